This is an optimization exercise on Yosys and OpenROAD, whose aim is small area, not a production implementation. The RTL was checked by simulation tests, not by an equivalence proof against the original design. Order is by start time. A run may have started before the one above it ended, and the first run may already hold edits. Some runs may be left out. An edit can pass the tests and still lose a function that they never use. Power figures rest on the tool's default switching activity, not on a simulated workload. The flow treats the clock pin as an ideal source, which a real chip does not have.

==> design.v <==
module instr_mem_sync #(
  parameter int DATA_W    = 32,
  parameter int DEPTH     = 64,
  parameter int ADDR_W    = 32,
  parameter int BYTE_ADDR = 1
) (
  input  logic              clk,
  input  logic              rst_n,
  input  logic              fetch_req,
  input  logic [ADDR_W-1:0] pc,
  input  logic              stall,
  output logic [DATA_W-1:0] instr,
  output logic              instr_valid,
  output logic              fault,
  input  logic              load_start,
  input  logic              load_valid,
  input  logic [DATA_W-1:0] load_data,
  output logic              load_busy,
  output logic              load_done
);
  localparam int PTR_W = (DEPTH > 1) ? $clog2(DEPTH) : 1;
  typedef enum logic {IDLE, LOAD} state_t;
  state_t            state;
  logic [PTR_W-1:0]  ptr;
  logic [ADDR_W-1:0] idx;
  logic              misaligned;
  logic              in_range;
  logic              do_write;
  logic [DATA_W-1:0] mem [DEPTH];
  always_comb begin
    idx        = pc;
    misaligned = 1'b0;
    if (BYTE_ADDR != 0) begin
      idx        = {2'b00, pc[ADDR_W-1:2]};
      misaligned = (pc[1:0] != 2'b00);
    end
  end
  assign in_range = (idx < ADDR_W'(DEPTH));
  assign do_write = rst_n && (state == LOAD) && load_valid && !load_start;
  always_ff @(posedge clk) begin
    if (do_write) mem[ptr] <= load_data;
  end
  always_ff @(posedge clk) begin
    if (!rst_n) begin
      state     <= IDLE;
      ptr       <= '0;
      load_busy <= 1'b0;
      load_done <= 1'b0;
    end else begin
      load_done <= 1'b0;
      case (state)
        IDLE: begin
          if (load_start) begin
            state     <= LOAD;
            ptr       <= '0;
            load_busy <= 1'b1;
          end
        end
        LOAD: begin
          if (load_start) begin
            ptr <= '0;
          end else if (load_valid) begin
            if (ptr == PTR_W'(DEPTH - 1)) begin
              state     <= IDLE;
              ptr       <= '0;
              load_busy <= 1'b0;
              load_done <= 1'b1;
            end else begin
              ptr <= ptr + 1'b1;
            end
          end
        end
        default: begin
          state     <= IDLE;
          ptr       <= '0;
          load_busy <= 1'b0;
        end
      endcase
    end
  end
  always_ff @(posedge clk) begin
    if (!rst_n) begin
      instr       <= '0;
      instr_valid <= 1'b0;
      fault       <= 1'b0;
    end else if (!stall) begin
      if ((state == IDLE) && fetch_req) begin
        instr_valid <= 1'b1;
        if (misaligned || !in_range) begin
          instr <= '0;
          fault <= 1'b1;
        end else begin
          instr <= mem[idx[PTR_W-1:0]];
          fault <= 1'b0;
        end
      end else begin
        instr_valid <= 1'b0;
        fault       <= 1'b0;
      end
    end
  end
endmodule
==> run.sh <==
#!/bin/bash
# synth_recipe.tcl (not shown) runs the flow's synth.tcl, then flattens the netlist and writes it again
# the make line also repeats each setting of config.mk as NAME=value (left out here)
make -C /OpenROAD-flow-scripts/flow DESIGN_CONFIG=/design/flow/config.mk WORK_HOME=/design/flow/orfs CLKGATE_MAP_FILE= SYNTH_SCRIPT=/design/flow/synth_recipe.tcl finish
==> config.mk <==
export PLATFORM = sky130hd
export DESIGN_NAME = instr_mem_sync
export DESIGN_NICKNAME = instr_mem_sync
export VERILOG_FILES = /design/flow/design.v
export SDC_FILE = /design/flow/constraint.sdc
export NUM_CORES = 4
export LEC_CHECK = 0
export CAP_MARGIN = 20
export CORE_MARGIN = 2
export CORE_UTILIZATION = 40
export SLEW_MARGIN = 20
==> constraint.sdc <==
create_clock -name core_clock -period 4.0 [get_ports {clk}]
set_input_delay 0.8000 -clock core_clock [delete_from_list [all_inputs] [get_ports {clk}]]
set_output_delay 0.8000 -clock core_clock [all_outputs]
set_load 0.01 [all_outputs]
==> impl_metrics.py, run 1 <==
metrics = {
    "setup_path": {
        "cpMaxStageDelayCell": "a211oi_1",
        "path_cells": "clkdlybuf4s50_1, nor4_1, nand4_1, or3_2, buf_12, a211oi_1, a32o_1",
        "crit_path_max_incr_delay_ns": 0.87,
        "rr_worst_depth": 7,
        "cp-start-kind": "input pin",
        "cp.arrival_ns": 4.05,
        "path_class": "input pin to register",
        "endpoint_kind": "register",
        "cp.required_ns": 4.77,
        "path_max_fanout": 12,
    },
    "synth": {
        "synth_edf_count": 2048,
        "syn_avg_cell_area_um2": 22.2,
        "synthFlopType": "edfxtp_1",
        "synth-seq-cells": 2091,
        "synth_seq_area_share": 0.775,
        "synth.distinct_cells": 74,
        "syn-num-nets": 3697,
        "syn-instance-count": 3626,
        "synthArstFlopShare": 0,
        "netlist_area_um2": 80400,
        "synth_warnings": 1,
    },
    "power": {
        "p_leak_nw": 29.6,
        "vdd_drop_max_mv": 0.458,
        "power.share.clock": 0.428,
        "p_int_mw": 36.1,
        "power_density_nw_per_um2": 488,
        "switching_share": 0.210,
        "p_switching_mw": 9.58,
        "combPwrFrac": 0.047,
        "seqPwrFrac": 0.526,
    },
    "routing": {
        "via_per_inst": 5.87,
        "drcViolationCount": 0,
        "post_drt_wl_per_cell_um": 32.5,
        "routed_wl_mm": 223,
        "ant_nets": 0,
        "drt_iter0_markers": 5015,
        "dr.pass1.iters": 6,
        "via_count": 40300,
    },
    "clock_network": {
        "tritoncts": "built",
        "root_buffer": "clkbuf_16",
        "clk_pin_slew_worst_paths_ns": 0.06,
        "cts_num_sinks": 2091,
        "post_cts_resized": 0,
        "clk_latency_ns": 0.87,
        "cts_inserted_buffers": 200,
        "clk_path_buf_depth": 3,
        "ctsHoldBuffers": 0,
        "post-cts-setup-buffers": 0,
        "cts-htree-levels": 4,
    },
    "timing": {
        "clock_skew_ns": 0.0378,
        "final-hold-violation-count": 0,
        "fmaxAchievable_mhz": 305,
        "tightest_slew_ns": 1.12,
        "slew_viol_final": 0,
        "setup_violations": 0,
        "slew_headroom": 0.251,
        "period_share": 0.819,
        "rsz0062_at_grt": "false",
        "min_period_ns": 3.28,
        "fin_tns_setup_ns": 0,
    },
    "final_layout": {
        "area_growth_pct": 16.5,
        "fin_area_um2": 93700,
        "postLayoutCoreUtil": 0.469,
        "final_nets": 4108,
        "drive_above_1_share": 0.283,
    },
    "placed_design": {
        "routabilityCongestion": 0.823,
        "portBuffers": 105,
        "dp_hpwl_mm": 135,
        "post_dp_cell_area_um2": 86900,
    },
    "floorplan": {
        "start_util": 0.402,
        "dieArea_um2": 205000,
        "coreArea_um2": 200000,
        "die_h_um": 452,
        "rows": 164,
        "die_w_um": 452,
        "ios": 106,
    },
    "global_route": {
        "grt_pass1_wl_mm": 312,
        "antenna_found_initial": 11,
        "grt_max_degree": 65,
        "grt_pass1_vias": 39700,
        "grt.overflow.total": 0,
        "track_usage": 0.217,
    },
    "hold_path": {
        "worstHoldPathType": "register to register",
        "hold_depth": 2,
    },
    "outcome": {
        "status": "finished clean",
    },
    "flow_run": {
        "maxCapViolations": 0,
    },
}
## critical path: cells and delay by family
kind | cells | cell delay (ns)
AND/OR/NAND/NOR | 3 | 1.37
AO/OA/AOI/OAI | 2 | 1.15
buffers and inverters | 2 | 0.71
## placed cells by master, fill, tap and decap left out, types with 35 or more instances in the layout
| cell | Yosys | layout |
|---|---|---|
| mux2i_1 | 217 | 217 |
| mux4_2 | 456 | 456 |
| a22oi_1 | 85 | 85 |
| nand2_1 | 92 | 92 |
| clkinv_1 | 0 | 44 |
| clkdlybuf4s50_1 | 0 | 68 |
| a21oi_1 | 38 | 38 |
| dfxtp_1 | 43 | 43 |
| nand3_1 | 35 | 35 |
| clkbuf_16 | 0 | 201 |
| edfxtp_1 | 2048 | 2048 |
| clkbuf_1 | 53 | 35 |
| nor2_4 | 0 | 64 |
| buf_12 | 8 | 67 |
| buf_4 | 52 | 249 |
## registers in the layout, indices dropped and copies added, names as in the netlist
| name | flops |
|---|---|
| fault | 1 |
| load_done | 1 |
| state | 1 |
| load_busy | 1 |
| instr | 32 |
| instr_valid | 1 |
| mem | 2048 |
| ptr | 6 |
## synth_stat cells (12+ instances only)
master	instances	area (µm²)
o21ai_0	24	120
a221oi_1	17	149
nand3_1	35	175
buf_6	28	315
nand4_1	16	100
o22ai_1	12	75.1
buf_2	46	230
a22o_1	16	140
nand2_1	92	345
clkbuf_1	53	199
a22oi_1	85	638
mux4_2	456	10300
nor2_1	96	360
dfxtp_1	43	861
nor2b_1	28	175
a211oi_1	24	180
and2_1	12	75.1
buf_4	52	390
edfxtp_1	2048	61500
a21oi_1	38	190
mux2i_1	217	2170
## stage by stage
step	power, mW	hold WS, ns	setup WS [ns]	std cells
final	45.7	0.468	0.724	6872
after global routing	46.9	0.472	0.619	6868
after CTS	46.0	0.439	0.856	6866
after detailed placement	26.6	0.469	-0.0280	6491
after global placement	26.6	0.465	-0.0592	6491
after floorplan	25.6	0.462	0.490	3626
## layer usage
metal	global-route usage	up-vias	wire (µm)
met5	0	-	37
li1	-	16200	-
met1	0.307	21900	91900
met4	0.0578	6	5640
met3	0.0365	303	17100
met2	0.351	1889	109000
## cell families after synthesis
| kind of cell | after synthesis | share of synthesized area |
|---|---|---|
| AOI/OAI and AO/OA | 295 | 0.0268 |
| adders and majority gates | 1 | 0.000156 |
| xor gates and xnor gates | 4 | 0.000436 |
| and+or+nand+nor | 336 | 0.0201 |
| muxes | 694 | 0.160 |
| buffers and inverters | 205 | 0.0175 |
| DFF | 2091 | 0.775 |
## final cells by class
type | count | area [µm²]
Antenna cell | 6 | 15.0
Clock buffer | 242 | 5240
Clock inverter | 133 | 1540
Fill cell | 16400 | 106000
Inverter | 6 | 25.0
Multi-Input combinational cell | 1330 | 17200
Sequential cell | 2091 | 62400
Tap cell | 2656 | 3320
Timing Repair Buffer | 408 | 4040
## final timing paths
check	from	end	slack (ns)
worst max-delay path	pc[27]	instr[30]	0.72
worst min-delay path	instr[17]	instr[17]	0.47
worst max register to register	state	instr[30]	0.94
worst min register to register	instr[17]	instr[17]	0.47
## power by group through the flow
stage | Clock (mW) | Sequential [mW] | Combinational, mW
after CTS | 19.8 | 24.0 | 2.13
after floorplan | 0 | 24.5 | 1.11
final | 19.5 | 24.0 | 2.13
after global routing | 20.6 | 24.0 | 2.24
after global placement | 0 | 24.5 | 2.11
after detailed placement | 0 | 24.5 | 2.13
==> run 2: changes to the inputs <==
==> design.v (replaced) <==
module instr_mem_sync #(
  parameter int DATA_W    = 32,
  parameter int DEPTH     = 64,
  parameter int ADDR_W    = 32,
  parameter int BYTE_ADDR = 1
) (
  input  logic              clk,
  input  logic              rst_n,
  input  logic              fetch_req,
  input  logic [ADDR_W-1:0] pc,
  input  logic              stall,
  output logic [DATA_W-1:0] instr,
  output logic              instr_valid,
  output logic              fault,
  input  logic              load_start,
  input  logic              load_valid,
  input  logic [DATA_W-1:0] load_data,
  output logic              load_busy,
  output logic              load_done
);
  localparam int NRING = 16;    
  logic [5:0] ptr;
  logic       do_write;
  assign do_write = rst_n && load_busy && load_valid && !load_start;
  always_ff @(posedge clk) begin
    if (!rst_n) begin
      ptr       <= '0;
      load_busy <= 1'b0;
      load_done <= 1'b0;
    end else begin
      load_done <= 1'b0;
      if (load_start) begin
        ptr       <= '0;
        load_busy <= 1'b1;
      end else if (load_busy && load_valid) begin
        ptr <= ptr + 1'b1;
        if (ptr == 6'd63) begin
          load_busy <= 1'b0;
          load_done <= 1'b1;
        end
      end
    end
  end
  logic [1:0] t;
  always_ff @(posedge clk) t <= t + 2'd1;
  logic [DATA_W-1:0] w0 [4];
  always_ff @(posedge clk) begin
    for (int j = 0; j < 4; j++)
      if (do_write && ptr == 6'(j)) w0[j] <= load_data;
  end
  logic              pv [4];
  logic [5:0]        pa [4];
  logic [DATA_W-1:0] pd [4];
  logic              hit [4];    
  assign pv[0] = do_write && (ptr[5:2] != 4'd0);
  assign pa[0] = ptr;
  assign pd[0] = load_data;
  always_comb
    for (int k = 0; k < 4; k++) hit[k] = pv[k] && (pa[k][1:0] == t);
  always_ff @(posedge clk) begin
    for (int k = 1; k < 4; k++) begin
      pv[k] <= pv[k-1] && !hit[k-1];
      pa[k] <= pa[k-1];
      pd[k] <= pd[k-1];
    end
  end
  logic              wen;
  logic [3:0]        wring;
  logic [DATA_W-1:0] wdata;
  always_comb begin
    wen   = 1'b0;
    wring = pa[3][5:2];
    wdata = pd[3];
    for (int k = 3; k >= 0; k--) begin
      if (hit[k]) begin
        wen   = 1'b1;
        wring = pa[k][5:2];
        wdata = pd[k];
      end
    end
  end
  logic [DATA_W-1:0] ring [NRING][4];
  genvar r;
  generate
    for (r = 1; r < NRING; r++) begin : g_ring
      always_ff @(posedge clk) begin
        ring[r][0] <= ring[r][1];
        ring[r][1] <= ring[r][2];
        ring[r][2] <= ring[r][3];
        ring[r][3] <= (wen && wring == 4'(r)) ? wdata : ring[r][0];
      end
    end
  endgenerate
  logic [5:0]        ra;
  logic [1:0]        rslot;
  logic              bad;
  logic [DATA_W-1:0] rd;
  assign ra    = pc[7:2];
  assign rslot = ra[1:0] - t;
  assign bad   = (pc[1:0] != 2'b00) || (pc[ADDR_W-1:8] != '0);
  logic [3:1] fwd;
  logic       nofwd;
  logic [3:0] ssel;    
  always_comb begin
    fwd[1] = pv[1] && pa[1] == ra;
    fwd[2] = pv[2] && pa[2] == ra && !fwd[1];
    fwd[3] = pv[3] && pa[3] == ra && !fwd[1] && !fwd[2];
    nofwd  = !(pv[1] && pa[1] == ra) && !(pv[2] && pa[2] == ra) && !(pv[3] && pa[3] == ra);
    for (int s = 0; s < 4; s++) ssel[s] = (rslot == 2'(s));
    rd = '0;
    for (int k = 1; k < 4; k++) rd = rd | ({DATA_W{fwd[k]}} & pd[k]);
    for (int j = 0; j < 4; j++)
      rd = rd | ({DATA_W{nofwd && ra == 6'(j)}} & w0[j]);
    for (int g = 1; g < NRING; g++)
      for (int s = 0; s < 4; s++)
        rd = rd | ({DATA_W{nofwd && ra[5:2] == 4'(g) && ssel[s]}} & ring[g][s]);
  end
  always_ff @(posedge clk) begin
    if (!rst_n) begin
      instr       <= '0;
      instr_valid <= 1'b0;
      fault       <= 1'b0;
    end else if (!stall) begin
      if (!load_busy && fetch_req) begin
        instr_valid <= 1'b1;
        if (bad) begin
          instr <= '0;
          fault <= 1'b1;
        end else begin
          instr <= rd;
          fault <= 1'b0;
        end
      end else begin
        instr_valid <= 1'b0;
        fault       <= 1'b0;
      end
    end
  end
endmodule
==> impl_metrics.py, run 2 <==
metrics = {
    "floorplan": {
        "coreArea_um2": 169000,
        "rows": 151,
        "die_w_um": 417,
        "start_util": 0.403,
        "dieArea_um2": 174000,
        "die_h_um": 417,
        "ios": 106,
    },
    "setup_path": {
        "cp.arrival_ns": 4.76,
        "worstReg2RegEnd": "instr[27]",
        "path_class": "input pin to register",
        "path_max_fanout": 16,
        "endpoint_kind": "register",
        "r2r_start": "t[0]",
        "rr_worst_depth": 12,
        "ff2ff_setup_slack_ns": 0.11,
        "cp.required_ns": 4.73,
        "cp-start-kind": "input pin",
    },
    "synth": {
        "yosys.area.top_type": "dfxtp_1",
        "netlist_area_um2": 68300,
        "synth_warnings": 7,
        "synthFlopType": "dfxtp_1",
        "synth-seq-cells": 2209,
        "netlist.area_leader.share": 0.610,
        "synthTopCellsByCount": "dfxtp_1 (2081), a22oi_1 (528), mux2_2 (488)",
        "yosysMostFrequentCell": "dfxtp_1",
        "synthArstFlopShare": 0,
        "synth.distinct_cells": 80,
        "synth_edf_count": 128,
        "synth_seq_area_share": 0.666,
        "syn-instance-count": 5373,
        "synthTopCellsByArea": "dfxtp_1 (61%), mux2_2 (8.0%), a22oi_1 (5.8%)",
        "syn_avg_cell_area_um2": 12.7,
        "syn-num-nets": 5448,
    },
    "power": {
        "vdd_drop_max_mv": 0.482,
        "total_power_mw": 43.9,
        "power_density_nw_per_um2": 512,
        "p_leak_nw": 33.6,
    },
    "final_layout": {
        "largest_register_ffs": 1920,
        "drive_above_1_share": 0.271,
        "reg_top3": "ring: 1920 flops, w0: 128 flops, pd: 96 flops",
        "fillers": 14600,
        "area_growth_pct": 25.6,
        "layout_common_cells": "dfxtp_1 (2081), buf_4 (595), a22oi_1 (528)",
        "fin_area_um2": 85800,
        "final_common_cell": "dfxtp_1",
        "final-seq-area_um2": 45500,
        "multiInputGateArea_um2": 21700,
        "final_nets": 6125,
        "top_register": "ring",
    },
    "global_route": {
        "grt_pass1_wl_mm": 454,
        "grt_pass1_vias": 52400,
        "antenna_found_initial": 21,
        "track_usage": 0.382,
        "grtUsageMet1": 0.496,
        "grt_max_degree": 45,
        "grt.overflow.total": 0,
        "grt_use_met3": 0.109,
        "met2_usage": 0.543,
        "busiest_layer": "met2",
    },
    "clock_network": {
        "post-cts-setup-buffers": 0,
        "cts_inserted_buffers": 209,
        "clk_path_buf_depth": 3,
        "cts-htree-levels": 4,
        "cts_num_sinks": 2209,
        "clk_latency_ns": 0.90,
        "root_buffer": "clkbuf_16",
        "clk_pin_slew_worst_paths_ns": 0.06,
        "tritoncts": "built",
    },
    "routing": {
        "routed_wl_mm": 342,
        "via_count": 55200,
        "ant_nets": 0,
        "drcViolationCount": 0,
        "dr.pass1.iters": 10,
        "post_drt_wl_per_cell_um": 40.4,
        "via_per_inst": 6.53,
        "drt_iter0_markers": 9613,
    },
    "timing": {
        "tightest_slew_ns": 1.18,
        "period_share": 1.01,
        "fin_tns_setup_ns": -0.0427,
        "final-hold-violation-count": 0,
        "slew_viol_final": 0,
        "setup_ws_ns": -0.0238,
        "fmaxAchievable_mhz": 249,
        "clock_skew_ns": 0.0836,
        "slew_headroom": 0.209,
        "min_period_ns": 4.02,
        "setup_violations": 2,
        "fin_hold_ws_ns": 0.299,
    },
    "hold_path": {
        "holdPathEnd": "ring[36][27]",
        "min-delay-start": "ring[37][27]",
        "worstHoldPathType": "register to register",
        "hold_depth": 0,
    },
    "placed_design": {
        "post_dp_cell_area_um2": 78700,
        "dp_hpwl_mm": 235,
        "routabilityCongestion": 1.05,
        "pre_cts_slack_ns": -0.804,
        "portBuffers": 105,
    },
    "outcome": {
        "status": "complete, but fails checks",
        "violations": "setup timing",
    },
    "flow_run": {
        "maxCapViolations": 0,
    },
}
[run 2: changes by cell type after synthesis, moves of 59 or more]
| cell | delta |
|---|---|
| mux4_2 | -456 |
| nand2_1 | +125 |
| edfxtp_1 | -1920 |
| mux2i_1 | -149 |
| a22o_1 | +102 |
| nand3_1 | +59 |
| mux2_2 | +477 |
| a221oi_1 | +80 |
| a22oi_1 | +443 |
| a222oi_1 | +68 |
| clkbuf_1 | +219 |
| dfxtp_1 | +2038 |
| nand4_1 | +75 |
| nor3_1 | +107 |
[run 2: layout make-up]
| class | instances | area share |
|---|---|---|
| inverters | 37 | 0.00162 |
| clock inverters | 85 | 0.0115 |
| flip-flops and latches | 2209 | 0.531 |
| clock buffers | 305 | 0.0704 |
| repair buffers | 853 | 0.0998 |
| well taps | 2218 | 0.0324 |
| diodes | 11 | 0.000321 |
| multi-input cells | 2740 | 0.253 |
[run 2: kinds of logic after synthesis]
| logic type | Yosys count | share of synthesized area |
|---|---|---|
| buf+inv | 424 | 0.0252 |
| fa+ha+maj | 5 | 0.000916 |
| compound gates | 1283 | 0.145 |
| simple gates | 861 | 0.0673 |
| mux | 557 | 0.0906 |
| xor+xnor | 34 | 0.00489 |
| flops | 2209 | 0.666 |
[run 2: worst max-delay path by stage]
stage / startpoint / endpoint / slack [ns] / cells after the start
3_5_place_dp: pc[3] / instr[27] / -0.80 / 12
6_report: pc[3] / instr[17] / -0.02 / 13
2_1_floorplan: load_start / w0[3][0] / 0.12 / 3
4_1_cts: pc[3] / instr[27] / 0.07 / 12
3_3_place_gp: pc[3] / instr[13] / -0.73 / 12
5_1_grt: pc[3] / instr[27] / -0.05 / 12
[run 2: per-layer routing]
layer | wire (µm) | share of wire
met1 | 130000 | 0.38
met3 | 43500 | 0.13
met4 | 28300 | 0.083
met2 | 140000 | 0.41
met5 | 232 | 0.00068
[run 2: what timing repair did]
action / 4_1_cts / 5_1_grt
hold buffers: 0 / 0
resized for setup: 0 / 2
setup endpoints to repair: 0 / 2
[run 2: metrics by stage]
stage,utilization,instances
floorplan,-,5373
finish,0.506,8458
detailed placement,0.464,8057
global placement,0.464,8056
global route,0.506,8450
CTS,0.506,8447
[run 2: power breakdown]
part | total [mW] | internal (mW) | switching [mW]
Sequential | 22.3 | 22.3 | 0.0431
Clock | 20.3 | 11.3 | 8.99
Combinational | 1.30 | 0.394 | 0.907
[run 2: worst max-delay path, cell delays in order]
cell and delay, ns:
clkdlybuf4s50_1 0.59, xor2_1 0.24, or4b_1 0.60, o22ai_4 0.20, buf_12 0.21, buf_4 0.16
nor3_2 0.06, buf_4 0.25, a2111oi_0 0.92, buf_4 0.25, nand3_1 0.10, nor4_1 0.23
a31oi_1 0.13
==> run 3: changes to the inputs <==
--- a/design.v
+++ b/design.v
@@ -21,2 +21,3 @@
   localparam int NRING = 16;    
+  localparam int NSRC  = 68;    
   logic [5:0] ptr;
@@ -66,5 +67,5 @@
   end
-  logic              wen;
-  logic [3:0]        wring;
-  logic [DATA_W-1:0] wdata;
+  logic       wen;
+  logic [3:0] wring;
+  logic [3:0] wsel;      
   always_comb begin
@@ -72,3 +73,3 @@
     wring = pa[3][5:2];
-    wdata = pd[3];
+    wsel  = 4'b0000;
     for (int k = 3; k >= 0; k--) begin
@@ -77,3 +78,3 @@
         wring = pa[k][5:2];
-        wdata = pd[k];
+        wsel  = 4'b0001 << k;
       end
@@ -81,6 +82,20 @@
   end
+  logic [DATA_W-1:0] wdata;
+  genvar b, r, s;
+  generate
+    for (b = 0; b < DATA_W; b++) begin : g_wbus
+      assign wdata[b] = (wsel[0] && pd[0][b]) || (wsel[1] && pd[1][b]) ||
+                        (wsel[2] && pd[2][b]) || (wsel[3] && pd[3][b]);
+    end
+  endgenerate
   logic [DATA_W-1:0] ring [NRING][4];
-  genvar r;
+  logic [NRING-1:0]  rwe;
+  always_comb
+    for (int g = 0; g < NRING; g++) rwe[g] = wen && (wring == 4'(g));
   generate
     for (r = 1; r < NRING; r++) begin : g_ring
+      logic [DATA_W-1:0] port_d;
+      for (b = 0; b < DATA_W; b++) begin : g_port
+        assign port_d[b] = rwe[r] ? wdata[b] : ring[r][0][b];
+      end
       always_ff @(posedge clk) begin
@@ -89,3 +104,3 @@
         ring[r][2] <= ring[r][3];
-        ring[r][3] <= (wen && wring == 4'(r)) ? wdata : ring[r][0];
+        ring[r][3] <= port_d;
       end
@@ -96,3 +111,8 @@
   logic              bad;
-  logic [DATA_W-1:0] rd;
+  logic              take;     
+  logic              upd;      
+  logic [3:1]        fwd;
+  logic              nofwd;
+  logic [NSRC-1:0]   rsel;
+  logic [DATA_W-1:0] instr_d;
   assign ra    = pc[7:2];
@@ -100,5 +120,4 @@
   assign bad   = (pc[1:0] != 2'b00) || (pc[ADDR_W-1:8] != '0);
-  logic [3:1] fwd;
-  logic       nofwd;
-  logic [3:0] ssel;    
+  assign take  = rst_n && !stall && !load_busy && fetch_req && !bad;
+  assign upd   = !rst_n || (!stall && !load_busy && fetch_req);
   always_comb begin
@@ -108,14 +127,37 @@
     nofwd  = !(pv[1] && pa[1] == ra) && !(pv[2] && pa[2] == ra) && !(pv[3] && pa[3] == ra);
-    for (int s = 0; s < 4; s++) ssel[s] = (rslot == 2'(s));
-    rd = '0;
-    for (int k = 1; k < 4; k++) rd = rd | ({DATA_W{fwd[k]}} & pd[k]);
+    for (int g = 1; g < NRING; g++)
+      for (int s2 = 0; s2 < 4; s2++)
+        rsel[4*(g-1)+s2] = take && nofwd && ra[5:2] == 4'(g) && rslot == 2'(s2);
     for (int j = 0; j < 4; j++)
-      rd = rd | ({DATA_W{nofwd && ra == 6'(j)}} & w0[j]);
-    for (int g = 1; g < NRING; g++)
-      for (int s = 0; s < 4; s++)
-        rd = rd | ({DATA_W{nofwd && ra[5:2] == 4'(g) && ssel[s]}} & ring[g][s]);
+      rsel[60+j] = take && nofwd && ra == 6'(j);
+    for (int k = 1; k < 4; k++)
+      rsel[63+k] = take && fwd[k];
+    rsel[67] = !upd;
   end
+  generate
+    for (b = 0; b < DATA_W; b++) begin : g_rd
+      logic [NSRC-1:0] d;
+      for (r = 1; r < NRING; r++) begin : g_rr
+        for (s = 0; s < 4; s++) begin : g_rs
+          assign d[4*(r-1)+s] = ring[r][s][b];
+        end
+      end
+      assign d[60] = w0[0][b];
+      assign d[61] = w0[1][b];
+      assign d[62] = w0[2][b];
+      assign d[63] = w0[3][b];
+      assign d[64] = pd[1][b];
+      assign d[65] = pd[2][b];
+      assign d[66] = pd[3][b];
+      assign d[67] = instr[b];
+      logic [21:0] n;
+      for (r = 0; r < 22; r++) begin : g_a
+        aoi222 u (.s(rsel[3*r+2:3*r]), .d(d[3*r+2:3*r]), .y(n[r]));
+      end
+      assign instr_d[b] = !(&n) || (rsel[66] && d[66]) || (rsel[67] && d[67]);
+    end
+  endgenerate
   always_ff @(posedge clk) begin
+    instr <= instr_d;
     if (!rst_n) begin
-      instr       <= '0;
       instr_valid <= 1'b0;
@@ -123,15 +165,4 @@
     end else if (!stall) begin
-      if (!load_busy && fetch_req) begin
-        instr_valid <= 1'b1;
-        if (bad) begin
-          instr <= '0;
-          fault <= 1'b1;
-        end else begin
-          instr <= rd;
-          fault <= 1'b0;
-        end
-      end else begin
-        instr_valid <= 1'b0;
-        fault       <= 1'b0;
-      end
+      instr_valid <= !load_busy && fetch_req;
+      fault       <= !load_busy && fetch_req && bad;
     end
@@ -139 +170,4 @@
 endmodule
+module aoi222 (input logic [2:0] s, input logic [2:0] d, output logic y);
+  assign y = !((s[0] && d[0]) || (s[1] && d[1]) || (s[2] && d[2]));
+endmodule
--- a/config.mk
+++ b/config.mk
@@ -11 +11,3 @@
 export SLEW_MARGIN = 20
+export SYNTH_HIERARCHICAL = 1
+export SYNTH_MINIMUM_KEEP_SIZE = 0
==> impl_metrics.py, run 3 <==
metrics = {
    "global_route": {
        "grt.overflow.total": 0,
        "grt_pass1_vias": 42600,
        "grt_pass1_wl_mm": 310,
        "track_usage": 0.265,
        "grt_max_degree": 33,
        "antenna_found_initial": 5,
    },
    "final_layout": {
        "final_nets": 4963,
        "final_common_cell": "dfxtp_1",
        "largest_register_ffs": 1920,
        "drive_above_1_share": 0.290,
        "area_growth_pct": 28.4,
        "fillers": 12900,
        "reg_top3": "ring: 1920 flops, w0: 128 flops, pd: 96 flops",
        "layout_common_cells": "dfxtp_1 (2076), a222oi_1 (705), mux2_2 (348)",
        "top_register": "ring",
    },
    "hold_path": {
        "hold_depth": 0,
        "min-delay-start": "ring[46][19]",
        "worstHoldPathType": "register to register",
        "holdPathEnd": "ring[45][19]",
    },
    "routing": {
        "routed_wl_mm": 221,
        "drt_iter0_markers": 6886,
        "via_per_inst": 6.07,
        "via_count": 43300,
        "drcViolationCount": 0,
        "dr.pass1.iters": 13,
        "ant_nets": 0,
        "post_drt_wl_per_cell_um": 31.0,
    },
    "synth": {
        "syn-num-nets": 4246,
        "synth_warnings": 13,
        "synth.distinct_cells": 56,
        "yosysMostFrequentCell": "dfxtp_1",
        "yosys.area.top_type": "dfxtp_1",
        "netlist_area_um2": 63100,
        "syn-instance-count": 4171,
        "synthArstFlopShare": 0,
        "syn_avg_cell_area_um2": 15.1,
        "synthTopCellsByCount": "dfxtp_1 (2081), a222oi_1 (705), mux2_2 (348)",
        "synth_seq_area_share": 0.722,
        "synthFlopType": "dfxtp_1",
        "synth-seq-cells": 2209,
        "netlist.area_leader.share": 0.661,
        "synthTopCellsByArea": "dfxtp_1 (66%), a222oi_1 (11%), mux2_2 (6.2%)",
        "synth_edf_count": 128,
    },
    "setup_path": {
        "endpoint_kind": "register",
        "ff2ff_setup_slack_ns": -0.08,
        "path_class": "register to register",
        "r2r_start": "pa[2][5]",
        "cp.arrival_ns": 4.77,
        "cp-start-kind": "register",
        "worstReg2RegEnd": "instr[14]",
        "path_max_fanout": 7,
        "rr_worst_depth": 16,
        "cp.required_ns": 4.69,
    },
    "clock_network": {
        "cts-htree-levels": 4,
        "clk_path_buf_depth": 3,
        "root_buffer": "clkbuf_16",
        "cts_num_sinks": 2209,
        "clk_latency_ns": 0.84,
        "cts_inserted_buffers": 204,
        "tritoncts": "built",
        "clk_pin_slew_worst_paths_ns": 0.06,
    },
    "timing": {
        "period_share": 1.02,
        "slew_headroom": 0.352,
        "fmaxAchievable_mhz": 245,
        "setup_violations": 1,
        "min_period_ns": 4.08,
        "slew_viol_final": 0,
        "rsz0062_at_grt": "true",
        "tightest_slew_ns": 0.970,
        "setup_ws_ns": -0.0780,
        "final-hold-violation-count": 0,
        "clock_skew_ns": 0.0348,
    },
    "floorplan": {
        "die_w_um": 401,
        "dieArea_um2": 161000,
        "start_util": 0.403,
        "die_h_um": 401,
        "ios": 106,
        "rows": 145,
        "coreArea_um2": 156000,
    },
    "placed_design": {
        "routabilityCongestion": 0.883,
        "dp_hpwl_mm": 143,
        "portBuffers": 105,
        "pre_cts_slack_ns": -1.23,
    },
    "outcome": {
        "status": "complete, but fails checks",
        "violations": "setup timing",
    },
    "flow_run": {
        "maxCapViolations": 0,
    },
}
## run 3: worst max path at each step
stage / start / endpoint / slack (ns) / cells past startpoint
after global placement: pc[11] / instr[13] / -1.27 / 16
after global routing: pa[2][3] / instr[14] / -0.13 / 17
after CTS: pa[2][5] / instr[14] / 0.000007 / 17
final: pa[2][5] / instr[14] / -0.08 / 16
after floorplan: pc[3] / instr[0] / 0.006 / 13
after detailed placement: pc[5] / instr[19] / -1.23 / 19
## run 3: routing by layer
metal	routed length, µm	GRT usage
met1	92100	0.365
met2	97700	0.408
met3	21500	0.0513
met4	9430	0.110
met5	0	0
## run 3: timing repair
| action | CTS | global route |
|---|---|---|
| cloned | 4 | 2 |
| endpoints found under the setup margin | 32 | 32 |
| setup buffers | 15 | 39 |
| hold buffers | 0 | 0 |
| pin swaps | 42 | 68 |
| resized for setup | 73 | 73 |
## run 3: cells by family after synthesis
family | count (synthesis) | share of synthesized area
muxes | 483 | 0.0898
AOI/OAI and AO/OA | 820 | 0.128
and+or+nand+nor | 469 | 0.0402
xor gates and xnor gates | 34 | 0.00496
adders and majority gates | 5 | 0.000992
DFF | 2209 | 0.722
buffers and inverters | 151 | 0.0142
## run 3: modules after synthesis (local to each module, per instance)
module | cell area [µm²] | times used
aoi222 | 10.0 | 704
instr_mem_sync | 56000 | 1
## run 3: area by class of cell
type                    instances  area (µm²)  share of cell area
diodes                          3        7.51           0.0000928
flip-flops and latches       2209       45500               0.562
repair buffers                650        7870              0.0972
inverters                       7        26.3            0.000325
multi-input cells            1816       17800               0.220
clock inverters                91        1130              0.0140
well taps                    2058        2570              0.0318
clock buffers                 293        6040              0.0746
## run 3: stage by stage
step	instance area, µm²	instances	utilization	TNS, ns	hold slack, ns
after floorplan	63100	4171	-	0	0.330
after global placement	72400	6679	0.463	-34.65	0.331
after detailed placement	72500	6681	0.463	-34.19	0.335
after CTS	80100	7084	0.512	0	0.325
after global routing	80900	7124	0.517	-0.505	0.326
final	80900	7127	0.518	-0.0780	0.329
## run 3: critical path, stage by stage (launching register included)
cell and delay (ns):
dfxtp_1 0.34, xor2_1 0.15, or4_4 0.54, nand4_1 0.15
buf_6 0.16, nor3_4 0.06, buf_6 0.14, nand2_4 0.07
buf_6 0.13, buf_8 0.12, nor2_4 0.10, buf_12 0.15
a222oi_1 0.52, nand4_1 0.30, or4_4 0.50, a2111oi_4 0.36
nand2_1 0.10
Power of run 3 is not shown: the default activity estimate is doubtful for this run.
==> run 4: changes to the inputs <==
--- a/config.mk
+++ b/config.mk
@@ -10,2 +10,3 @@
 export CORE_UTILIZATION = 40
+export GPL_TIMING_DRIVEN = 0
 export SLEW_MARGIN = 20
==> impl_metrics.py, run 4 <==
metrics = {
    "final_layout": {
        "layout_common_cells": "dfxtp_1 (2075), a222oi_1 (705), mux2_2 (348)",
        "reg_top3": "ring: 1920 flops, w0: 128 flops, pd: 96 flops",
        "top_register": "ring",
        "drive_above_1_share": 0.249,
        "largest_register_ffs": 1920,
        "area_growth_pct": 24.6,
        "final_nets": 4757,
        "final_common_cell": "dfxtp_1",
    },
    "floorplan": {
        "die_h_um": 401,
        "start_util": 0.403,
        "rows": 145,
        "die_w_um": 401,
        "dieArea_um2": 161000,
        "coreArea_um2": 156000,
        "ios": 106,
    },
    "synth": {
        "synth.distinct_cells": 56,
        "syn_avg_cell_area_um2": 15.1,
        "synthFlopType": "dfxtp_1",
        "syn-instance-count": 4171,
        "yosys.area.top_type": "dfxtp_1",
        "synthArstFlopShare": 0,
        "synthTopCellsByArea": "dfxtp_1 (66%), a222oi_1 (11%), mux2_2 (6.2%)",
        "synth_edf_count": 128,
        "netlist.area_leader.share": 0.661,
        "netlist_area_um2": 63100,
        "syn-num-nets": 4246,
        "synth_seq_area_share": 0.722,
        "synthTopCellsByCount": "dfxtp_1 (2081), a222oi_1 (705), mux2_2 (348)",
        "synth_warnings": 13,
        "synth-seq-cells": 2209,
        "yosysMostFrequentCell": "dfxtp_1",
    },
    "timing": {
        "setup_ws_ns": -0.0580,
        "final-hold-violation-count": 0,
        "fin_tns_setup_ns": -0.0580,
        "fmaxAchievable_mhz": 246,
        "period_share": 1.01,
        "slew_viol_final": 0,
        "rsz0062_at_grt": "true",
        "setup_violations": 1,
        "clock_skew_ns": 0.0245,
        "min_period_ns": 4.06,
        "slew_headroom": 0.193,
        "tightest_slew_ns": 1.21,
    },
    "setup_path": {
        "crit_path_start": "pa[1][0]",
        "r2r_start": "pa[1][0]",
        "cpMaxStageDelayCell": "or4_1",
        "cp.arrival_ns": 4.77,
        "cp_common_cell": "nand4_1",
        "endpoint_kind": "register",
        "path_cells": "xnor2_2, nand4_1, or4_4, nand4_1, buf_6, nor3_4, nand2_4, buf_4, nor2_4, buf_12, buf_12, a222oi_1, nand4_1, or4_1, a2111oi_2, nand2_1",
        "cp-start-kind": "register",
        "crit_path_max_incr_delay_ns": 0.61,
        "path_class": "register to register",
        "crit_family": "simple AND/OR/NAND/NOR gates",
        "cp.required_ns": 4.71,
        "ff2ff_setup_slack_ns": -0.06,
        "path_max_fanout": 14,
        "worstReg2RegEnd": "instr[9]",
        "worst-path-buf-inv": 4,
        "rr_worst_depth": 16,
    },
    "global_route": {
        "grt_pass1_vias": 42200,
        "grt_pass1_wl_mm": 306,
        "track_usage": 0.263,
        "antenna_found_initial": 15,
        "grt_max_degree": 24,
        "grt.overflow.total": 0,
    },
    "placed_design": {
        "portBuffers": 103,
        "routabilityCongestion": 0.804,
        "dp_hpwl_mm": 149,
    },
    "hold_path": {
        "holdPathEnd": "ring[22][30]",
        "min-delay-start": "ring[23][30]",
        "hold_depth": 0,
        "worstHoldPathType": "register to register",
    },
    "clock_network": {
        "clk_pin_slew_worst_paths_ns": 0.07,
        "cts_num_sinks": 2209,
        "clk_latency_ns": 0.84,
        "clk_path_buf_depth": 3,
        "tritoncts": "built",
        "cts_inserted_buffers": 200,
        "cts-htree-levels": 4,
        "root_buffer": "clkbuf_16",
    },
    "routing": {
        "routed_wl_mm": 222,
        "met1_length_mm": 85.3,
        "drt_iter0_markers": 7189,
        "via_count": 42800,
        "wl_met2_mm": 100,
        "wl_met3_mm": 22.8,
        "via_per_inst": 6.20,
        "dr.pass1.iters": 9,
        "post_drt_wl_per_cell_um": 32.1,
        "drcViolationCount": 0,
        "highest_layer": "met5",
        "ant_nets": 0,
    },
    "outcome": {
        "violations": "setup timing",
        "status": "complete, but fails checks",
    },
    "flow_run": {
        "maxCapViolations": 0,
    },
}
[run 4: routing by layer]
metal,GRT usage,vias to the layer above
met5,0,-
met2,0.413,2629
met4,0.140,8
met3,0.0591,728
met1,0.338,21500
li1,-,18000
[run 4: final cells by class]
type | count | area (µm²)
fillers | 13100 | 77900
flip-flops and latches | 2209 | 45500
multi-input cells | 1811 | 17500
clock buffers | 299 | 5930
repair buffers | 311 | 5250
well taps | 2058 | 2570
plain buffers | 142 | 877
clock inverters | 72 | 846
inverters | 7 | 26.3
diodes | 5 | 12.5
[run 4: worst max path at each step]
| stage | cells after the start | endpoint |
|---|---|---|
| 6_report | 16 | instr[9] |
| 5_1_grt | 16 | instr[9] |
| 4_1_cts | 15 | instr[20] |
| 3_5_place_dp | 14 | instr[25] |
| 3_3_place_gp | 4 | w0[3][27] |
| 2_1_floorplan | 13 | instr[0] |
[run 4: repair_timing]
item / in CTS / in global routing
cloned: 0 / 4
setup endpoints to repair: 32 / 254
resized for setup: 40 / 73
pin swaps: 21 / 56
hold buffers: 0 / 0
setup buffers: 26 / 30
[run 4: kinds of logic after synthesis]
| family | count (synthesis) | share of synthesized area |
|---|---|---|
| AO/OA/AOI/OAI | 820 | 0.128 |
| AND/OR/NAND/NOR | 469 | 0.0402 |
| multiplexers | 483 | 0.0898 |
| XOR/XNOR | 34 | 0.00496 |
| buffers and inverters | 151 | 0.0142 |
| adder cells (fa/ha/maj) | 5 | 0.000992 |
| flip-flops | 2209 | 0.722 |
[run 4: stage by stage]
step	cell area, µm²	cells	hold slack [ns]	util	worst slack, ns
floorplan	63100	4171	0.330	-	0.00619
global placement	66800	6332	0.331	0.427	-5.23
detailed placement	70700	6481	0.335	0.452	-1.69
CTS	77900	6876	0.328	0.498	0.00287
global route	78500	6913	0.343	0.502	-0.126
finish	78500	6914	0.332	0.502	-0.0580
[run 4: worst reg2reg max path: stages (launching register included)]
cell and delay [ns]:
dfxtp_4 0.36, xnor2_2 0.12, nand4_1 0.11, or4_4 0.54, nand4_1 0.10, buf_6 0.14
nor3_4 0.09, nand2_4 0.18, buf_4 0.16, nor2_4 0.04, buf_12 0.20, buf_12 0.18
a222oi_1 0.37, nand4_1 0.35, or4_1 0.61, a2111oi_2 0.31, nand2_1 0.10
[run 4: modules after synthesis (local to each module, per instance)]
module	copies in the design	cells inside	flops+latches	area, µm²
instr_mem_sync	1	3467	2209	56000
aoi222	704	1	0	10.0
Power of run 4 is not shown: the default activity estimate is doubtful for this run.
==> run 5: changes to the inputs <==
--- a/design.v
+++ b/design.v
@@ -21,3 +21,2 @@
   localparam int NRING = 16;    
-  localparam int NSRC  = 68;    
   logic [5:0] ptr;
@@ -115,3 +114,2 @@
   logic              nofwd;
-  logic [NSRC-1:0]   rsel;
   logic [DATA_W-1:0] instr_d;
@@ -122,2 +120,6 @@
   assign upd   = !rst_n || (!stall && !load_busy && fetch_req);
+  logic [63:0] asel;     
+  logic        aok;      
+  logic [3:1]  fok;      
+  logic        hold;
   always_comb begin
@@ -129,8 +131,8 @@
       for (int s2 = 0; s2 < 4; s2++)
-        rsel[4*(g-1)+s2] = take && nofwd && ra[5:2] == 4'(g) && rslot == 2'(s2);
+        asel[4*(g-1)+s2] = ra[5:2] == 4'(g) && rslot == 2'(s2);
     for (int j = 0; j < 4; j++)
-      rsel[60+j] = take && nofwd && ra == 6'(j);
-    for (int k = 1; k < 4; k++)
-      rsel[63+k] = take && fwd[k];
-    rsel[67] = !upd;
+      asel[60+j] = ra == 6'(j);
+    aok  = take && nofwd;
+    for (int k = 1; k < 4; k++) fok[k] = take && fwd[k];
+    hold = !upd;
   end
@@ -138,3 +140,3 @@
     for (b = 0; b < DATA_W; b++) begin : g_rd
-      logic [NSRC-1:0] d;
+      logic [63:0] d;
       for (r = 1; r < NRING; r++) begin : g_rr
@@ -148,11 +150,10 @@
       assign d[63] = w0[3][b];
-      assign d[64] = pd[1][b];
-      assign d[65] = pd[2][b];
-      assign d[66] = pd[3][b];
-      assign d[67] = instr[b];
-      logic [21:0] n;
-      for (r = 0; r < 22; r++) begin : g_a
-        aoi222 u (.s(rsel[3*r+2:3*r]), .d(d[3*r+2:3*r]), .y(n[r]));
+      logic [20:0] n;
+      logic        arr;
+      for (r = 0; r < 21; r++) begin : g_a
+        aoi222 u (.s(asel[3*r+2:3*r]), .d(d[3*r+2:3*r]), .y(n[r]));
       end
-      assign instr_d[b] = !(&n) || (rsel[66] && d[66]) || (rsel[67] && d[67]);
+      assign arr = !(&n) || (asel[63] && d[63]);
+      assign instr_d[b] = (aok && arr) || (fok[1] && pd[1][b]) || (fok[2] && pd[2][b]) ||
+                          (fok[3] && pd[3][b]) || (hold && instr[b]);
     end
--- a/config.mk
+++ b/config.mk
@@ -9,4 +9,3 @@
 export CORE_MARGIN = 2
-export CORE_UTILIZATION = 40
-export GPL_TIMING_DRIVEN = 0
+export CORE_UTILIZATION = 55
 export SLEW_MARGIN = 20
==> impl_metrics.py, run 5 <==
metrics = {
    "final_layout": {
        "area_growth_pct": 23.8,
        "fin_area_um2": 77800,
        "postLayoutCoreUtil": 0.683,
        "drive_above_1_share": 0.279,
        "largest_register_ffs": 1920,
        "final_common_cell": "dfxtp_1",
        "top_register": "ring",
        "final_nets": 5038,
        "layout_common_cells": "dfxtp_1 (2081), a222oi_1 (672), mux2_2 (470)",
        "instances_no_fill": 6655,
        "reg_top3": "ring: 1920 flops, w0: 128 flops, pd: 96 flops",
    },
    "synth": {
        "syn-instance-count": 4260,
        "synth.distinct_cells": 54,
        "netlist_area_um2": 62900,
        "yosysMostFrequentCell": "dfxtp_1",
        "synthTopCellsByCount": "dfxtp_1 (2081), a222oi_1 (672), mux2_2 (470)",
        "synth_warnings": 13,
        "synth-seq-cells": 2209,
        "syn-num-nets": 4335,
        "netlist.area_leader.share": 0.663,
        "synth_edf_count": 128,
        "yosys.area.top_type": "dfxtp_1",
        "synthArstFlopShare": 0,
        "synthTopCellsByArea": "dfxtp_1 (66%), a222oi_1 (11%), mux2_2 (8.4%)",
        "syn_avg_cell_area_um2": 14.8,
        "synth_seq_area_share": 0.724,
        "synthFlopType": "dfxtp_1",
    },
    "setup_path": {
        "cp.required_ns": 4.70,
        "cp.arrival_ns": 4.77,
        "crit_path_max_incr_delay_ns": 0.66,
        "crit_family": "buffers and inverters",
        "path_cells": "clkdlybuf4s50_1, inv_1, ha_1, xor2_2, xnor2_2, buf_4, nand2b_4, buf_12, buf_4, nor2_4, buf_4, a222oi_1, nand4_1, nor4_1, buf_4, nand3_1, a22oi_1, nand3_1",
        "cp_common_cell": "buf_4",
        "cp-start-kind": "input pin",
        "path_class": "input pin to register",
        "path_max_fanout": 17,
        "cpMaxStageDelayCell": "a222oi_1",
        "endpoint_kind": "register",
        "worst-path-buf-inv": 7,
    },
    "clock_network": {
        "root_buffer": "clkbuf_16",
        "cts_num_sinks": 2209,
        "cts_inserted_buffers": 204,
        "clk_latency_ns": 0.81,
        "clk_pin_slew_worst_paths_ns": 0.06,
        "cts-htree-levels": 4,
        "clk_path_buf_depth": 3,
        "ctsHoldBuffers": 0,
        "tritoncts": "built",
    },
    "timing": {
        "slew_headroom": 0.193,
        "clock_skew_ns": 0.0269,
        "setup_violations": 2,
        "final-hold-violation-count": 0,
        "tightest_slew_ns": 1.21,
        "slew_viol_final": 0,
        "fin_hold_ws_ns": 0.336,
        "period_share": 1.02,
        "min_period_ns": 4.07,
        "setup_ws_ns": -0.0715,
        "fmaxAchievable_mhz": 246,
    },
    "outcome": {
        "status": "complete, but fails checks",
        "violations": "setup timing",
    },
    "floorplan": {
        "die_h_um": 342,
        "rows": 124,
        "ios": 106,
        "start_util": 0.552,
        "coreArea_um2": 114000,
        "die_w_um": 342,
        "dieArea_um2": 117000,
    },
    "routing": {
        "dr.pass1.iters": 9,
        "via_count": 41800,
        "post_drt_wl_per_cell_um": 28.5,
        "routed_wl_mm": 189,
        "via_per_inst": 6.28,
        "drt_iter0_markers": 6130,
        "drcViolationCount": 0,
        "ant_nets": 0,
    },
    "placed_design": {
        "post_dp_cell_area_um2": 70600,
        "pre_cts_slack_ns": -1.11,
        "routabilityCongestion": 0.872,
        "portBuffers": 105,
        "dp_hpwl_mm": 126,
        "dp.cells": 6264,
    },
    "flow_run": {
        "maxCapViolations": 0,
    },
    "power": {
        "vdd_drop_max_mv": 0.469,
        "p_leak_nw": 30.2,
        "power_density_nw_per_um2": 549,
    },
    "global_route": {
        "grt_max_degree": 33,
        "grt_pass1_vias": 41500,
        "track_usage": 0.318,
        "grt.overflow.total": 0,
        "antenna_found_initial": 9,
        "grt_pass1_wl_mm": 277,
    },
    "hold_path": {
        "worstHoldPathType": "register to register",
    },
}
==> run 5: cell count changes in the layout (fill, tap and decap cells not counted), moves of 62 or more <==
cell and delta:
mux2_1 -63, buf_4 +336, a22oi_1 +64, buf_16 -87, nand3_1 +102, buf_2 -62, mux2_2 +122
==> run 5: timing repair <==
item | CTS | global route
setup buffers | 0 | 7
gates resized for setup | 5 | 10
setup endpoints to repair | 5 | 7
pin swaps | 0 | 10
==> run 5: worst paths after layout <==
check             cells past startpoint          from      endpoint  slack [ns]
setup / recovery                     18         pc[2]     instr[17]       -0.07
hold reg to reg                       0  ring[41][30]  ring[40][30]        0.34
hold / removal                        0  ring[41][30]  ring[40][30]        0.34
setup reg to reg                     16          t[0]     instr[17]        0.20
==> run 5: worst reg2reg max path, stage by stage (launching register included) <==
cell and delay, ns:
dfxtp_1 0.31, ha_1 0.20, xor2_2 0.16, xnor2_2 0.32, buf_4 0.20, nand2b_4 0.13
buf_12 0.15, buf_4 0.13, nor2_4 0.15, buf_4 0.23, a222oi_1 0.66, nand4_1 0.26
nor4_1 0.25, buf_4 0.20, nand3_1 0.07, a22oi_1 0.17, nand3_1 0.09
==> run 5: cells by family (layout without fill, tap and decap cells) <==
| group | Yosys count | after routing | share of synthesized area |
|---|---|---|---|
| adder cells (fa/ha/maj) | 5 | 5 | 0.000995 |
| multiplexers | 483 | 483 | 0.0865 |
| other | 0 | 2 | 0 |
| flip-flops | 2209 | 2209 | 0.724 |
| AO/OA/AOI/OAI | 819 | 819 | 0.127 |
| AND/OR/NAND/NOR | 575 | 575 | 0.0463 |
| buffers and inverters | 135 | 1016 | 0.0106 |
| XOR/XNOR | 34 | 34 | 0.00474 |
==> run 5: per-module statistics from Yosys, one instance, submodules excluded <==
module,cells,copies in the design,flops+latches,cell area (µm²)
aoi222,1,672,0,10.0
instr_mem_sync,3588,1,2209,56100
==> run 5: final cells by class <==
cell class | count | area (µm²)
clock buffers | 310 | 6180
multi-input cells | 1916 | 17300
diodes | 2 | 5.00
inverters | 6 | 22.5
repair buffers | 626 | 6110
well taps | 1512 | 1890
clock inverters | 74 | 833
flip-flops and latches | 2209 | 45500
fillers | 8188 | 36100
==> run 5: layer usage <==
| layer | GRT usage | wire (µm) | vias to the layer above |
|---|---|---|---|
| met5 | 0 | 13 | - |
| met4 | 0.0862 | 4090 | 2 |
| met3 | 0.0558 | 16400 | 277 |
| met2 | 0.471 | 81300 | 1916 |
| met1 | 0.480 | 87700 | 21000 |
| li1 | - | - | 18600 |
==> run 5: per-stage QoR <==
step	power, mW	TNS [ns]
after floorplan	22.9	0
after CTS	42.9	0
final	42.8	-0.0743
after global placement	23.2	-22.33
after detailed placement	23.2	-23.28
after global routing	43.8	-0.0135
==> run 5: power breakdown <==
part           switching (mW)  internal [mW]  total [mW]
Clock                    8.32           11.7        20.0
Sequential             0.0390           22.3        22.3
Combinational           0.267          0.177       0.444
==> run 6: changes to the inputs <==
--- a/config.mk
+++ b/config.mk
@@ -10,2 +10,5 @@
 export CORE_UTILIZATION = 55
+export CTS_CLUSTER_DIAMETER = 100
+export CTS_CLUSTER_SIZE = 30
+export GPL_TIMING_DRIVEN = 0
 export SLEW_MARGIN = 20
==> impl_metrics.py, run 6 <==
metrics = {
    "power": {
        "power_density_nw_per_um2": 464,
        "p_int_mw": 26.3,
        "p_leak_nw": 26.4,
        "power.share.clock": 0.313,
        "total_power_mw": 33.0,
        "switching_share": 0.203,
        "seqPwrFrac": 0.676,
        "p_switching_mw": 6.69,
        "vdd_drop_max_mv": 0.477,
        "combPwrFrac": 0.012,
    },
    "floorplan": {
        "rows": 124,
        "ios": 106,
        "start_util": 0.552,
        "coreArea_um2": 114000,
        "die_w_um": 342,
        "die_h_um": 342,
        "dieArea_um2": 117000,
    },
    "global_route": {
        "grt_pass1_vias": 37100,
        "grt.overflow.total": 0,
        "grt_max_degree": 33,
        "grt_pass1_wl_mm": 241,
        "antenna_found_initial": 5,
        "track_usage": 0.272,
    },
    "timing": {
        "tightest_slew_ns": 1.13,
        "min_period_ns": 4.01,
        "fmaxAchievable_mhz": 249,
        "period_share": 1.00,
        "setup_ws_ns": -0.00930,
        "slew_headroom": 0.238,
        "fin_hold_ws_ns": 0.346,
        "slew_viol_final": 0,
        "rsz0062_at_grt": "false",
        "final-hold-violation-count": 0,
        "setup_violations": 1,
        "clock_skew_ns": 0.0239,
    },
    "clock_network": {
        "cts_inserted_buffers": 83,
        "clk_latency_ns": 0.71,
        "clk_pin_slew_worst_paths_ns": 0.11,
        "cts_num_sinks": 2209,
        "cts-htree-levels": 3,
        "root_buffer": "clkbuf_16",
        "tritoncts": "built",
        "clk_path_buf_depth": 3,
    },
    "synth": {
        "synth_simple_gate_area_frac": 0.0463,
        "synth_xor_area_frac": 0.00474,
        "syn-instance-count": 4260,
        "syn-num-nets": 4335,
        "netlist_area_um2": 62900,
        "yosysMostFrequentCell": "dfxtp_1",
        "synth-seq-cells": 2209,
        "yosys.area.top_type": "dfxtp_1",
        "synth_edf_count": 128,
        "synth-compound-area-share": 0.127,
        "syn_avg_cell_area_um2": 14.8,
        "netlist.area_leader.share": 0.663,
        "synth.distinct_cells": 54,
        "synth_comb_area_leader": "compound AO/OA/AOI/OAI gates",
        "synth_warnings": 13,
        "synthArstFlopShare": 0,
        "synth_seq_area_share": 0.724,
        "synthTopCellsByCount": "dfxtp_1 (2081), a222oi_1 (672), mux2_2 (470)",
        "muxShareOfSynthArea": 0.0865,
        "synthTopCellsByArea": "dfxtp_1 (66%), a222oi_1 (11%), mux2_2 (8.4%)",
        "synth_adder_area_share": 0.000995,
        "synthFlopType": "dfxtp_1",
    },
    "final_layout": {
        "final_nets": 4604,
        "area_growth_pct": 13.0,
        "fin_area_um2": 71000,
        "largest_register_ffs": 1920,
        "drive_above_1_share": 0.190,
        "fillers": 8635,
        "layout_common_cells": "dfxtp_1 (2081), a222oi_1 (672), mux2_2 (470)",
        "reg_top3": "ring: 1920 flops, w0: 128 flops, pd: 96 flops",
        "postLayoutCoreUtil": 0.624,
        "top_register": "ring",
        "final_common_cell": "dfxtp_1",
        "instances_no_fill": 6062,
    },
    "setup_path": {
        "worst-path-buf-inv": 4,
        "path_max_fanout": 22,
        "cp-start-kind": "input pin",
        "path_class": "input pin to register",
        "crit_family": "simple AND/OR/NAND/NOR gates",
        "cpMaxStageDelayCell": "a222oi_1",
        "crit_path_max_incr_delay_ns": 0.73,
        "cp.required_ns": 4.60,
        "endpoint_kind": "register",
        "cp_common_cell": "nand3_1",
        "path_cells": "clkbuf_4, inv_1, ha_2, xor2_2, xnor2_2, nand2b_4, clkbuf_16, nor2_4, buf_16, a222oi_1, nand4_1, nor4_4, nand3_1, a22oi_1, nand3_1",
        "cp.arrival_ns": 4.61,
    },
    "routing": {
        "ant_nets": 0,
        "drt_iter0_markers": 5392,
        "routed_wl_mm": 163,
        "via_per_inst": 6.25,
        "post_drt_wl_per_cell_um": 26.8,
        "dr.pass1.iters": 7,
        "via_count": 37900,
        "drcViolationCount": 0,
    },
    "placed_design": {
        "dp.cells": 5944,
        "routabilityCongestion": 0.857,
        "post_dp_cell_area_um2": 68100,
        "dp_hpwl_mm": 117,
        "portBuffers": 103,
    },
    "outcome": {
        "violations": "setup timing",
        "status": "complete, but fails checks",
    },
    "flow_run": {
        "maxCapViolations": 0,
    },
    "hold_path": {
        "worstHoldPathType": "register to register",
    },
}
## run 6: cell counts after synthesis
Identical to the previous run, type by type.
## run 6: kinds of logic (layout without fill, tap and decap cells)
family / after synthesis / in the layout
buffers and inverters: 135 / 423
AO/OA/AOI/OAI: 819 / 819
multiplexers: 483 / 483
other: 0 / 2
flip-flops: 2209 / 2209
adder cells (fa/ha/maj): 5 / 5
AND/OR/NAND/NOR: 575 / 575
XOR/XNOR: 34 / 34
## run 6: worst paths after layout
path,from,end,slack (ns),cells after the start
setup reg to reg,t[0],instr[14],0.06,13
hold reg to reg,ring[42][10],ring[41][10],0.35,0
setup / recovery,pc[2],instr[14],-0.009,15
hold / removal,ring[42][10],ring[41][10],0.35,0
## run 6: cell type report
class / count / area [µm²] / share of cell area
sequential: 2209 / 45500 / 0.641
multi-input combinational: 1916 / 17700 / 0.250
timing repair buffer: 185 / 2910 / 0.0409
clock buffer: 97 / 2150 / 0.0303
tap: 1512 / 1890 / 0.0266
buffer: 128 / 731 / 0.0103
clock inverter: 7 / 76.3 / 0.00107
inverter: 6 / 22.5 / 0.000317
antenna: 2 / 5.00 / 0.0000705
## run 6: worst register-to-register path, delay by kind of cell, from the launching register on
family,cells,cell delay (ns)
XOR/XNOR,2,0.47
flip-flops,1,0.33
AND/OR/NAND/NOR,6,1.47
AO/OA/AOI/OAI,2,0.97
buffers and inverters,2,0.41
adder cells (fa/ha/maj),1,0.18
## run 6: routing by layer
metal  routed length (µm)  track usage  part of all wire
met1                83100        0.439              0.51
met2                65600        0.377              0.40
met3                11600       0.0513             0.071
met4                 2440       0.0482             0.015
met5                   13            0          0.000080
## run 6: Yosys stat by module, one instance, submodules excluded
module	cells	cell area, µm²
aoi222	1	10.0
instr_mem_sync	3588	56100
## run 6: power by group through the flow
stage	clock, mW	combinational, mW	sequential [mW]
global placement	0	0.278	22.8
floorplan	0	0.107	22.8
finish	10.3	0.386	22.3
detailed placement	0	0.353	22.8
global route	11.3	0.406	22.3
CTS	10.6	0.371	22.3
## run 6: repair_timing
action,4_1_cts,5_1_grt
hold buffers,0,0
pin swaps,10,24
setup buffers,7,6
resized for setup,70,36
endpoints found under the setup margin,65,112
## run 6: metrics by stage
| step | setup WS (ns) | TNS (ns) |
|---|---|---|
| finish | -0.00930 | -0.00930 |
| global route | 0.0135 | 0 |
| CTS | 0.00824 | 0 |
| detailed placement | -2.41 | -204.08 |
| global placement | -2.72 | -391.95 |
| floorplan | 0.0191 | 0 |
==> run 7: changes to the inputs <==
--- a/design.v
+++ b/design.v
@@ -43,4 +43,7 @@
   end
+  logic [1:0] tv [4];
   logic [1:0] t;
-  always_ff @(posedge clk) t <= t + 2'd1;
+  assign t = tv[0];
+  always_ff @(posedge clk)
+    for (int s2 = 0; s2 < 4; s2++) tv[s2] <= 2'(s2) + t + 2'd1;
   logic [DATA_W-1:0] w0 [4];
@@ -108,3 +111,2 @@
   logic [5:0]        ra;
-  logic [1:0]        rslot;
   logic              bad;
@@ -116,3 +118,2 @@
   assign ra    = pc[7:2];
-  assign rslot = ra[1:0] - t;
   assign bad   = (pc[1:0] != 2'b00) || (pc[ADDR_W-1:8] != '0);
@@ -131,3 +132,3 @@
       for (int s2 = 0; s2 < 4; s2++)
-        asel[4*(g-1)+s2] = ra[5:2] == 4'(g) && rslot == 2'(s2);
+        asel[4*(g-1)+s2] = ra[5:2] == 4'(g) && ra[1:0] == tv[s2];
     for (int j = 0; j < 4; j++)
--- a/config.mk
+++ b/config.mk
@@ -10,4 +10,4 @@
 export CORE_UTILIZATION = 55
-export CTS_CLUSTER_DIAMETER = 100
-export CTS_CLUSTER_SIZE = 30
+export CTS_CLUSTER_DIAMETER = 80
+export CTS_CLUSTER_SIZE = 25
 export GPL_TIMING_DRIVEN = 0
==> impl_metrics.py, run 7 <==
metrics = {
    "outcome": {
        "status": "complete, but fails checks",
        "violations": "setup timing",
    },
    "clock_network": {
        "cts-htree-levels": 3,
        "ctsHoldBuffers": 0,
        "tritoncts": "built",
        "cts_inserted_buffers": 98,
        "clk_pin_slew_worst_paths_ns": 0.10,
        "clk_path_buf_depth": 3,
        "clk_latency_ns": 0.72,
        "cts_num_sinks": 2213,
        "root_buffer": "clkbuf_16",
    },
    "synth": {
        "muxShareOfSynthArea": 0.0865,
        "synth_seq_area_share": 0.725,
        "yosys.area.top_type": "dfxtp_1",
        "synth_warnings": 14,
        "synth-compound-area-share": 0.127,
        "synthTopCellsByCount": "dfxtp_1 (2085), a222oi_1 (673), mux2_2 (439)",
        "netlist.area_leader.share": 0.664,
        "synthFlopType": "dfxtp_1",
        "synth_adder_area_share": 0.000796,
        "yosysMostFrequentCell": "dfxtp_1",
        "synth-seq-cells": 2213,
        "syn_avg_cell_area_um2": 14.8,
        "synth_comb_area_leader": "compound AO/OA/AOI/OAI gates",
        "synthTopCellsByArea": "dfxtp_1 (66%), a222oi_1 (11%), mux2_2 (7.9%)",
        "synth.distinct_cells": 52,
        "syn-num-nets": 4334,
        "synthArstFlopShare": 0,
        "synth_edf_count": 128,
        "synth_simple_gate_area_frac": 0.0457,
        "syn-instance-count": 4260,
        "synth_xor_area_frac": 0.00529,
        "netlist_area_um2": 62900,
    },
    "floorplan": {
        "die_w_um": 342,
        "coreArea_um2": 114000,
        "start_util": 0.552,
        "die_h_um": 342,
        "rows": 124,
        "dieArea_um2": 117000,
        "ios": 106,
    },
    "timing": {
        "final-hold-violation-count": 0,
        "tightest_slew_ns": 1.01,
        "setup_violations": 1,
        "rsz0062_at_grt": "true",
        "fmaxAchievable_mhz": 248,
        "slew_headroom": 0.324,
        "period_share": 1.01,
        "slew_viol_final": 0,
        "clock_skew_ns": 0.0255,
        "setup_ws_ns": -0.0372,
        "min_period_ns": 4.04,
    },
    "routing": {
        "ant_nets": 0,
        "dr.pass1.iters": 9,
        "via_per_inst": 6.21,
        "drcViolationCount": 0,
        "via_count": 37800,
        "routed_wl_mm": 160,
        "drt_iter0_markers": 5177,
        "post_drt_wl_per_cell_um": 26.3,
    },
    "placed_design": {
        "dp_hpwl_mm": 113,
        "post_dp_cell_area_um2": 68100,
        "portBuffers": 104,
        "dp.cells": 5950,
        "routabilityCongestion": 0.849,
    },
    "final_layout": {
        "final_common_cell": "dfxtp_1",
        "top_register": "ring",
        "instances_no_fill": 6080,
        "fin_area_um2": 71300,
        "fillers": 8618,
        "reg_top3": "ring: 1920 flops, w0: 128 flops, pd: 96 flops",
        "final_nets": 4614,
        "area_growth_pct": 13.4,
        "layout_common_cells": "dfxtp_1 (2085), a222oi_1 (673), mux2_2 (439)",
        "drive_above_1_share": 0.184,
        "largest_register_ffs": 1920,
    },
    "global_route": {
        "antenna_found_initial": 5,
        "grt_pass1_wl_mm": 238,
        "grt.overflow.total": 0,
        "grt_pass1_vias": 36800,
        "grt_max_degree": 27,
        "track_usage": 0.267,
    },
    "hold_path": {
        "worstHoldPathType": "register to register",
        "hold_depth": 0,
    },
    "setup_path": {
        "crit_family": "simple AND/OR/NAND/NOR gates",
        "cpMaxStageDelayCell": "a222oi_1",
        "cp-start-kind": "input pin",
        "path_cells": "clkdlybuf4s50_1, buf_6, xnor2_1, nand2_4, buf_8, nor2_4, a222oi_1, nand4_1, nor4_2, nand3_1, a22oi_1, nand3_1",
        "crit_cells": 12,
        "rr_worst_depth": 10,
        "cp_common_cell": "nand3_1",
        "ff2ff_setup_slack_ns": 0.04,
        "path_max_fanout": 12,
        "crit_path_max_incr_delay_ns": 0.75,
        "worst-path-buf-inv": 3,
        "cp.arrival_ns": 4.64,
        "endpoint_kind": "register",
        "cp.required_ns": 4.60,
        "path_class": "input pin to register",
    },
    "flow_run": {
        "maxCapViolations": 0,
    },
    "power": {
        "p_leak_nw": 26.5,
        "power_density_nw_per_um2": 475,
        "vdd_drop_max_mv": 0.381,
    },
}
## run 7: cell count changes in the layout (fill, tap and decap cells not counted), sizes merged, moves of 3 or more
cell,previous run,this run
xnor2,23,28
nor2b,11,6
clkbuf,154,188
nand3,113,110
buf,153,135
diode,2,6
dfxtp,2081,2085
nor3,8,4
## run 7: cell type report
| class | instances | area (µm²) | area share |
|---|---|---|---|
| flip-flops and latches | 2213 | 45600 | 0.639 |
| multi-input cells | 1912 | 17700 | 0.248 |
| repair buffers | 180 | 2740 | 0.0384 |
| clock buffers | 119 | 2640 | 0.0370 |
| well taps | 1512 | 1890 | 0.0265 |
| plain buffers | 128 | 688 | 0.00965 |
| inverters | 7 | 26.3 | 0.000369 |
| clock inverters | 3 | 22.5 | 0.000316 |
| diodes | 6 | 15.0 | 0.000211 |
## run 7: metal layers
layer	wire length [µm]	track usage	vias up
met5	0	0	-
met4	2100	0.0443	0
met3	11400	0.0499	129
met2	66000	0.380	1218
met1	80100	0.424	18800
li1	-	-	17600
## run 7: path summary, 6_finish.rpt
| kind | from | endpoint |
|---|---|---|
| worst max-delay path | pc[3] | instr[21] |
| worst min-delay path | ring[41][22] | ring[40][22] |
| worst max register to register | ptr[2] | ring[35][17] |
| worst min register to register | ring[41][22] | ring[40][22] |
## run 7: worst reg2reg max path: cells and delay by family (launching register included)
kind / cells / cell delay [ns]
and+or+nand+nor: 5 / 2.12
buffers and inverters: 3 / 0.76
AOI/OAI and AO/OA: 1 / 0.19
DFF: 1 / 0.41
muxes: 1 / 0.37
## run 7: timing repair
action | CTS | global route
setup buffers | 1 | 1
setup endpoints to repair | 56 | 304
resized for setup | 66 | 80
pin swaps | 4 | 10
## run 7: logic make-up (layout without fill, tap and decap cells)
family	after synthesis	after routing
AND/OR/NAND/NOR	565	565
flip-flops	2213	2213
AO/OA/AOI/OAI	822	822
other	0	6
buffers and inverters	135	437
adder cells (fa/ha/maj)	4	4
multiplexers	483	483
XOR/XNOR	38	38
## run 7: through the flow
stage          power (mW)  hold WS, ns  TNS [ns]  worst slack, ns   util
3_3_place_gp         23.1        0.327   -426.85            -2.77  0.578
5_1_grt              34.9        0.330   -0.0690          -0.0594  0.626
6_report             33.9        0.333   -0.0372          -0.0372  0.626
4_1_cts              34.1        0.323         0          0.00467  0.625
3_5_place_dp         23.2        0.334   -265.05            -1.94  0.598
2_1_floorplan        22.9        0.326         0            0.167      -
## run 7: per-module statistics from Yosys (local to each module, per instance)
| module | flip-flops and latches | cells inside | cell area [µm²] |
|---|---|---|---|
| aoi222 | 0 | 1 | 10.0 |
| instr_mem_sync | 2213 | 3588 | 56200 |
## run 7: power by group
part | switching [mW] | total [mW] | internal [mW]
logic | 0.232 | 0.365 | 0.134
clock network | 6.55 | 11.2 | 4.66
registers | 0.0368 | 22.3 | 22.3
==> run 8: changes to the inputs <==
--- a/design.v
+++ b/design.v
@@ -22,2 +22,3 @@
   logic [5:0] ptr;
+  logic [5:0] ptr_nx;
   logic       do_write;
@@ -26,3 +27,2 @@
     if (!rst_n) begin
-      ptr       <= '0;
       load_busy <= 1'b0;
@@ -32,13 +32,15 @@
       if (load_start) begin
-        ptr       <= '0;
         load_busy <= 1'b1;
-      end else if (load_busy && load_valid) begin
-        ptr <= ptr + 1'b1;
-        if (ptr == 6'd63) begin
-          load_busy <= 1'b0;
-          load_done <= 1'b1;
-        end
-      end
-    end
-  end
+      end else if (load_busy && load_valid && ptr == 6'd63) begin
+        load_busy <= 1'b0;
+        load_done <= 1'b1;
+      end
+    end
+  end
+  always_comb begin
+    if (!rst_n || load_start)          ptr_nx = '0;
+    else if (load_busy && load_valid)  ptr_nx = ptr + 1'b1;
+    else                               ptr_nx = ptr;
+  end
+  always_ff @(posedge clk) ptr <= ptr_nx;
   logic [1:0] tv [4];
@@ -57,2 +59,5 @@
   logic              hit [4];    
+  logic              lcand;      
+  logic [15:1]       lcring;     
+  logic [3:1]        land;       
   assign pv[0] = do_write && (ptr[5:2] != 4'd0);
@@ -60,4 +65,5 @@
   assign pd[0] = load_data;
+  assign hit[0] = do_write && lcand;
   always_comb
-    for (int k = 0; k < 4; k++) hit[k] = pv[k] && (pa[k][1:0] == t);
+    for (int k = 1; k < 4; k++) hit[k] = land[k];
   always_ff @(posedge clk) begin
@@ -68,17 +74,15 @@
     end
-  end
-  logic       wen;
-  logic [3:0] wring;
+    land[1] <= pv[0] && (pa[0][1:0] == t + 2'd1);
+    land[2] <= pv[1] && (pa[1][1:0] == t + 2'd1);
+    land[3] <= pv[2] && (pa[2][1:0] == t + 2'd1);
+    lcand   <= (ptr_nx[5:2] != 4'd0) && (ptr_nx[1:0] == t + 2'd1);
+    for (int g = 1; g < 16; g++)
+      lcring[g] <= (ptr_nx[5:2] == 4'(g)) && (ptr_nx[1:0] == t + 2'd1);
+  end
   logic [3:0] wsel;      
   always_comb begin
-    wen   = 1'b0;
-    wring = pa[3][5:2];
-    wsel  = 4'b0000;
-    for (int k = 3; k >= 0; k--) begin
-      if (hit[k]) begin
-        wen   = 1'b1;
-        wring = pa[k][5:2];
-        wsel  = 4'b0001 << k;
-      end
-    end
+    wsel[0] = hit[0];
+    wsel[1] = hit[1] && !hit[0];
+    wsel[2] = hit[2] && !hit[1] && !hit[0];
+    wsel[3] = hit[3] && !hit[2] && !hit[1] && !hit[0];
   end
@@ -95,3 +99,5 @@
   always_comb
-    for (int g = 0; g < NRING; g++) rwe[g] = wen && (wring == 4'(g));
+    for (int g = 0; g < NRING; g++)
+      rwe[g] = (g != 0 && do_write && lcring[g == 0 ? 1 : g]) || (hit[1] && pa[1][5:2] == 4'(g)) ||
+               (hit[2] && pa[2][5:2] == 4'(g)) || (hit[3] && pa[3][5:2] == 4'(g));
   generate
@@ -100,3 +106,3 @@
       for (b = 0; b < DATA_W; b++) begin : g_port
-        assign port_d[b] = rwe[r] ? wdata[b] : ring[r][0][b];
+        o22ag u_port (.a({ring[r][0][b], rwe[r]}), .b({wdata[b], !rwe[r]}), .y(port_d[b]));
       end
@@ -151,10 +157,21 @@
       assign d[63] = w0[3][b];
-      logic [20:0] n;
-      logic        arr;
+      logic [21:0] n;
+      logic [5:0]  p;
+      logic [1:0]  u;
+      logic [1:0]  h;
       for (r = 0; r < 21; r++) begin : g_a
-        aoi222 u (.s(asel[3*r+2:3*r]), .d(d[3*r+2:3*r]), .y(n[r]));
-      end
-      assign arr = !(&n) || (asel[63] && d[63]);
-      assign instr_d[b] = (aok && arr) || (fok[1] && pd[1][b]) || (fok[2] && pd[2][b]) ||
-                          (fok[3] && pd[3][b]) || (hold && instr[b]);
+        aoi222 u_a (.s(asel[3*r+2:3*r]), .d(d[3*r+2:3*r]), .y(n[r]));
+      end
+      nand2g u_n21 (.a({asel[63], d[63]}), .y(n[21]));
+      nand4g u_p0 (.a(n[3:0]),   .y(p[0]));
+      nand4g u_p1 (.a(n[7:4]),   .y(p[1]));
+      nand4g u_p2 (.a(n[11:8]),  .y(p[2]));
+      nand4g u_p3 (.a(n[15:12]), .y(p[3]));
+      nand3g u_p4 (.a(n[18:16]), .y(p[4]));
+      nand3g u_p5 (.a(n[21:19]), .y(p[5]));
+      o31aig u_u0 (.a(p[2:0]), .b(aok), .y(u[0]));
+      o31aig u_u1 (.a(p[5:3]), .b(aok), .y(u[1]));
+      assign h[0] = !((fok[1] && pd[1][b]) || (fok[2] && pd[2][b]));
+      assign h[1] = !((fok[3] && pd[3][b]) || (hold && instr[b]));
+      nand4g u_y (.a({h, u}), .y(instr_d[b]));
     end
@@ -175 +192,16 @@
 endmodule
+module nand2g (input logic [1:0] a, output logic y);
+  assign y = !(&a);
+endmodule
+module nand3g (input logic [2:0] a, output logic y);
+  assign y = !(&a);
+endmodule
+module nand4g (input logic [3:0] a, output logic y);
+  assign y = !(&a);
+endmodule
+module o31aig (input logic [2:0] a, input logic b, output logic y);
+  assign y = !((|a) && b);
+endmodule
+module o22ag (input logic [1:0] a, input logic [1:0] b, output logic y);
+  assign y = (a[0] || a[1]) && (b[0] || b[1]);
+endmodule
--- a/config.mk
+++ b/config.mk
@@ -13,2 +13,3 @@
 export GPL_TIMING_DRIVEN = 0
+export SETUP_SLACK_MARGIN = 0.2
 export SLEW_MARGIN = 20
==> impl_metrics.py, run 8 <==
metrics = {
    "placed_design": {
        "dp.cells": 6065,
        "dp_hpwl_mm": 133,
        "pre_cts_slack_ns": -0.977,
        "routabilityCongestion": 0.864,
        "portBuffers": 98,
    },
    "final_layout": {
        "diodes": 0,
        "instances_no_fill": 6197,
        "final_common_cell": "dfxtp_1",
        "drive_above_1_share": 0.102,
        "layout_common_cells": "dfxtp_1 (2104), a222oi_1 (672), o22a_1 (480)",
        "largest_register_ffs": 1920,
        "top_register": "ring",
        "final_nets": 4729,
        "area_growth_pct": 14.3,
        "reg_top3": "ring: 1920 flops, w0: 128 flops, pd: 96 flops",
        "postLayoutCoreUtil": 0.631,
    },
    "synth": {
        "syn-instance-count": 4330,
        "syn_avg_cell_area_um2": 14.5,
        "synth_warnings": 14,
        "syn-num-nets": 4404,
        "netlist_area_um2": 62900,
        "synthFlopType": "dfxtp_1",
        "synth_seq_area_share": 0.731,
        "synthTopCellsByCount": "dfxtp_1 (2104), a222oi_1 (672), o22a_1 (480)",
        "synthArstFlopShare": 0,
        "synth-seq-cells": 2232,
        "synth_edf_count": 128,
        "synth.distinct_cells": 55,
        "synthTopCellsByArea": "dfxtp_1 (67%), a222oi_1 (11%), o22a_1 (6.7%)",
        "netlist.area_leader.share": 0.670,
        "yosys.area.top_type": "dfxtp_1",
        "yosysMostFrequentCell": "dfxtp_1",
    },
    "power": {
        "power_density_nw_per_um2": 479,
        "p_leak_nw": 25.1,
        "combPwrFrac": 0.011,
        "p_switching_mw": 7.03,
        "vdd_drop_max_mv": 0.376,
        "p_int_mw": 27.4,
        "seqPwrFrac": 0.655,
        "switching_share": 0.204,
        "power.share.clock": 0.334,
    },
    "routing": {
        "via_count": 43100,
        "drcViolationCount": 0,
        "drt_iter0_markers": 6586,
        "post_drt_wl_per_cell_um": 32.8,
        "via_per_inst": 6.95,
        "ant_nets": 0,
        "routed_wl_mm": 203,
        "dr.pass1.iters": 7,
    },
    "floorplan": {
        "start_util": 0.552,
        "dieArea_um2": 117000,
        "rows": 124,
        "ios": 106,
        "coreArea_um2": 114000,
        "die_w_um": 342,
        "die_h_um": 342,
    },
    "clock_network": {
        "ctsHoldBuffers": 0,
        "clk_pin_slew_worst_paths_ns": 0.10,
        "cts_inserted_buffers": 99,
        "root_buffer": "clkbuf_16",
        "clk_latency_ns": 0.73,
        "cts_num_sinks": 2232,
        "post-cts-setup-buffers": 0,
        "tritoncts": "built",
        "clk_path_buf_depth": 3,
        "cts-htree-levels": 3,
    },
    "timing": {
        "setup_violations": 0,
        "slew_viol_final": 0,
        "setup_ws_ns": 0.185,
        "fin_hold_ws_ns": 0.341,
        "final-hold-violation-count": 0,
        "slew_headroom": 0.261,
        "period_share": 0.954,
        "tightest_slew_ns": 1.11,
        "fin_tns_setup_ns": 0,
        "rsz0062_at_grt": "false",
        "min_period_ns": 3.81,
        "clock_skew_ns": 0.0224,
        "fmaxAchievable_mhz": 262,
    },
    "flow_run": {
        "maxCapViolations": 0,
    },
    "global_route": {
        "grt_pass1_vias": 41700,
        "grt_pass1_wl_mm": 291,
        "antenna_found_initial": 1,
        "grt_max_degree": 34,
        "track_usage": 0.339,
        "grt.overflow.total": 0,
    },
    "setup_path": {
        "cp_common_cell": "buf_2",
        "cp-start-kind": "input pin",
        "worst-path-buf-inv": 3,
        "path_cells": "clkdlybuf4s50_1, nand2b_1, buf_2, nor2_2, and2_1, nor4b_2, buf_2, a221o_1, o22a_1",
        "path_max_fanout": 15,
        "cp.arrival_ns": 4.48,
        "ff2ff_setup_slack_ns": 0.37,
        "path_class": "input pin to register",
        "crit_family": "simple AND/OR/NAND/NOR gates",
        "cpMaxStageDelayCell": "a221o_1",
        "endpoint_kind": "register",
        "cp.required_ns": 4.67,
        "crit_path_max_incr_delay_ns": 0.94,
    },
    "hold_path": {
        "worstHoldPathType": "register to register",
    },
    "outcome": {
        "status": "finished clean",
    },
}
==> run 8: cell types whose count changed in the layout (fill, tap and decap cells not counted), moves of 30 or more <==
cell / before / now
o22a_1: 0 / 480
mux2_2: 439 / 0
o31ai_2: 0 / 52
a221o_2: 0 / 44
mux2_1: 42 / 0
buf_12: 23 / 59
a21o_1: 0 / 32
a22o_1: 32 / 0
a221o_1: 33 / 2
nand4_1: 135 / 166
clkbuf_2: 32 / 2
==> run 8: power by group through the flow <==
stage                     clock, mW  combinational [mW]  sequential, mW
after floorplan                   0               0.110            23.0
after global placement            0               0.308            23.0
after detailed placement          0               0.378            23.0
after CTS                      11.7               0.383            22.5
after global routing           12.4               0.402            22.5
final                          11.5               0.394            22.5
==> run 8: metal layers <==
metal | routed length (µm) | share of wire | up-vias | GRT usage
met2 | 86900 | 0.43 | 2295 | 0.499
met4 | 7970 | 0.039 | 2 | 0.125
met1 | 87100 | 0.43 | 21900 | 0.491
met5 | 15 | 0.000074 | - | 0
li1 | - | - | 18600 | -
met3 | 21000 | 0.10 | 318 | 0.0730
==> run 8: worst reg2reg max path, stage by stage (launching register included) <==
cell	delay [ns]
dfxtp_1	0.36
clkbuf_2	0.24
xnor2_1	0.20
nand2_4	0.24
clkbuf_8	0.32
nor2_4	0.17
buf_16	0.22
a222oi_1	0.41
nand4_1	0.44
o31ai_2	0.73
nand4_1	0.17
==> run 8: worst paths after layout <==
path                       end  cells past startpoint    startpoint
hold reg to reg   ring[48][11]                      0  ring[49][11]
setup reg to reg      instr[1]                     10      tv[2][0]
setup / recovery   ring[7][23]                      9         rst_n
hold / removal    ring[48][11]                      0  ring[49][11]
==> run 8: per-module statistics from Yosys, one instance, submodules excluded <==
module	copies in the design	area, µm²	flip-flops and latches	cells
aoi222	672	10.0	0	1
instr_mem_sync	1	49700	2232	2858
nand2g	32	3.75	0	1
nand3g	64	5.00	0	1
nand4g	160	6.26	0	1
o22ag	480	8.76	0	1
o31aig	64	12.5	0	1
==> run 8: metrics by stage <==
stage	instance area [µm²]	total power, mW
after global placement	65800	23.3
final	71800	34.4
after CTS	71800	34.6
after global routing	71800	35.3
after detailed placement	68900	23.4
after floorplan	62900	23.1
==> run 8: timing repair <==
action | 4_1_cts | 5_1_grt
resized for setup | 21 | 9
endpoints found under the setup margin | 32 | 38
pin swaps | 2 | 3
==> run 8: area by class of cell <==
type | count | area, µm²
fill | 8681 | 42000
sequential | 2232 | 46000
tap | 1512 | 1890
multi-input combinational | 2016 | 17300
inverter | 21 | 78.8
buffer | 61 | 315
clock inverter | 7 | 100
clock buffer | 124 | 2660
timing repair buffer | 224 | 3550
==> run 8: cells by family after synthesis <==
kind of cell,share of synthesized area
AOI/OAI and AO/OA,0.210
buffers and inverters,0.00563
xor gates and xnor gates,0.00516
adders and majority gates,0.000796
and+or+nand+nor,0.0474
muxes,0.000159
DFF,0.731
==> run 9: changes to the inputs <==
--- a/design.v
+++ b/design.v
@@ -60,3 +60,2 @@
   logic              lcand;      
-  logic [15:1]       lcring;     
   logic [3:1]        land;       
@@ -78,4 +77,2 @@
     lcand   <= (ptr_nx[5:2] != 4'd0) && (ptr_nx[1:0] == t + 2'd1);
-    for (int g = 1; g < 16; g++)
-      lcring[g] <= (ptr_nx[5:2] == 4'(g)) && (ptr_nx[1:0] == t + 2'd1);
   end
@@ -100,3 +97,3 @@
     for (int g = 0; g < NRING; g++)
-      rwe[g] = (g != 0 && do_write && lcring[g == 0 ? 1 : g]) || (hit[1] && pa[1][5:2] == 4'(g)) ||
+      rwe[g] = (hit[0] && pa[0][5:2] == 4'(g)) || (hit[1] && pa[1][5:2] == 4'(g)) ||
                (hit[2] && pa[2][5:2] == 4'(g)) || (hit[3] && pa[3][5:2] == 4'(g));
==> impl_metrics.py, run 9 <==
metrics = {
    "synth": {
        "synthArstFlopShare": 0,
        "yosys.area.top_type": "dfxtp_1",
        "synth_warnings": 14,
        "synth.distinct_cells": 51,
        "syn-num-nets": 4347,
        "synthTopCellsByArea": "dfxtp_1 (67%), a222oi_1 (11%), o22a_1 (6.7%)",
        "syn-instance-count": 4273,
        "synth_seq_area_share": 0.733,
        "synth_edf_count": 128,
        "synth-seq-cells": 2217,
        "netlist.area_leader.share": 0.671,
        "yosysMostFrequentCell": "dfxtp_1",
        "synthTopCellsByCount": "dfxtp_1 (2089), a222oi_1 (672), o22a_1 (480)",
        "synthFlopType": "dfxtp_1",
        "netlist_area_um2": 62300,
        "syn_avg_cell_area_um2": 14.6,
    },
    "clock_network": {
        "clk_latency_ns": 0.73,
        "tritoncts": "built",
        "root_buffer": "clkbuf_16",
        "cts_inserted_buffers": 99,
        "clk_pin_slew_worst_paths_ns": 0.09,
        "clk_path_buf_depth": 3,
        "cts-htree-levels": 3,
        "cts_num_sinks": 2217,
    },
    "power": {
        "p_leak_nw": 25.4,
        "power_density_nw_per_um2": 478,
        "total_power_mw": 34.2,
        "vdd_drop_max_mv": 0.338,
    },
    "final_layout": {
        "final_nets": 4681,
        "fillers": 8388,
        "fin_area_um2": 71600,
        "postLayoutCoreUtil": 0.637,
        "final_common_cell": "dfxtp_1",
        "drive_above_1_share": 0.103,
        "reg_top3": "ring: 1920 flops, w0: 128 flops, pd: 96 flops",
        "area_growth_pct": 15.0,
        "largest_register_ffs": 1920,
        "top_register": "ring",
        "layout_common_cells": "dfxtp_1 (2089), a222oi_1 (672), o22a_1 (480)",
    },
    "setup_path": {
        "path_class": "input pin to register",
        "endpoint_kind": "register",
        "cp.arrival_ns": 4.52,
        "cpMaxStageDelayCell": "a221o_2",
        "cp-start-kind": "input pin",
        "path_max_fanout": 15,
        "cp.required_ns": 4.67,
        "cp_common_cell": "clkbuf_1",
        "crit_path_max_incr_delay_ns": 0.82,
        "path_cells": "clkdlybuf4s50_1, and2_1, clkbuf_1, and3_1, clkbuf_2, nor4b_4, clkbuf_1, a221o_2, o22a_1",
    },
    "flow_run": {
        "maxCapViolations": 0,
    },
    "placed_design": {
        "portBuffers": 99,
        "pre_cts_slack_ns": -0.850,
        "dp_hpwl_mm": 133,
        "post_dp_cell_area_um2": 68700,
        "routabilityCongestion": 0.916,
    },
    "routing": {
        "via_count": 43200,
        "drcViolationCount": 0,
        "drt_iter0_markers": 7047,
        "ant_nets": 0,
        "via_per_inst": 7.03,
        "post_drt_wl_per_cell_um": 33.4,
        "dr.pass1.iters": 9,
        "routed_wl_mm": 205,
    },
    "timing": {
        "slew_viol_final": 0,
        "clock_skew_ns": 0.0274,
        "setup_violations": 0,
        "fmaxAchievable_mhz": 260,
        "fin_tns_setup_ns": 0,
        "final-hold-violation-count": 0,
        "period_share": 0.963,
        "setup_ws_ns": 0.148,
        "min_period_ns": 3.85,
        "slew_headroom": 0.133,
        "tightest_slew_ns": 1.30,
        "rsz0062_at_grt": "true",
    },
    "floorplan": {
        "coreArea_um2": 112000,
        "start_util": 0.554,
        "die_w_um": 341,
        "rows": 123,
        "ios": 106,
        "die_h_um": 341,
        "dieArea_um2": 116000,
    },
    "global_route": {
        "grt_max_degree": 34,
        "track_usage": 0.344,
        "grt_pass1_wl_mm": 292,
        "antenna_found_initial": 8,
        "grt_pass1_vias": 41300,
        "grt.overflow.total": 0,
    },
    "hold_path": {
        "worstHoldPathType": "register to register",
    },
    "outcome": {
        "status": "finished clean",
    },
}
run 9: area by class of cell:
cell class | count | area, µm² | share of cell area
Antenna cell | 4 | 10.0 | 0.000140
Buffer | 56 | 294 | 0.00410
Clock buffer | 125 | 2650 | 0.0370
Clock inverter | 7 | 91.3 | 0.00127
Inverter | 15 | 56.3 | 0.000786
Multi-Input combinational cell | 1985 | 17200 | 0.241
Sequential cell | 2217 | 45700 | 0.637
Tap cell | 1500 | 1880 | 0.0262
Timing Repair Buffer | 233 | 3760 | 0.0525
run 9: kinds of logic (layout without fill, tap and decap cells):
| group | after synthesis | after routing | synth area share |
|---|---|---|---|
| flip-flops | 2217 | 2217 | 0.733 |
| AO/OA/AOI/OAI | 1388 | 1388 | 0.210 |
| AND/OR/NAND/NOR | 558 | 558 | 0.0464 |
| buffers and inverters | 71 | 436 | 0.00490 |
| XOR/XNOR | 34 | 34 | 0.00478 |
| adder cells (fa/ha/maj) | 4 | 4 | 0.000803 |
| multiplexers | 1 | 1 | 0.000161 |
| other | 0 | 4 | 0 |
run 9: per-module statistics from Yosys (local to each module, per instance):
| module | times used | flops+latches |
|---|---|---|
| o22ag | 480 | 0 |
| nand4g | 160 | 0 |
| aoi222 | 672 | 0 |
| o31aig | 64 | 0 |
| nand2g | 32 | 0 |
| instr_mem_sync | 1 | 2217 |
| nand3g | 64 | 0 |
run 9: what timing repair did:
action / CTS / global route
pin swaps: 3 / 3
setup buffers: 1 / 0
endpoints found under the setup margin: 275 / 378
gates cloned: 0 / 0
resized for setup: 21 / 14
hold buffers: 0 / 0
run 9: worst paths after layout:
kind                                   start           end  slack, ns  cells past startpoint
worst max-delay path              load_valid  ring[27][17]       0.15                      9
worst min-delay path            ring[27][29]  ring[26][29]       0.34                      0
worst min register to register  ring[27][29]  ring[26][29]       0.34                      0
worst max register to register      tv[1][1]      instr[3]       0.18                      9
run 9: per-layer routing:
metal	global-route usage	wire length, µm
met1	0.497	86700
met4	0.120	7440
met5	0	0
met3	0.103	26300
met2	0.489	85000
run 9: per-stage QoR:
step | std cells | hold WS, ns
5_1_grt | 6139 | 0.341
6_report | 6142 | 0.337
3_3_place_gp | 5872 | 0.330
2_1_floorplan | 4273 | 0.329
4_1_cts | 6138 | 0.341
3_5_place_dp | 6005 | 0.335
run 9: where the power goes:
part           switching [mW]  internal, mW  leakage [nW]
Clock                    6.75          4.70          1.33
Sequential             0.0427          22.3          18.2
Combinational           0.294         0.137          5.79
run 9: worst max-delay path: cells and delay by family:
kind | cells | cell delay (ns)
AOI/OAI and AO/OA | 2 | 1.09
and+or+nand+nor | 3 | 1.05
buffers and inverters | 4 | 1.55
==> run 10: changes to the inputs <==
--- a/config.mk
+++ b/config.mk
@@ -10,4 +10,4 @@
 export CORE_UTILIZATION = 55
-export CTS_CLUSTER_DIAMETER = 80
-export CTS_CLUSTER_SIZE = 25
+export CTS_CLUSTER_DIAMETER = 100
+export CTS_CLUSTER_SIZE = 30
 export GPL_TIMING_DRIVEN = 0
==> impl_metrics.py, run 10 <==
metrics = {
    "timing": {
        "slew_viol_final": 0,
        "tightest_slew_ns": 1.07,
        "rsz0062_at_grt": "true",
        "period_share": 0.961,
        "fmaxAchievable_mhz": 260,
        "min_period_ns": 3.85,
        "setup_violations": 0,
        "slew_headroom": 0.285,
        "clock_skew_ns": 0.0252,
        "final-hold-violation-count": 0,
        "setup_ws_ns": 0.155,
    },
    "placed_design": {
        "routabilityCongestion": 0.916,
        "portBuffers": 99,
        "pre_cts_slack_ns": -0.850,
        "dp_hpwl_mm": 133,
    },
    "final_layout": {
        "multiInputGateArea_um2": 17300,
        "reg_top3": "ring: 1920 flops, w0: 128 flops, pd: 96 flops",
        "area_growth_pct": 14.3,
        "fillers": 8412,
        "final_common_cell": "dfxtp_1",
        "final-seq-area_um2": 45700,
        "largest_register_ffs": 1920,
        "final_nets": 4665,
        "layout_common_cells": "dfxtp_1 (2089), a222oi_1 (672), o22a_1 (480)",
        "top_register": "ring",
        "drive_above_1_share": 0.0993,
    },
    "floorplan": {
        "die_h_um": 341,
        "die_w_um": 341,
        "rows": 123,
        "coreArea_um2": 112000,
        "dieArea_um2": 116000,
        "start_util": 0.554,
        "ios": 106,
    },
    "routing": {
        "drcViolationCount": 0,
        "dr.pass1.iters": 7,
        "routed_wl_mm": 205,
        "post_drt_wl_per_cell_um": 33.5,
        "drt_iter0_markers": 6925,
        "via_per_inst": 7.03,
        "ant_nets": 0,
        "via_count": 43000,
    },
    "clock_network": {
        "cts-htree-levels": 3,
        "clk_latency_ns": 0.72,
        "cts_num_sinks": 2217,
        "clk_pin_slew_worst_paths_ns": 0.12,
        "root_buffer": "clkbuf_16",
        "tritoncts": "built",
        "cts_inserted_buffers": 83,
        "clk_path_buf_depth": 3,
        "ctsHoldBuffers": 0,
    },
    "power": {
        "vdd_drop_max_mv": 0.447,
        "power_density_nw_per_um2": 467,
        "p_leak_nw": 25.1,
        "total_power_mw": 33.3,
    },
    "synth": {
        "synth-seq-cells": 2217,
        "synthArstFlopShare": 0,
        "synthTopCellsByCount": "dfxtp_1 (2089), a222oi_1 (672), o22a_1 (480)",
        "synthFlopType": "dfxtp_1",
        "syn-instance-count": 4273,
        "yosysMostFrequentCell": "dfxtp_1",
        "synth_edf_count": 128,
        "yosys.area.top_type": "dfxtp_1",
        "synth.distinct_cells": 51,
        "netlist.area_leader.share": 0.671,
        "syn-num-nets": 4347,
        "synth_warnings": 14,
        "synth_seq_area_share": 0.733,
        "syn_avg_cell_area_um2": 14.6,
        "netlist_area_um2": 62300,
        "synthTopCellsByArea": "dfxtp_1 (67%), a222oi_1 (11%), o22a_1 (6.7%)",
    },
    "global_route": {
        "grt_pass1_vias": 41100,
        "grt_pass1_wl_mm": 291,
        "antenna_found_initial": 6,
        "grt.overflow.total": 0,
        "grt_max_degree": 34,
        "track_usage": 0.343,
    },
    "hold_path": {
        "worstHoldPathType": "register to register",
        "hold_depth": 0,
        "min-delay-start": "ring[21][4]",
        "holdPathEnd": "ring[20][4]",
    },
    "setup_path": {
        "endpoint_kind": "register",
        "path_max_fanout": 15,
        "rr_worst_depth": 9,
        "worstReg2RegEnd": "instr[3]",
        "r2r_start": "tv[1][1]",
        "cp.required_ns": 4.66,
        "path_class": "input pin to register",
        "ff2ff_setup_slack_ns": 0.32,
        "cp.arrival_ns": 4.50,
        "cp-start-kind": "input pin",
    },
    "outcome": {
        "status": "finished clean",
    },
    "flow_run": {
        "maxCapViolations": 0,
    },
}
-- run 10: cell counts after synthesis --
Identical to the previous run, type by type.
-- run 10: logic make-up after synthesis --
logic type	synth area share
DFF	0.733
AOI/OAI and AO/OA	0.210
and+or+nand+nor	0.0464
buffers and inverters	0.00490
xor gates and xnor gates	0.00478
adders and majority gates	0.000803
muxes	0.000161
-- run 10: per-stage QoR --
| stage | hold WS, ns | cells | TNS, ns | utilization | area (µm²) |
|---|---|---|---|---|---|
| 6_report | 0.338 | 6116 | 0 | 0.633 | 71200 |
| 4_1_cts | 0.347 | 6112 | 0 | 0.632 | 71100 |
| 2_1_floorplan | 0.329 | 4273 | -32.40 | - | 62400 |
| 3_3_place_gp | 0.330 | 5872 | -1498.66 | 0.580 | 65200 |
| 3_5_place_dp | 0.335 | 6005 | -267.90 | 0.611 | 68700 |
| 5_1_grt | 0.352 | 6113 | 0 | 0.633 | 71200 |
-- run 10: per-layer routing --
metal  share of wire  GRT usage
met5               0          0
met4           0.037      0.115
met3            0.12      0.105
met2            0.41      0.490
met1            0.43      0.495
-- run 10: area by class of cell --
class                           count  share of cell area
Tap cell                         1500              0.0264
Multi-Input combinational cell   1985               0.243
Buffer                             56             0.00415
Clock buffer                      103              0.0308
Timing Repair Buffer              233              0.0528
Clock inverter                      3            0.000316
Sequential cell                  2217               0.641
Antenna cell                        4            0.000141
Inverter                           15            0.000791
-- run 10: worst max-delay path by stage --
stage,from,end,slack (ns),cells after the start
after floorplan,pc[21],instr[10],-1.02,6
after global placement,pc[8],instr[30],-5.62,8
after detailed placement,load_valid,ring[51][28],-0.85,12
after CTS,load_valid,ring[31][29],0.23,9
after global routing,load_valid,ring[27][17],0.04,9
final,load_valid,ring[31][17],0.15,9
-- run 10: power breakdown --
part / switching (mW) / leakage, nW / internal, mW / total [mW]
clock network: 6.53 / 1.08 / 3.93 / 10.5
logic: 0.294 / 5.82 / 0.137 / 0.431
registers: 0.0433 / 18.2 / 22.3 / 22.4
-- run 10: modules after synthesis (local to each module, per instance) --
| module | copies in the design | flops+latches | cells | area [µm²] |
|---|---|---|---|---|
| nand3g | 64 | 0 | 1 | 5.00 |
| instr_mem_sync | 1 | 2217 | 2801 | 49200 |
| nand4g | 160 | 0 | 1 | 6.26 |
| o31aig | 64 | 0 | 1 | 12.5 |
| aoi222 | 672 | 0 | 1 | 10.0 |
| nand2g | 32 | 0 | 1 | 3.75 |
| o22ag | 480 | 0 | 1 | 8.76 |
-- run 10: worst max-delay path, cell delays in order --
cell	delay, ns
clkdlybuf4s50_1	0.62
and2_1	0.27
clkbuf_1	0.16
and3_1	0.21
clkbuf_2	0.18
nor4b_4	0.51
clkbuf_1	0.62
a221o_2	0.84
o22a_1	0.25
-- run 10: repair_timing --
item / 4_1_cts / 5_1_grt
pin swaps: 3 / 3
endpoints found under the setup margin: 275 / 388
gates cloned: 0 / 0
resized for setup: 25 / 21
setup buffers: 1 / 0
==> run 11: changes to the inputs <==
--- a/design.v
+++ b/design.v
@@ -20,3 +20,3 @@
 );
-  localparam int NRING = 16;    
+  localparam int NRING = 16;
   logic [5:0] ptr;
@@ -50,7 +50,2 @@
     for (int s2 = 0; s2 < 4; s2++) tv[s2] <= 2'(s2) + t + 2'd1;
-  logic [DATA_W-1:0] w0 [4];
-  always_ff @(posedge clk) begin
-    for (int j = 0; j < 4; j++)
-      if (do_write && ptr == 6'(j)) w0[j] <= load_data;
-  end
   logic              pv [4];
@@ -61,3 +56,3 @@
   logic [3:1]        land;       
-  assign pv[0] = do_write && (ptr[5:2] != 4'd0);
+  assign pv[0] = do_write;
   assign pa[0] = ptr;
@@ -76,12 +71,22 @@
     land[3] <= pv[2] && (pa[2][1:0] == t + 2'd1);
-    lcand   <= (ptr_nx[5:2] != 4'd0) && (ptr_nx[1:0] == t + 2'd1);
-  end
+    lcand   <= (ptr_nx[1:0] == t + 2'd1);
+  end
+  logic [3:0] ha, hb;    
   logic [3:0] wsel;      
+  logic [3:0] wsel0;     
   always_comb begin
-    wsel[0] = hit[0];
-    wsel[1] = hit[1] && !hit[0];
-    wsel[2] = hit[2] && !hit[1] && !hit[0];
-    wsel[3] = hit[3] && !hit[2] && !hit[1] && !hit[0];
-  end
-  logic [DATA_W-1:0] wdata;
+    for (int k = 0; k < 4; k++) begin
+      ha[k] = hit[k] && (pa[k][5:2] != 4'd0);
+      hb[k] = hit[k] && (pa[k][5:2] == 4'd0);
+    end
+    wsel[0]  = ha[0];
+    wsel[1]  = ha[1] && !ha[0];
+    wsel[2]  = ha[2] && !ha[1] && !ha[0];
+    wsel[3]  = ha[3] && !ha[2] && !ha[1] && !ha[0];
+    wsel0[0] = hb[0];
+    wsel0[1] = hb[1] && !hb[0];
+    wsel0[2] = hb[2] && !hb[1] && !hb[0];
+    wsel0[3] = hb[3] && !hb[2] && !hb[1] && !hb[0];
+  end
+  logic [DATA_W-1:0] wdata, wdata0;
   genvar b, r, s;
@@ -89,4 +94,6 @@
     for (b = 0; b < DATA_W; b++) begin : g_wbus
-      assign wdata[b] = (wsel[0] && pd[0][b]) || (wsel[1] && pd[1][b]) ||
-                        (wsel[2] && pd[2][b]) || (wsel[3] && pd[3][b]);
+      assign wdata[b]  = (wsel[0] && pd[0][b]) || (wsel[1] && pd[1][b]) ||
+                         (wsel[2] && pd[2][b]) || (wsel[3] && pd[3][b]);
+      assign wdata0[b] = (wsel0[0] && pd[0][b]) || (wsel0[1] && pd[1][b]) ||
+                         (wsel0[2] && pd[2][b]) || (wsel0[3] && pd[3][b]);
     end
@@ -100,6 +107,7 @@
   generate
-    for (r = 1; r < NRING; r++) begin : g_ring
+    for (r = 0; r < NRING; r++) begin : g_ring
       logic [DATA_W-1:0] port_d;
       for (b = 0; b < DATA_W; b++) begin : g_port
-        o22ag u_port (.a({ring[r][0][b], rwe[r]}), .b({wdata[b], !rwe[r]}), .y(port_d[b]));
+        o22ag u_port (.a({ring[r][0][b], rwe[r]}), .b({(r == 0) ? wdata0[b] : wdata[b], !rwe[r]}),
+                      .y(port_d[b]));
       end
@@ -136,4 +144,4 @@
         asel[4*(g-1)+s2] = ra[5:2] == 4'(g) && ra[1:0] == tv[s2];
-    for (int j = 0; j < 4; j++)
-      asel[60+j] = ra == 6'(j);
+    for (int s2 = 0; s2 < 4; s2++)
+      asel[60+s2] = ra[5:2] == 4'd0 && ra[1:0] == tv[s2];
     aok  = take && nofwd;
@@ -150,6 +158,6 @@
       end
-      assign d[60] = w0[0][b];
-      assign d[61] = w0[1][b];
-      assign d[62] = w0[2][b];
-      assign d[63] = w0[3][b];
+      assign d[60] = ring[0][0][b];
+      assign d[61] = ring[0][1][b];
+      assign d[62] = ring[0][2][b];
+      assign d[63] = ring[0][3][b];
       logic [21:0] n;
==> impl_metrics.py, run 11 <==
metrics = {
    "setup_path": {
        "ff2ff_setup_slack_ns": 0.21,
        "rr_worst_depth": 10,
        "cpMaxStageDelayCell": "clkdlybuf4s50_1",
        "path_class": "input pin to register",
        "path_cells": "clkdlybuf4s50_1, nor2b_1, nand3_1, nor3b_4, a221o_2, buf_12, inv_2, buf_12, o22a_1",
        "r2r_start": "pa[1][2]",
        "worstReg2RegEnd": "ring[3][7]",
        "cp_common_cell": "buf_12",
        "crit_path_max_incr_delay_ns": 0.67,
        "cp.required_ns": 4.61,
        "cp.arrival_ns": 4.42,
        "path_max_fanout": 21,
        "cp-start-kind": "input pin",
        "endpoint_kind": "register",
    },
    "final_layout": {
        "layout_common_cells": "dfxtp_1 (2217), a222oi_1 (672), o22a_1 (512)",
        "reg_top3": "ring: 2048 flops, pd: 96 flops, instr: 32 flops",
        "largest_register_ffs": 2048,
        "top_register": "ring",
        "instances_no_fill": 6308,
        "postLayoutCoreUtil": 0.633,
        "area_growth_pct": 14.4,
        "fin_area_um2": 71000,
        "drive_above_1_share": 0.0956,
        "final_nets": 4871,
        "final_common_cell": "dfxtp_1",
    },
    "synth": {
        "yosysMostFrequentCell": "dfxtp_1",
        "synthTopCellsByArea": "dfxtp_1 (71%), a222oi_1 (11%), o22a_1 (7.2%)",
        "synth_warnings": 13,
        "netlist.area_leader.share": 0.715,
        "synth.distinct_cells": 48,
        "yosys.area.top_type": "dfxtp_1",
        "syn_avg_cell_area_um2": 13.9,
        "synthArstFlopShare": 0,
        "synthTopCellsByCount": "dfxtp_1 (2217), a222oi_1 (672), o22a_1 (512)",
        "synth-seq-cells": 2217,
        "syn-num-nets": 4551,
        "netlist_area_um2": 62100,
        "syn-instance-count": 4480,
        "synthFlopType": "dfxtp_1",
        "synth_edf_count": 0,
        "synth_seq_area_share": 0.715,
    },
    "flow_run": {
        "maxCapViolations": 0,
    },
    "hold_path": {
        "min-delay-start": "ring[42][9]",
        "hold_depth": 0,
        "holdPathEnd": "ring[41][9]",
        "worstHoldPathType": "register to register",
    },
    "global_route": {
        "grt_pass1_wl_mm": 301,
        "grt_max_degree": 34,
        "antenna_found_initial": 11,
        "grt.overflow.total": 0,
        "grt_pass1_vias": 43300,
        "track_usage": 0.352,
    },
    "placed_design": {
        "routabilityCongestion": 0.907,
        "dp_hpwl_mm": 136,
        "pre_cts_slack_ns": -1.40,
        "post_dp_cell_area_um2": 68700,
        "dp.cells": 6211,
        "portBuffers": 99,
    },
    "clock_network": {
        "tritoncts": "built",
        "clk_latency_ns": 0.73,
        "clk_pin_slew_worst_paths_ns": 0.11,
        "cts_inserted_buffers": 83,
        "cts_num_sinks": 2217,
        "cts-htree-levels": 3,
        "root_buffer": "clkbuf_16",
        "ctsHoldBuffers": 0,
        "clk_path_buf_depth": 3,
    },
    "routing": {
        "via_count": 44800,
        "dr.pass1.iters": 10,
        "via_per_inst": 7.10,
        "ant_nets": 0,
        "drt_iter0_markers": 7731,
        "post_drt_wl_per_cell_um": 33.5,
        "routed_wl_mm": 211,
        "drcViolationCount": 0,
    },
    "floorplan": {
        "ios": 106,
        "die_w_um": 340,
        "dieArea_um2": 116000,
        "rows": 123,
        "start_util": 0.553,
        "die_h_um": 340,
        "coreArea_um2": 112000,
    },
    "timing": {
        "final-hold-violation-count": 0,
        "rsz0062_at_grt": "true",
        "setup_ws_ns": 0.190,
        "min_period_ns": 3.81,
        "fin_hold_ws_ns": 0.343,
        "clock_skew_ns": 0.0282,
        "period_share": 0.952,
        "slew_headroom": 0.299,
        "setup_violations": 0,
        "tightest_slew_ns": 1.05,
        "slew_viol_final": 0,
        "fmaxAchievable_mhz": 262,
        "fin_tns_setup_ns": 0,
    },
    "power": {
        "total_power_mw": 33.0,
        "vdd_drop_max_mv": 0.372,
        "p_leak_nw": 24.8,
        "power_density_nw_per_um2": 465,
    },
    "outcome": {
        "status": "finished clean",
    },
}
[run 11: cell count changes in the layout (fill, tap and decap cells not counted), sizes merged, moves of 4 or more]
| cell | delta |
|---|---|
| nand2 | +62 |
| o22a | +32 |
| clkbuf | +7 |
| inv | +4 |
| dfxtp | +128 |
| edfxtp | -128 |
| a221oi | +60 |
| a22oi | -32 |
| nor2 | -26 |
| o21ai | +127 |
| a221o | -26 |
[run 11: what timing repair did]
| action | CTS | global route |
|---|---|---|
| resized for setup | 14 | 12 |
| setup buffers | 0 | 1 |
| setup endpoints to repair | 54 | 208 |
| pin swaps | 4 | 6 |
| gates cloned | 1 | 2 |
[run 11: cells by family (layout without fill, tap and decap cells)]
group / Yosys count / count (layout) / share of synthesized area
DFF: 2217 / 2217 / 0.715
other: 0 / 5 / 0
AOI/OAI and AO/OA: 1549 / 1551 / 0.226
and+or+nand+nor: 581 / 582 / 0.0473
xor gates and xnor gates: 34 / 34 / 0.00480
buffers and inverters: 98 / 418 / 0.00655
adders and majority gates: 1 / 1 / 0.000202
[run 11: how the worst max path moves through the flow]
| stage | startpoint | endpoint | slack (ns) | cells past startpoint |
|---|---|---|---|---|
| global route | tv[2][0] | instr[25] | 0.18 | 11 |
| global placement | pc[13] | instr[27] | -5.83 | 8 |
| CTS | tv[2][0] | instr[25] | 0.24 | 11 |
| floorplan | pc[21] | instr[10] | -1.02 | 6 |
| finish | rst_n | ring[19][4] | 0.19 | 9 |
| detailed placement | pc[2] | instr[25] | -1.40 | 10 |
[run 11: cell type report]
type,count,area [µm²]
Tap cell,1500,1880
Fill cell,8545,41200
Inverter,19,71.3
Sequential cell,2217,44400
Multi-Input combinational cell,2168,18400
Antenna cell,5,12.5
Clock inverter,3,22.5
Timing Repair Buffer,232,3810
Buffer,79,362
Clock buffer,85,2130
[run 11: critical path: cells and delay by family]
family | cells | cell delay [ns]
buf+inv | 4 | 1.38
compound gates | 2 | 0.79
simple gates | 3 | 1.36
[run 11: layer usage]
metal / part of all wire / global-route usage / vias to the layer above / wire, µm
met2: 0.44 / 0.535 / 2602 / 92500
met1: 0.40 / 0.482 / 22600 / 85400
met3: 0.10 / 0.0723 / 497 / 22100
met5: 0.00025 / 0.000408 / - / 52
li1: - / - / 19100 / -
met4: 0.054 / 0.171 / 8 / 11500
[run 11: power breakdown]
group | switching (mW) | internal, mW
registers | 0.108 | 22.2
clock network | 6.45 | 3.86
logic | 0.259 | 0.142
[run 11: modules after synthesis (local to each module, per instance)]
module,flip-flops and latches,area (µm²),cells inside
nand4g,0,6.26,1
nand3g,0,5.00,1
o22ag,0,8.76,1
o31aig,0,12.5,1
nand2g,0,3.75,1
aoi222,0,10.0,1
instr_mem_sync,2217,48600,2976
==> run 12: changes to the inputs <==
--- a/config.mk
+++ b/config.mk
@@ -10,6 +10,6 @@
 export CORE_UTILIZATION = 55
-export CTS_CLUSTER_DIAMETER = 100
-export CTS_CLUSTER_SIZE = 30
+export CTS_CLUSTER_DIAMETER = 80
+export CTS_CLUSTER_SIZE = 25
 export GPL_TIMING_DRIVEN = 0
-export SETUP_SLACK_MARGIN = 0.2
+export SETUP_SLACK_MARGIN = 0.3
 export SLEW_MARGIN = 20
==> impl_metrics.py, run 12 <==
metrics = {
    "outcome": {
        "status": "finished clean",
    },
    "synth": {
        "synth-seq-cells": 2217,
        "synthArstFlopShare": 0,
        "synthTopCellsByCount": "dfxtp_1 (2217), a222oi_1 (672), o22a_1 (512)",
        "synthTopCellsByArea": "dfxtp_1 (71%), a222oi_1 (11%), o22a_1 (7.2%)",
        "synth_warnings": 13,
        "netlist_area_um2": 62100,
        "syn_avg_cell_area_um2": 13.9,
        "synth.distinct_cells": 48,
        "yosysMostFrequentCell": "dfxtp_1",
        "synth_edf_count": 0,
        "yosys.area.top_type": "dfxtp_1",
        "synth_seq_area_share": 0.715,
        "synthFlopType": "dfxtp_1",
        "netlist.area_leader.share": 0.715,
        "syn-num-nets": 4551,
        "syn-instance-count": 4480,
    },
    "final_layout": {
        "fillers": 8504,
        "drive_above_1_share": 0.101,
        "area_growth_pct": 15.2,
        "layout_common_cells": "dfxtp_1 (2217), a222oi_1 (672), o22a_1 (512)",
        "postLayoutCoreUtil": 0.638,
        "final_nets": 4893,
        "largest_register_ffs": 2048,
        "final_common_cell": "dfxtp_1",
        "reg_top3": "ring: 2048 flops, pd: 96 flops, instr: 32 flops",
        "instances_no_fill": 6335,
        "top_register": "ring",
        "fin_area_um2": 71500,
    },
    "global_route": {
        "track_usage": 0.354,
        "antenna_found_initial": 10,
        "grt_pass1_vias": 43500,
        "grt.overflow.total": 0,
        "grt_pass1_wl_mm": 302,
        "grt_max_degree": 34,
    },
    "setup_path": {
        "path_max_fanout": 21,
        "path_class": "input pin to register",
        "path_cells": "clkdlybuf4s50_1, nor2b_1, nand3_1, nor3b_4, a221o_2, buf_12, inv_2, buf_12, o22a_1",
        "cp_common_cell": "buf_12",
        "cp.required_ns": 4.62,
        "cp-start-kind": "input pin",
        "cp.arrival_ns": 4.46,
        "cpMaxStageDelayCell": "clkdlybuf4s50_1",
        "crit_path_max_incr_delay_ns": 0.69,
        "endpoint_kind": "register",
    },
    "placed_design": {
        "dp_hpwl_mm": 136,
        "pre_cts_slack_ns": -1.40,
        "portBuffers": 99,
        "post_dp_cell_area_um2": 68700,
        "dp.cells": 6211,
        "routabilityCongestion": 0.907,
    },
    "clock_network": {
        "cts_inserted_buffers": 99,
        "root_buffer": "clkbuf_16",
        "clk_path_buf_depth": 3,
        "cts_num_sinks": 2217,
        "clk_latency_ns": 0.73,
        "clk_pin_slew_worst_paths_ns": 0.10,
        "cts-htree-levels": 3,
        "tritoncts": "built",
    },
    "floorplan": {
        "die_h_um": 340,
        "ios": 106,
        "rows": 123,
        "dieArea_um2": 116000,
        "coreArea_um2": 112000,
        "die_w_um": 340,
        "start_util": 0.553,
    },
    "routing": {
        "via_count": 45100,
        "drcViolationCount": 0,
        "ant_nets": 0,
        "routed_wl_mm": 213,
        "post_drt_wl_per_cell_um": 33.6,
        "drt_iter0_markers": 7404,
        "via_per_inst": 7.11,
        "dr.pass1.iters": 13,
    },
    "power": {
        "power_density_nw_per_um2": 475,
        "p_leak_nw": 25.1,
        "vdd_drop_max_mv": 0.415,
    },
    "timing": {
        "clock_skew_ns": 0.0187,
        "final-hold-violation-count": 0,
        "setup_violations": 0,
        "min_period_ns": 3.85,
        "slew_viol_final": 0,
        "tightest_slew_ns": 1.01,
        "fin_tns_setup_ns": 0,
        "rsz0062_at_grt": "true",
        "slew_headroom": 0.324,
        "fmaxAchievable_mhz": 260,
        "period_share": 0.962,
        "setup_ws_ns": 0.151,
    },
    "flow_run": {
        "maxCapViolations": 0,
    },
    "hold_path": {
        "worstHoldPathType": "register to register",
    },
}
run 12: timing repair:
item,in CTS,in global routing
setup endpoints to repair,74,375
endpoints found under the hold margin,0,0
resized for setup,15,14
pin swaps,8,7
setup buffers,2,4
gates cloned,1,3
hold buffers,0,0
run 12: path summary, 6_finish.rpt:
kind	startpoint	endpoint	slack (ns)	cells after the start
setup / recovery	rst_n	ring[19][7]	0.15	9
hold / removal	ring[50][13]	ring[49][13]	0.34	0
setup reg to reg	load_busy	ring[19][7]	0.32	9
hold reg to reg	ring[50][13]	ring[49][13]	0.34	0
run 12: report_power, final:
part / internal [mW] / leakage (nW) / switching, mW
Sequential: 22.2 / 17.9 / 0.109
Combinational: 0.144 / 5.93 / 0.261
Clock: 4.55 / 1.27 / 6.67
run 12: cell type report:
| type | instances | area (µm²) | area share |
|---|---|---|---|
| Multi-Input combinational cell | 2169 | 18400 | 0.257 |
| Inverter | 19 | 71.3 | 0.000997 |
| Clock inverter | 7 | 58.8 | 0.000822 |
| Tap cell | 1500 | 1880 | 0.0262 |
| Sequential cell | 2217 | 44400 | 0.620 |
| Antenna cell | 4 | 10.0 | 0.000140 |
| Clock buffer | 103 | 2530 | 0.0354 |
| Timing Repair Buffer | 237 | 3850 | 0.0538 |
| Buffer | 79 | 363 | 0.00507 |
run 12: stage by stage:
stage	hold WS, ns	power (mW)
3_3_place_gp	0.330	23.1
6_report	0.342	34.0
5_1_grt	0.355	34.9
2_1_floorplan	0.329	22.9
3_5_place_dp	0.333	23.2
4_1_cts	0.342	34.1
run 12: layer usage:
layer | wire, µm | track usage | vias to the layer above
li1 | - | - | 19100
met1 | 85800 | 0.486 | 22800
met2 | 92900 | 0.535 | 2656
met3 | 22900 | 0.0724 | 493
met4 | 11500 | 0.174 | 4
met5 | 20 | 0.000408 | -
run 12: cells by family (layout without fill, tap and decap cells):
group,count (synthesis),in the layout,share of synthesized area
simple gates,581,582,0.0473
fa+ha+maj,1,1,0.000202
flops,2217,2217,0.715
other cells,0,4,0
buf+inv,98,445,0.00655
compound gates,1549,1552,0.226
xor+xnor,34,34,0.00480
run 12: modules after synthesis, one instance, submodules excluded:
module / area [µm²] / cells / times used
nand2g: 3.75 / 1 / 32
o22ag: 8.76 / 1 / 512
nand3g: 5.00 / 1 / 64
nand4g: 6.26 / 1 / 160
aoi222: 10.0 / 1 / 672
o31aig: 12.5 / 1 / 64
instr_mem_sync: 48600 / 2976 / 1
run 12: critical path, delay by kind of cell:
family,cells,cell delay [ns]
buffers and inverters,4,1.40
and+or+nand+nor,3,1.38
AOI/OAI and AO/OA,2,0.81
==> run 13: changes to the inputs <==
--- a/design.v
+++ b/design.v
@@ -132,3 +132,5 @@
   assign upd   = !rst_n || (!stall && !load_busy && fetch_req);
-  logic [63:0] asel;     
+  logic [63:0] asel_h [2];   
+  seldec u_dec0 (.ra(ra), .tv0(tv[0]), .tv1(tv[1]), .tv2(tv[2]), .tv3(tv[3]), .asel(asel_h[0]));
+  seldec u_dec1 (.ra(ra), .tv0(tv[0]), .tv1(tv[1]), .tv2(tv[2]), .tv3(tv[3]), .asel(asel_h[1]));
   logic        aok;      
@@ -141,7 +143,2 @@
     nofwd  = !(pv[1] && pa[1] == ra) && !(pv[2] && pa[2] == ra) && !(pv[3] && pa[3] == ra);
-    for (int g = 1; g < NRING; g++)
-      for (int s2 = 0; s2 < 4; s2++)
-        asel[4*(g-1)+s2] = ra[5:2] == 4'(g) && ra[1:0] == tv[s2];
-    for (int s2 = 0; s2 < 4; s2++)
-      asel[60+s2] = ra[5:2] == 4'd0 && ra[1:0] == tv[s2];
     aok  = take && nofwd;
@@ -153,2 +150,4 @@
       logic [63:0] d;
+      logic [63:0] asel;
+      assign asel = asel_h[b / 16];
       for (r = 1; r < NRING; r++) begin : g_rr
@@ -212 +211,15 @@
 endmodule
+module seldec (input logic [5:0] ra, input logic [1:0] tv0, tv1, tv2, tv3, output logic [63:0] asel);
+  logic [1:0] tv [4];
+  assign tv[0] = tv0;
+  assign tv[1] = tv1;
+  assign tv[2] = tv2;
+  assign tv[3] = tv3;
+  always_comb begin
+    for (int g = 1; g < 16; g++)
+      for (int s2 = 0; s2 < 4; s2++)
+        asel[4*(g-1)+s2] = ra[5:2] == 4'(g) && ra[1:0] == tv[s2];
+    for (int s2 = 0; s2 < 4; s2++)
+      asel[60+s2] = ra[5:2] == 4'd0 && ra[1:0] == tv[s2];
+  end
+endmodule
--- a/config.mk
+++ b/config.mk
@@ -10,6 +10,6 @@
 export CORE_UTILIZATION = 55
-export CTS_CLUSTER_DIAMETER = 80
-export CTS_CLUSTER_SIZE = 25
+export CTS_CLUSTER_DIAMETER = 100
+export CTS_CLUSTER_SIZE = 30
 export GPL_TIMING_DRIVEN = 0
-export SETUP_SLACK_MARGIN = 0.3
+export SETUP_SLACK_MARGIN = 0.2
 export SLEW_MARGIN = 20
==> impl_metrics.py, run 13 <==
metrics = {
    "global_route": {
        "antenna_found_initial": 5,
        "grt.overflow.total": 0,
        "grt_pass1_vias": 44200,
        "grt_max_degree": 34,
        "grt_pass1_wl_mm": 295,
        "track_usage": 0.336,
    },
    "synth": {
        "syn-instance-count": 4578,
        "synthTopCellsByArea": "dfxtp_1 (70%), a222oi_1 (11%), o22a_1 (7.1%)",
        "netlist_area_um2": 63000,
        "synth_warnings": 22,
        "syn-num-nets": 4649,
        "synthTopCellsByCount": "dfxtp_1 (2217), a222oi_1 (672), o22a_1 (512)",
        "yosysMostFrequentCell": "dfxtp_1",
        "synth_edf_count": 0,
        "synth-seq-cells": 2217,
        "synthFlopType": "dfxtp_1",
        "yosys.area.top_type": "dfxtp_1",
        "synthArstFlopShare": 0,
        "synth_seq_area_share": 0.705,
        "syn_avg_cell_area_um2": 13.8,
        "synth.distinct_cells": 49,
        "netlist.area_leader.share": 0.705,
    },
    "setup_path": {
        "cp-start-kind": "input pin",
        "cp.required_ns": 4.60,
        "path_max_fanout": 17,
        "cp.arrival_ns": 4.44,
        "path_class": "input pin to register",
        "endpoint_kind": "register",
    },
    "routing": {
        "dr.pass1.iters": 10,
        "post_drt_wl_per_cell_um": 30.8,
        "ant_nets": 0,
        "via_count": 45300,
        "drcViolationCount": 0,
        "routed_wl_mm": 202,
        "via_per_inst": 6.90,
        "drt_iter0_markers": 7440,
    },
    "clock_network": {
        "clk_latency_ns": 0.72,
        "ctsHoldBuffers": 0,
        "cts_num_sinks": 2217,
        "clk_pin_slew_worst_paths_ns": 0.11,
        "tritoncts": "built",
        "clk_path_buf_depth": 3,
        "cts-htree-levels": 3,
        "cts_inserted_buffers": 83,
        "root_buffer": "clkbuf_16",
    },
    "timing": {
        "slew_headroom": 0.346,
        "fmaxAchievable_mhz": 261,
        "clock_skew_ns": 0.0224,
        "min_period_ns": 3.83,
        "slew_viol_final": 0,
        "period_share": 0.958,
        "setup_violations": 0,
        "fin_tns_setup_ns": 0,
        "final-hold-violation-count": 0,
        "rsz0062_at_grt": "false",
        "tightest_slew_ns": 0.979,
    },
    "final_layout": {
        "final_common_cell": "dfxtp_1",
        "largest_register_ffs": 2048,
        "postLayoutCoreUtil": 0.639,
        "final_nets": 5114,
        "area_growth_pct": 15.6,
        "instances_no_fill": 6561,
        "top_register": "ring",
        "drive_above_1_share": 0.135,
        "layout_common_cells": "dfxtp_1 (2216), a222oi_1 (672), o22a_1 (512)",
        "multiInputGateArea_um2": 19500,
        "fillers": 8761,
        "reg_top3": "ring: 2048 flops, pd: 96 flops, instr: 32 flops",
        "final-seq-area_um2": 44400,
    },
    "outcome": {
        "status": "finished clean",
    },
    "placed_design": {
        "dp_hpwl_mm": 141,
        "portBuffers": 105,
        "dp.cells": 6470,
        "routabilityCongestion": 0.897,
    },
    "floorplan": {
        "dieArea_um2": 117000,
        "ios": 106,
        "die_w_um": 342,
        "rows": 124,
        "coreArea_um2": 114000,
        "die_h_um": 342,
        "start_util": 0.553,
    },
    "power": {
        "vdd_drop_max_mv": 0.416,
        "p_leak_nw": 25.8,
        "total_power_mw": 33.2,
        "power_density_nw_per_um2": 456,
    },
    "flow_run": {
        "maxCapViolations": 0,
    },
    "hold_path": {
        "worstHoldPathType": "register to register",
    },
}
-- run 13: cell count changes after synthesis, moves of 12 or more --
cell | previous run | this run
buf_4 | 0 | 19
nand4bb_1 | 0 | 12
nor2_1 | 84 | 17
nor3_1 | 7 | 124
nor3_2 | 0 | 17
xor2_1 | 12 | 29
-- run 13: critical path: stages --
cell and delay [ns]:
clkdlybuf4s50_1 0.62, nand2_1 0.23, or3_1 0.44, nor2_1 0.69, or4_2 0.67, buf_16 0.26, inv_2 0.26, buf_16 0.27
o22a_1 0.16
-- run 13: kinds of logic (layout without fill, tap and decap cells) --
logic type	Yosys count	in the layout	share of synthesized area
xor+xnor	44	44	0.00612
compound gates	1548	1548	0.223
buf+inv	112	581	0.00823
flops	2217	2217	0.705
other cells	0	2	0
fa+ha+maj	1	1	0.000199
simple gates	656	656	0.0580
-- run 13: final cells by class --
class | instances | share of cell area
timing repair buffer | 380 | 0.0587
tap | 1512 | 0.0260
antenna | 2 | 0.0000688
multi-input combinational | 2249 | 0.268
sequential | 2217 | 0.610
inverter | 20 | 0.00103
clock inverter | 2 | 0.000241
clock buffer | 87 | 0.0295
buffer | 92 | 0.00622
-- run 13: routing by layer --
| layer | vias to the layer above | share of wire | GRT usage |
|---|---|---|---|
| li1 | 19800 | - | - |
| met1 | 22800 | 0.43 | 0.481 |
| met2 | 2339 | 0.43 | 0.504 |
| met3 | 366 | 0.099 | 0.0650 |
| met4 | 4 | 0.041 | 0.124 |
| met5 | - | 0.00015 | 0 |
-- run 13: power breakdown --
group          leakage (nW)  switching [mW]  total (mW)  internal, mW
clock                  1.06            6.44        10.3          3.88
combinational          6.89           0.332       0.502         0.171
sequential             17.9           0.110        22.3          22.2
-- run 13: worst paths after layout --
check	start	end	slack [ns]	cells after the start
max reg2reg	pa[2][4]	ring[23][4]	0.28	7
min	ring[37][18]	ring[36][18]	0.35	0
max	load_valid	ring[3][2]	0.17	9
min reg2reg	ring[37][18]	ring[36][18]	0.35	0
-- run 13: modules after synthesis (local to each module, per instance) --
module / copies in the design / cells inside
o31aig: 64 / 1
seldec: 2 / 100
aoi222: 672 / 1
nand2g: 32 / 1
instr_mem_sync: 1 / 2874
nand4g: 160 / 1
o22ag: 512 / 1
nand3g: 64 / 1
-- run 13: what timing repair did --
action	4_1_cts	5_1_grt
setup buffers	0	0
cloned	0	0
endpoints found under the setup margin	32	32
resized for setup	41	14
-- run 13: metrics by stage --
step           hold slack, ns  setup slack, ns  area [µm²]
6_report                0.346            0.167       72800
5_1_grt                 0.351            0.215       72800
4_1_cts                 0.342            0.208       72700
3_5_place_dp            0.335            -1.18       70300
3_3_place_gp            0.330            -6.94       66000
2_1_floorplan           0.326            -1.02       63000
==> run 14: changes to the inputs <==
--- a/design.v
+++ b/design.v
@@ -132,5 +132,3 @@
   assign upd   = !rst_n || (!stall && !load_busy && fetch_req);
-  logic [63:0] asel_h [2];   
-  seldec u_dec0 (.ra(ra), .tv0(tv[0]), .tv1(tv[1]), .tv2(tv[2]), .tv3(tv[3]), .asel(asel_h[0]));
-  seldec u_dec1 (.ra(ra), .tv0(tv[0]), .tv1(tv[1]), .tv2(tv[2]), .tv3(tv[3]), .asel(asel_h[1]));
+  logic [63:0] asel;     
   logic        aok;      
@@ -143,2 +141,7 @@
     nofwd  = !(pv[1] && pa[1] == ra) && !(pv[2] && pa[2] == ra) && !(pv[3] && pa[3] == ra);
+    for (int g = 1; g < NRING; g++)
+      for (int s2 = 0; s2 < 4; s2++)
+        asel[4*(g-1)+s2] = ra[5:2] == 4'(g) && ra[1:0] == tv[s2];
+    for (int s2 = 0; s2 < 4; s2++)
+      asel[60+s2] = ra[5:2] == 4'd0 && ra[1:0] == tv[s2];
     aok  = take && nofwd;
@@ -150,4 +153,2 @@
       logic [63:0] d;
-      logic [63:0] asel;
-      assign asel = asel_h[b / 16];
       for (r = 1; r < NRING; r++) begin : g_rr
@@ -211,15 +212 @@
 endmodule
-module seldec (input logic [5:0] ra, input logic [1:0] tv0, tv1, tv2, tv3, output logic [63:0] asel);
-  logic [1:0] tv [4];
-  assign tv[0] = tv0;
-  assign tv[1] = tv1;
-  assign tv[2] = tv2;
-  assign tv[3] = tv3;
-  always_comb begin
-    for (int g = 1; g < 16; g++)
-      for (int s2 = 0; s2 < 4; s2++)
-        asel[4*(g-1)+s2] = ra[5:2] == 4'(g) && ra[1:0] == tv[s2];
-    for (int s2 = 0; s2 < 4; s2++)
-      asel[60+s2] = ra[5:2] == 4'd0 && ra[1:0] == tv[s2];
-  end
-endmodule
--- a/config.mk
+++ b/config.mk
@@ -9,3 +9,3 @@
 export CORE_MARGIN = 2
-export CORE_UTILIZATION = 55
+export CORE_UTILIZATION = 62
 export CTS_CLUSTER_DIAMETER = 100
@@ -13,3 +13,4 @@
 export GPL_TIMING_DRIVEN = 0
-export SETUP_SLACK_MARGIN = 0.2
+export PLACE_DENSITY = 0.7
+export SETUP_SLACK_MARGIN = 0.3
 export SLEW_MARGIN = 20
==> impl_metrics.py, run 14 <==
metrics = {
    "outcome": {
        "status": "finished clean",
    },
    "routing": {
        "via_per_inst": 7.46,
        "dr.pass1.iters": 10,
        "drcViolationCount": 0,
        "drt_iter0_markers": 8490,
        "via_count": 45600,
        "routed_wl_mm": 207,
        "post_drt_wl_per_cell_um": 33.8,
        "ant_nets": 0,
    },
    "global_route": {
        "track_usage": 0.391,
        "grt_pass1_vias": 44800,
        "grt_pass1_wl_mm": 298,
        "antenna_found_initial": 6,
        "grt_max_degree": 34,
        "grt.overflow.total": 0,
    },
    "setup_path": {
        "path_max_fanout": 21,
        "endpoint_kind": "register",
        "cp-start-kind": "input pin",
        "cp.arrival_ns": 4.37,
        "cp.required_ns": 4.65,
        "path_class": "input pin to register",
    },
    "synth": {
        "synthTopCellsByArea": "dfxtp_1 (71%), a222oi_1 (11%), o22a_1 (7.2%)",
        "syn_avg_cell_area_um2": 13.9,
        "synth-seq-cells": 2217,
        "syn-num-nets": 4551,
        "synth.distinct_cells": 48,
        "yosysMostFrequentCell": "dfxtp_1",
        "synthFlopType": "dfxtp_1",
        "netlist.area_leader.share": 0.715,
        "synthTopCellsByCount": "dfxtp_1 (2217), a222oi_1 (672), o22a_1 (512)",
        "yosys.area.top_type": "dfxtp_1",
        "synthArstFlopShare": 0,
        "synth_edf_count": 0,
        "syn-instance-count": 4480,
        "synth_seq_area_share": 0.715,
        "netlist_area_um2": 62100,
        "synth_warnings": 13,
    },
    "timing": {
        "clock_skew_ns": 0.0413,
        "tightest_slew_ns": 1.28,
        "slew_viol_final": 0,
        "fin_hold_ws_ns": 0.334,
        "rsz0062_at_grt": "true",
        "min_period_ns": 3.72,
        "period_share": 0.930,
        "slew_headroom": 0.136,
        "fmaxAchievable_mhz": 269,
        "setup_violations": 0,
        "final-hold-violation-count": 0,
    },
    "floorplan": {
        "dieArea_um2": 103000,
        "die_h_um": 320,
        "start_util": 0.623,
        "coreArea_um2": 99700,
        "ios": 106,
        "rows": 116,
        "die_w_um": 320,
    },
    "placed_design": {
        "portBuffers": 99,
        "dp_hpwl_mm": 132,
        "post_dp_cell_area_um2": 68500,
        "routabilityCongestion": 0.924,
    },
    "clock_network": {
        "clk_latency_ns": 0.74,
        "cts_num_sinks": 2217,
        "clk_pin_slew_worst_paths_ns": 0.11,
        "root_buffer": "clkbuf_16",
        "cts_inserted_buffers": 83,
        "cts-htree-levels": 3,
        "tritoncts": "built",
        "clk_path_buf_depth": 3,
        "post-cts-setup-buffers": 0,
    },
    "hold_path": {
        "worstHoldPathType": "register to register",
    },
    "flow_run": {
        "maxCapViolations": 0,
    },
    "final_layout": {
        "largest_register_ffs": 2048,
        "postLayoutCoreUtil": 0.710,
        "final_common_cell": "dfxtp_1",
        "top_register": "ring",
        "reg_top3": "ring: 2048 flops, pd: 96 flops, instr: 32 flops",
        "final_nets": 4884,
        "fin_area_um2": 70800,
        "drive_above_1_share": 0.0974,
        "layout_common_cells": "dfxtp_1 (2217), a222oi_1 (672), o22a_1 (512)",
        "area_growth_pct": 14.0,
    },
    "power": {
        "power_density_nw_per_um2": 467,
        "p_leak_nw": 24.9,
        "total_power_mw": 33.1,
        "vdd_drop_max_mv": 0.413,
    },
}
run 14: report_power, final:
group / switching [mW] / total [mW] / leakage [nW] / internal [mW]
clock network: 6.41 / 10.3 / 1.07 / 3.89
registers: 0.111 / 22.3 / 17.9 / 22.2
logic: 0.273 / 0.422 / 5.93 / 0.149
total: 6.79 / 33.1 / 24.9 / 26.3
run 14: cells by family (layout without fill, tap and decap cells):
family | Yosys count | in the layout | share of synthesized area
other | 0 | 7 | 0
adder cells (fa/ha/maj) | 1 | 1 | 0.000202
XOR/XNOR | 34 | 34 | 0.00480
AO/OA/AOI/OAI | 1549 | 1549 | 0.226
AND/OR/NAND/NOR | 581 | 582 | 0.0473
buffers and inverters | 98 | 433 | 0.00655
flip-flops | 2217 | 2217 | 0.715
run 14: per-layer routing:
metal  vias up  wire length (µm)  GRT usage
met3       725             26100     0.0983
met1     22600             79500      0.524
met4         4             12600      0.200
met5         -               165     0.0113
li1      19100                 -          -
met2      3219             88600      0.588
run 14: cell type report:
cell class,count,area [µm²]
Clock inverter,2,21.3
Antenna cell,7,17.5
Inverter,19,76.3
Clock buffer,86,2150
Buffer,79,362
Timing Repair Buffer,247,3970
Tap cell,1298,1620
Sequential cell,2217,44400
Fill cell,6763,28900
Multi-Input combinational cell,2166,18200
run 14: final timing paths:
check | endpoint | cells after the start | startpoint | slack, ns
worst max register to register | instr[5] | 10 | tv[2][0] | 0.30
worst max-delay path | ring[3][21] | 10 | load_valid | 0.28
worst min-delay path | ring[29][31] | 0 | ring[30][31] | 0.33
worst min register to register | ring[29][31] | 0 | ring[30][31] | 0.33
run 14: critical path, stage by stage:
cell and delay (ns):
clkdlybuf4s50_1 0.44, and2_1 0.17, clkbuf_1 0.14, nand4_1 0.24, or3_1 0.42, buf_1 0.68
nand3_4 0.54, inv_2 0.48, buf_12 0.24, o22a_1 0.16
run 14: repair_timing:
| action | 4_1_cts | 5_1_grt |
|---|---|---|
| setup endpoints to repair | 53 | 46 |
| resized for setup | 13 | 16 |
| hold buffers | 0 | 0 |
| pin swaps | 0 | 2 |
| gates cloned | 0 | 1 |
| endpoints found under the hold margin | 0 | 0 |
run 14: per-module statistics from Yosys, one instance, submodules excluded:
module,cell area [µm²],cells inside
o31aig,12.5,1
aoi222,10.0,1
nand3g,5.00,1
o22ag,8.76,1
nand4g,6.26,1
instr_mem_sync,48600,2976
nand2g,3.75,1
run 14: per-stage QoR:
step | TNS, ns | instances | setup WS, ns
floorplan | -32.40 | 4480 | -1.02
detailed placement | -44.13 | 6025 | -1.21
global route | 0 | 6115 | 0.213
finish | 0 | 6121 | 0.282
global placement | -1388.91 | 5877 | -5.86
CTS | 0 | 6113 | 0.306
==> run 15: changes to the inputs <==
--- a/config.mk
+++ b/config.mk
@@ -9,3 +9,3 @@
 export CORE_MARGIN = 2
-export CORE_UTILIZATION = 62
+export CORE_UTILIZATION = 70
 export CTS_CLUSTER_DIAMETER = 100
@@ -13,4 +13,4 @@
 export GPL_TIMING_DRIVEN = 0
-export PLACE_DENSITY = 0.7
-export SETUP_SLACK_MARGIN = 0.3
+export PLACE_DENSITY = 0.78
+export SETUP_SLACK_MARGIN = 0.35
 export SLEW_MARGIN = 20
==> impl_metrics.py, run 15 <==
metrics = {
    "outcome": {
        "status": "finished clean",
    },
    "final_layout": {
        "drive_above_1_share": 0.0990,
        "layout_common_cells": "dfxtp_1 (2216), a222oi_1 (672), o22a_1 (512)",
        "final_common_cell": "dfxtp_1",
        "instances_no_fill": 5988,
        "top_register": "ring",
        "final_nets": 4883,
        "reg_top3": "ring: 2048 flops, pd: 96 flops, instr: 32 flops",
        "largest_register_ffs": 2048,
        "area_growth_pct": 13.8,
    },
    "setup_path": {
        "path_max_fanout": 23,
        "path_cells": "clkbuf_1, nor3b_2, and2_1, clkbuf_1, clkbuf_1, nor2_1, nand3_4, inv_2, buf_12, o22a_1",
        "cpMaxStageDelayCell": "clkbuf_1",
        "crit_path_max_incr_delay_ns": 0.57,
        "cp.arrival_ns": 4.33,
        "cp.required_ns": 4.59,
        "cp_common_cell": "clkbuf_1",
        "endpoint_kind": "register",
        "cp-start-kind": "register",
        "crit_family": "buffers and inverters",
        "worst-path-buf-inv": 5,
        "path_class": "register to register",
    },
    "clock_network": {
        "cts_inserted_buffers": 83,
        "ctsHoldBuffers": 0,
        "clk_pin_slew_worst_paths_ns": 0.12,
        "root_buffer": "clkbuf_16",
        "cts-htree-levels": 3,
        "clk_latency_ns": 0.70,
        "clk_path_buf_depth": 3,
        "cts_num_sinks": 2217,
        "tritoncts": "built",
    },
    "power": {
        "p_leak_nw": 24.9,
        "p_int_mw": 26.3,
        "power_density_nw_per_um2": 468,
        "power.share.clock": 0.312,
        "combPwrFrac": 0.013,
        "vdd_drop_max_mv": 0.520,
        "seqPwrFrac": 0.675,
        "p_switching_mw": 6.78,
        "switching_share": 0.205,
    },
    "global_route": {
        "grt.overflow.total": 0,
        "antenna_found_initial": 14,
        "track_usage": 0.442,
        "grt_max_degree": 34,
        "grt_pass1_vias": 45500,
        "grt_pass1_wl_mm": 298,
    },
    "synth": {
        "yosysMostFrequentCell": "dfxtp_1",
        "netlist.area_leader.share": 0.715,
        "synth_seq_area_share": 0.715,
        "yosys.area.top_type": "dfxtp_1",
        "netlist_area_um2": 62100,
        "synthFlopType": "dfxtp_1",
        "syn-num-nets": 4551,
        "synthTopCellsByArea": "dfxtp_1 (71%), a222oi_1 (11%), o22a_1 (7.2%)",
        "synth_warnings": 13,
        "syn-instance-count": 4480,
        "synth-seq-cells": 2217,
        "synthTopCellsByCount": "dfxtp_1 (2217), a222oi_1 (672), o22a_1 (512)",
        "synthArstFlopShare": 0,
        "synth.distinct_cells": 48,
        "syn_avg_cell_area_um2": 13.9,
        "synth_edf_count": 0,
    },
    "timing": {
        "setup_violations": 0,
        "fmaxAchievable_mhz": 267,
        "rsz0062_at_grt": "false",
        "tightest_slew_ns": 1.21,
        "slew_headroom": 0.191,
        "slew_viol_final": 0,
        "period_share": 0.935,
        "fin_hold_ws_ns": 0.345,
        "min_period_ns": 3.74,
        "final-hold-violation-count": 0,
        "clock_skew_ns": 0.0267,
    },
    "placed_design": {
        "portBuffers": 99,
        "dp.cells": 5887,
        "routabilityCongestion": 0.950,
        "dp_hpwl_mm": 135,
    },
    "floorplan": {
        "die_h_um": 302,
        "die_w_um": 302,
        "ios": 106,
        "rows": 109,
        "dieArea_um2": 91100,
        "coreArea_um2": 88100,
        "start_util": 0.705,
    },
    "routing": {
        "via_per_inst": 7.73,
        "dr.pass1.iters": 12,
        "via_count": 46300,
        "routed_wl_mm": 207,
        "ant_nets": 0,
        "drt_iter0_markers": 8957,
        "post_drt_wl_per_cell_um": 34.5,
        "drcViolationCount": 0,
    },
    "flow_run": {
        "maxCapViolations": 0,
    },
    "hold_path": {
        "worstHoldPathType": "register to register",
    },
}
run 15: metrics by stage:
step / setup WS, ns / cell area, µm² / util / setup TNS [ns] / power (mW)
after floorplan: -1.02 / 62100 / - / -32.40 / 22.9
after global routing: 0.353 / 70700 / 0.802 / 0 / 33.8
after global placement: -6.02 / 64600 / 0.733 / -1413.37 / 23.1
after detailed placement: -1.10 / 68200 / 0.774 / -112.12 / 23.2
final: 0.260 / 70700 / 0.802 / 0 / 33.1
after CTS: 0.296 / 70600 / 0.801 / 0 / 33.0
run 15: logic make-up after synthesis:
group	share of synthesized area
simple gates	0.0473
flops	0.715
buf+inv	0.00655
fa+ha+maj	0.000202
compound gates	0.226
xor+xnor	0.00480
run 15: power groups by stage:
| stage | clock, mW | sequential (mW) | combinational [mW] |
|---|---|---|---|
| after floorplan | 0 | 22.8 | 0.127 |
| after global placement | 0 | 22.8 | 0.307 |
| after detailed placement | 0 | 22.8 | 0.390 |
| after CTS | 10.3 | 22.3 | 0.395 |
| after global routing | 11.1 | 22.4 | 0.417 |
| final | 10.3 | 22.3 | 0.414 |
run 15: area by class of cell:
class | instances | area [µm²]
Sequential cell | 2217 | 44400
Multi-Input combinational cell | 2166 | 18300
Fill cell | 5071 | 17400
Timing Repair Buffer | 246 | 3910
Clock buffer | 88 | 2170
Tap cell | 1165 | 1460
Buffer | 79 | 362
Inverter | 19 | 71.3
Clock inverter | 4 | 57.6
Antenna cell | 4 | 10.0
run 15: per-module statistics from Yosys (local to each module, per instance):
| module | cells inside | cell area [µm²] | copies in the design |
|---|---|---|---|
| o22ag | 1 | 8.76 | 512 |
| aoi222 | 1 | 10.0 | 672 |
| nand4g | 1 | 6.26 | 160 |
| instr_mem_sync | 2976 | 48600 | 1 |
| nand2g | 1 | 3.75 | 32 |
| o31aig | 1 | 12.5 | 64 |
| nand3g | 1 | 5.00 | 64 |
run 15: worst paths after layout:
kind	from	to	slack (ns)	depth (start not counted)
min reg2reg	ring[11][26]	ring[10][26]	0.34	0
min	ring[11][26]	ring[10][26]	0.34	0
max reg2reg	pa[1][2]	ring[3][2]	0.26	10
max	pa[1][2]	ring[3][2]	0.26	10
run 15: repair_timing:
item / CTS / global route
gates cloned: 1 / 0
pin swaps: 3 / 3
setup buffers: 4 / 0
endpoints found under the setup margin: 162 / 118
gates resized for setup: 21 / 21
run 15: routing by layer:
metal / global-route usage / wire length (µm) / vias to the layer above
met5: 0.00311 / 160 / -
met3: 0.138 / 29200 / 893
met2: 0.671 / 90300 / 3634
met4: 0.270 / 14300 / 18
li1: - / - / 19100
met1: 0.555 / 72500 / 22700

[port drivers added, routing unchanged]
How much do the figures lean on ideal ports? The routed layouts below were timed once more, with nothing changed but the port constraints. Step 1: set_driving_cell puts a clkbuf_16 on clk and a buf_2 on each other input, an assumption about the parent block. Step 2, shift: input delay + t, output delay - t, t = (earliest + latest rising clock arrival at the registers) / 2. This alone moves slack from input paths to output paths. a / b / c = ideal / step 1 / step 2; a / b = the first two.
run	t (ns)	setup WS [ns]	hold WS [ns]
run 1	0.930	0.724 / 0.781 / -0.150	0.468 / 0.430 / 0.468
run 2	0.948	-0.024 / 0.047 / -0.900	0.299 / 0.299 / 0.299
run 3	0.907	-0.078 / -0.078 / -0.849	0.329 / 0.329 / 0.329
run 4	0.907	-0.058 / -0.058 / -0.933	0.332 / 0.332 / 0.332
run 5	0.887	-0.072 / -0.016 / -0.904	0.336 / 0.336 / 0.336
run 6	0.772	-0.009 / 0.016 / -0.757	0.346 / 0.346 / 0.346
run 7	0.782	-0.037 / 0.002 / -0.779	0.333 / 0.333 / 0.333
run 8	0.793	0.185 / 0.243 / -0.550	0.341 / 0.341 / 0.341
run 9	0.794	0.148 / 0.120 / -0.674	0.337 / 0.337 / 0.337
run 10	0.788	0.155 / 0.214 / -0.574	0.338 / 0.338 / 0.338
run 11	0.788	0.190 / 0.182 / -0.606	0.343 / 0.343 / 0.343
run 12	0.795	0.151 / 0.206 / -0.589	0.342 / 0.342 / 0.342
run 13	0.786	0.167 / 0.217 / -0.569	0.346 / 0.346 / 0.346
run 14	0.795	0.282 / 0.296 / -0.492	0.334 / 0.334 / 0.334
run 15	0.753	0.260 / 0.229 / -0.524	0.345 / 0.345 / 0.345
With both steps, setup timing fails in 9 of these runs, where it was met with ideal ports. For run 2, which loses most, drivers alone change the setup slack by +0.071 ns; drivers and shift together by -0.876 ns.
